This design comes from an exercise in tuning for a short achievable clock period and few clock cycles on the open sky130 flow, not from production work. In this exercise RTL edits were held to simulation tests only and were not proved equivalent to the original. The runs stand in the order in which they began. Some may have run side by side, so a run need not build on the results above it, and the first need not be the original design. Some runs may be left out. An edit can pass the tests and still lose a function that they never use. Power and IR drop assume default switching activity.

==> design.v <==
`timescale 1ns / 1ps
module sector_cache_tags (
  input  logic        clk,
  input  logic        rst_n,
  input  logic        start,
  output logic        busy,
  input  logic [1:0]  in_func,
  input  logic [31:0] in_sector,
  output logic        out_strobe,
  output logic        out_hit,
  output logic [5:0]  out_slot,
  output logic        out_fetch,
  output logic        out_writeback,
  output logic [31:0] out_wb_sector,
  output logic        out_last
);
  localparam int N = 64;
  function automatic logic [N-1:0] pfx_or(input logic [N-1:0] x);
    logic [N-1:0] p;
    p = x;
    for (int k = 1; k < N; k = k * 2) begin
      p = p | (p << k);
    end
    pfx_or = p;
  endfunction
  function automatic logic [5:0] enc(input logic [N-1:0] oh);
    logic [5:0] b;
    b = '0;
    for (int i = 0; i < N; i++) begin
      if (oh[i]) b = b | 6'(i);
    end
    enc = b;
  endfunction
  logic [N-1:0][31:0] tag_r;
  logic [N-1:0] valid_r;
  logic [N-1:0] dirty_r;
  logic [N-1:0] ref_r;
  logic [N-1:0] hm_r;      
  logic [N-1:0] voh_r;     
  logic [N-1:0] vm_r;      
  logic [N-1:0] clr_r;     
  logic [N-1:0] fd_r;      
  logic [N-1:0] sel_r;     
  logic         acc_r;     
  logic         fl_r;      
  logic         wr_r;
  logic [31:0]  sec_r;
  logic [N-1:0] raw_r;     
  logic [N-1:0] fixv_r;    
  logic         eqp_r;     
  logic [N-1:0] match;
  logic         hit;
  logic         any_d;
  logic         more_d;
  logic         vwb;
  logic         wbg;
  logic [31:0]  sel_tag;
  always_comb begin
    for (int i = 0; i < N; i++) begin
      match[i] = fixv_r[i] ? eqp_r : raw_r[i];
    end
    hit    = |match;
    any_d  = |dirty_r;
    more_d = |(dirty_r & ~fd_r);
    vwb    = |(voh_r & dirty_r);
    sel_tag = '0;
    for (int i = 0; i < N; i++) begin
      sel_tag = sel_tag | (tag_r[i] & {32{sel_r[i]}});
    end
    wbg = fl_r ? any_d : (~hit & vwb);
  end
  assign busy          = fl_r & more_d;
  assign out_strobe    = acc_r | fl_r;
  assign out_hit       = acc_r & hit;
  assign out_slot      = (acc_r & hit) ? enc(match) : enc(sel_r);
  assign out_fetch     = acc_r & ~hit;
  assign out_writeback = wbg;
  assign out_wb_sector = sel_tag & {32{wbg}};
  assign out_last      = ~fl_r | ~more_d;
  logic         take;
  logic         take_acc;
  logic         take_fl;
  logic         fl_nxt;
  function automatic logic [3*N-1:0] search(input logic [N-1:0] r, input logic [N-1:0] m);
    logic [N-1:0] c, a, ia, ic, oh, vm, clr;
    c  = ~r;
    a  = c & m;
    ia = pfx_or(a);
    ic = pfx_or(c);
    if (ia[N-1]) begin
      oh  = a & ~(ia << 1);
      vm  = ia;
      clr = m & ~ia;
    end else if (ic[N-1]) begin
      oh  = c & ~(ic << 1);
      vm  = ic;
      clr = m | ~ic;
    end else begin
      oh  = m & ~(m << 1);
      vm  = m;
      clr = '1;
    end
    search = {oh, vm, clr};
  endfunction
  logic [N-1:0] ref_hit, ref_miss;
  logic [N-1:0] dirty_hit, dirty_miss, dirty_fl;
  logic [3*N-1:0] s_hit, s_miss;
  logic [N-1:0] fd_hit, fd_miss, fd_fl;
  logic [N-1:0] voh_nxt, vm_nxt, clr_nxt, fd_nxt;
  always_comb begin
    take     = rst_n & start & ~busy;
    take_acc = take & ~in_func[1];
    take_fl  = take & (in_func == 2'd2);
    fl_nxt   = take_fl | (fl_r & more_d);
    ref_hit    = ref_r | match;
    ref_miss   = (ref_r & ~clr_r) | voh_r;
    dirty_hit  = dirty_r | (match & {N{wr_r}});
    dirty_miss = (dirty_r & ~voh_r) | (voh_r & {N{wr_r}});
    dirty_fl   = dirty_r & ~fd_r;
    s_hit  = search(ref_hit, hm_r);
    s_miss = search(ref_miss, vm_r);
    fd_hit  = dirty_hit & ~(pfx_or(dirty_hit) << 1);
    fd_miss = dirty_miss & ~(pfx_or(dirty_miss) << 1);
    fd_fl   = dirty_fl & ~(pfx_or(dirty_fl) << 1);
    if (acc_r) begin
      if (hit) begin
        {voh_nxt, vm_nxt, clr_nxt} = s_hit;
        fd_nxt = fd_hit;
      end else begin
        {voh_nxt, vm_nxt, clr_nxt} = s_miss;
        fd_nxt = fd_miss;
      end
    end else begin
      voh_nxt = voh_r;
      vm_nxt  = vm_r;
      clr_nxt = clr_r;
      fd_nxt  = fl_r ? fd_fl : fd_r;
    end
  end
  always_ff @(posedge clk) begin
    if (!rst_n) begin
      valid_r <= '0;
      dirty_r <= '0;
      ref_r   <= '0;
      hm_r    <= '1;
      voh_r   <= N'(1);
      vm_r    <= '1;
      clr_r   <= '0;
      fd_r    <= '0;
      sel_r   <= '0;
      acc_r   <= 1'b0;
      fl_r    <= 1'b0;
    end else begin
      if (acc_r) begin
        if (hit) begin
          ref_r   <= ref_hit;
          dirty_r <= dirty_hit;
        end else begin
          ref_r   <= ref_miss;
          dirty_r <= dirty_miss;
          valid_r <= valid_r | voh_r;
          hm_r    <= vm_r;
        end
      end else if (fl_r) begin
        dirty_r <= dirty_fl;
      end
      voh_r <= voh_nxt;
      vm_r  <= vm_nxt;
      clr_r <= clr_nxt;
      fd_r  <= fd_nxt;
      sel_r <= fl_nxt ? fd_nxt : voh_nxt;
      acc_r <= take_acc;
      fl_r  <= fl_nxt;
    end
  end
  always_ff @(posedge clk) begin
    for (int i = 0; i < N; i++) begin
      if (acc_r && !hit && voh_r[i]) begin
        tag_r[i] <= sec_r;
      end
    end
  end
  always_ff @(posedge clk) begin
    wr_r  <= in_func[0];
    sec_r <= in_sector;
    eqp_r <= (in_sector == sec_r);
    for (int i = 0; i < N; i++) begin
      raw_r[i]  <= valid_r[i] && (tag_r[i] == in_sector);
      fixv_r[i] <= acc_r && !hit && voh_r[i];
    end
  end
endmodule
==> run.sh <==
#!/bin/bash
# synth_recipe.tcl (not shown) runs the flow's synth.tcl, then flattens the netlist and writes it again
# the make line also repeats each setting of config.mk as NAME=value (left out here)
make -C /OpenROAD-flow-scripts/flow DESIGN_CONFIG=/design/flow/config.mk WORK_HOME=/design/flow/orfs CLKGATE_MAP_FILE= SYNTH_SCRIPT=/design/flow/synth_recipe.tcl finish
==> config.mk <==
export PLATFORM = sky130hd
export DESIGN_NAME = sector_cache_tags
export DESIGN_NICKNAME = sector_cache_tags
export VERILOG_FILES = /design/flow/design.v
export SDC_FILE = /design/flow/constraint.sdc
export NUM_CORES = 4
export LEC_CHECK = 0
export CAP_MARGIN = 20
export CORE_MARGIN = 2
export CORE_UTILIZATION = 40
export SLEW_MARGIN = 20
==> constraint.sdc <==
create_clock -name core_clock -period 6.0 [get_ports {clk}]
set_input_delay 1.2000 -clock core_clock [delete_from_list [all_inputs] [get_ports {clk}]]
set_output_delay 1.2000 -clock core_clock [all_outputs]
set_load 0.01 [all_outputs]
==> impl_results.md, run 1 <==
* Post-synthesis cell count at 12440
* Syn Area/Cell at roughly 11 µm²
* Asr flop ratio synth at 0%
* Worst slack, placed at approximately 0.64 ns
* H-tree depth at 5
* CTS buffer count at 332
* Die width at roughly 600 µm
* EDFF count, synth at 2048
* Top FF cell, synth: edfxtp_1
* Clock sink count at between 2000 and 3000
* First-pass GRT wire length at 1763000 µm
* Yosys warns at 1
* Synthesized flop and latch total at roughly 2800
* Cell variety after synth at ~110
* Total global routing track utilization at about three quarters
* Register area share after synthesis at between 50% and 60%
* Initial core utilization at 40.23%
* HPWL Detailed at 970100 µm
* Port buffer count at 80
* Vias in the first global route at roughly 150k
* Site Rows at between 200 and 250
* I/O Pins at between 80 and 90
* Gr ovfl total at 52
* Mapped Nets at between 10000 and 15000
* Clock tree buffer depth at 4
* CTS Root Cell: clkbuf_16
* Error: [ERROR GRT-0116] Global routing finished with congestion. Check the congestion regions in the DRC Viewer.
* Post-Place Cells at approximately 17000
* Outcome: stopped before the end
* Post-Syn Area at between 100000 and 150000 µm²
* Failing step: 5_1_grt
* Largest net degree at the start of global routing at between 150 and 200
* Placer Congestion at about 1.4
* Die height at 597.1 µm
==> what timing repair did <==
item	CTS
pin swaps	1
setup endpoints to repair	5
hold endpoints to repair	0
setup buffers	1
resized for setup	6
hold buffers	0
==> metrics by stage <==
stage / instance area [µm²] / setup TNS, ns / power (mW)
floorplan: 140700 / 0 / 23.44
global placement: 155600 / -0.4214 / 27.21
detailed placement: 156000 / 0 / 27.20
CTS: 166800 / 0 / 47.65
==> worst min-delay path by stage <==
stage	startpoint	endpoint	slack (ns)	cells after the start
2_1_floorplan	valid_r[2]	valid_r[2]	0.43	1
3_3_place_gp	valid_r[57]	valid_r[57]	0.45	1
3_5_place_dp	valid_r[2]	valid_r[2]	0.45	1
4_1_cts	valid_r[48]	valid_r[48]	0.47	1
==> cell families after synthesis <==
logic type | synth area share, %
fa+ha+maj | 0.007115
mux | 0.8226
buf+inv | 2.987
compound gates | 15.35
flops | 54.24
xor+xnor | 12.90
simple gates | 13.69
==> per-layer routing <==
layer  GRT overflow  global-route usage [%]
met3              1                   68.23
met1              0                   77.78
met5              0                   52.43
met2             27                   86.48
met4             24                   70.16
==> Yosys cell counts (44+ instances only) <==
cell type	n	share of area [%]
o32ai_1	44	0.27
o22ai_1	52	0.23
nand4_1	709	3.2
a32oi_1	64	0.40
nand2_1	596	1.6
or3_1	55	0.24
nor2_1	529	1.4
o211ai_1	136	0.73
o21ai_0	286	1.0
nor3_1	228	0.81
o21a_1	112	0.60
clkbuf_1	674	1.8
inv_1	195	0.52
nor2b_1	128	0.57
buf_2	63	0.22
buf_1	125	0.33
and3_1	68	0.30
nand3_1	338	1.2
a211oi_1	52	0.28
a22o_1	536	3.3
and2_1	90	0.40
edfxtp_1	2048	44
xor2_1	308	1.9
dfxtp_1	740	11
nand2b_1	173	0.77
xnor2_1	1765	11
a21oi_1	403	1.4
a221oi_1	588	3.7
nor4_1	378	1.7
a31oi_1	94	0.42
mux2_2	67	0.54
==> power groups by stage <==
stage                     Sequential (mW)  Clock [mW]  Combinational, mW
after floorplan                      21.4           0               2.07
after global placement               21.7           0               5.55
after detailed placement             21.7           0               5.54
after CTS                            21.3        20.8               5.57
Testbench counts, summed over its fixed seeds: cycles 5,147.
==> inputs of run 2 (changes only) <==
==> design.v (replaced) <==
`timescale 1ns / 1ps
module sector_cache_tags (
  input  logic        clk,
  input  logic        rst_n,
  input  logic        start,
  output logic        busy,
  input  logic [1:0]  in_func,
  input  logic [31:0] in_sector,
  output logic        out_strobe,
  output logic        out_hit,
  output logic [5:0]  out_slot,
  output logic        out_fetch,
  output logic        out_writeback,
  output logic [31:0] out_wb_sector,
  output logic        out_last
);
  localparam int N = 64;
  function automatic logic [N-1:0] pfx_or(input logic [N-1:0] x);
    logic [N-1:0] p;
    logic [N/8-1:0] g, gp;
    for (int j = 0; j < N/8; j++) begin
      for (int b = 0; b < 8; b++) begin
        p[8*j+b] = |(x[8*j +: 8] & (8'hff >> (7 - b)));
      end
      g[j] = |x[8*j +: 8];
    end
    gp[0] = 1'b0;
    for (int j = 1; j < N/8; j++) begin
      gp[j] = gp[j-1] | g[j-1];
    end
    for (int i = 0; i < N; i++) begin
      p[i] = p[i] | gp[i/8];
    end
    pfx_or = p;
  endfunction
  function automatic logic [5:0] enc(input logic [N-1:0] oh);
    logic [5:0] b;
    b = '0;
    for (int i = 0; i < N; i++) begin
      if (oh[i]) b = b | 6'(i);
    end
    enc = b;
  endfunction
  function automatic logic [3*N-1:0] search(input logic [N-1:0] r, input logic [N-1:0] m);
    logic [N-1:0] c, a, ia, ic, oh, vm, clr;
    c  = ~r;
    a  = c & m;
    ia = pfx_or(a);
    ic = pfx_or(c);
    if (ia[N-1]) begin
      oh  = a & ~(ia << 1);
      vm  = ia;
      clr = m & ~ia;
    end else if (ic[N-1]) begin
      oh  = c & ~(ic << 1);
      vm  = ic;
      clr = m | ~ic;
    end else begin
      oh  = m & ~(m << 1);
      vm  = m;
      clr = '1;
    end
    search = {oh, vm, clr};
  endfunction
  logic [N-1:0][31:0] tag_r;
  logic [N-1:0] valid_r;
  logic [N-1:0] dirty_r;
  logic [N-1:0] ref_r;
  logic [N-1:0] hm_r;      
  logic [N-1:0] voh_r;     
  logic [N-1:0] vm_r;      
  logic [N-1:0] clr_r;     
  logic         busy_r;    
  logic         p_acc;
  logic         p_hit;
  logic         p_hitv;    
  logic         p_wr;
  logic [N-1:0] p_match;
  logic [31:0]  p_sec;
  logic [3*N-1:0] p_ms;    
  logic [3*N-1:0] p_hv;    
  logic         strobe_r;
  logic         hit_r;
  logic [5:0]   slot_r;
  logic         fetch_r;
  logic         wb_r;
  logic [31:0]  wbs_r;
  logic         last_r;
  assign busy          = busy_r;
  assign out_strobe    = strobe_r;
  assign out_hit       = hit_r;
  assign out_slot      = slot_r;
  assign out_fetch     = fetch_r;
  assign out_writeback = wb_r;
  assign out_wb_sector = wbs_r;
  assign out_last      = last_r;
  logic         pmiss;
  logic [N-1:0] pfill;
  logic [N-1:0] ref_e, valid_e, dirty_e, hm_e, voh_e, vm_e, clr_e;
  logic         take, take_acc, take_fl, fl_step, wr;
  logic         eqp;
  logic [N-1:0] match;
  logic         hit, hitv;
  logic [5:0]   hslot, vslot, fslot;
  logic         vwb, any_d, more_d;
  logic [31:0]  vtag, ftag;
  logic [N-1:0] fd;
  logic [3*N-1:0] s_miss, s_hv;
  always_comb begin
    pmiss = p_acc & ~p_hit;
    pfill = voh_r & {N{pmiss}};
    if (!p_acc) begin
      ref_e   = ref_r;
      dirty_e = dirty_r;
    end else if (p_hit) begin
      ref_e   = ref_r | p_match;
      dirty_e = dirty_r | (p_match & {N{p_wr}});
    end else begin
      ref_e   = (ref_r & ~clr_r) | voh_r;
      dirty_e = (dirty_r & ~voh_r) | (voh_r & {N{p_wr}});
    end
    valid_e = valid_r | pfill;
    hm_e    = pmiss ? vm_r : hm_r;
    if (pmiss) begin
      {voh_e, vm_e, clr_e} = p_ms;
    end else if (p_acc && p_hitv) begin
      {voh_e, vm_e, clr_e} = p_hv;
    end else begin
      voh_e = voh_r;
      vm_e  = vm_r;
      clr_e = clr_r;
    end
    take     = rst_n & start & ~busy_r;
    take_acc = take & ~in_func[1];
    take_fl  = take & (in_func == 2'd2);
    fl_step  = busy_r | take_fl;
    wr       = in_func[0];
    eqp = (p_sec == in_sector);
    for (int i = 0; i < N; i++) begin
      match[i] = pfill[i] ? eqp : (valid_r[i] & (tag_r[i] == in_sector));
    end
    hit   = |match;
    hitv  = |(match & voh_e);
    hslot = enc(match);
    vslot = enc(voh_e);
    vwb   = |(voh_e & dirty_e);
    vtag  = '0;
    for (int i = 0; i < N; i++) begin
      vtag = vtag | (tag_r[i] & {32{voh_e[i]}});
    end
    if (|(voh_e & pfill)) vtag = p_sec;
    fd     = dirty_e & ~(pfx_or(dirty_e) << 1);
    fslot  = enc(fd);
    any_d  = |dirty_e;
    more_d = |(dirty_e & ~fd);
    ftag   = '0;
    for (int i = 0; i < N; i++) begin
      ftag = ftag | (tag_r[i] & {32{fd[i]}});
    end
    if (|(fd & pfill)) ftag = p_sec;
    s_miss = search((ref_e & ~clr_e) | voh_e, vm_e);
    s_hv   = search(ref_e | voh_e, hm_e);
  end
  always_ff @(posedge clk) begin
    if (!rst_n) begin
      valid_r  <= '0;
      dirty_r  <= '0;
      ref_r    <= '0;
      hm_r     <= '1;
      voh_r    <= N'(1);
      vm_r     <= '1;
      clr_r    <= '0;
      busy_r   <= 1'b0;
      strobe_r <= 1'b0;
      p_acc    <= 1'b0;
    end else begin
      valid_r  <= valid_e;
      dirty_r  <= fl_step ? (dirty_e & ~fd) : dirty_e;
      ref_r    <= ref_e;
      hm_r     <= hm_e;
      voh_r    <= voh_e;
      vm_r     <= vm_e;
      clr_r    <= clr_e;
      busy_r   <= fl_step & more_d;
      strobe_r <= fl_step | take_acc;
      p_acc    <= take_acc;
    end
  end
  always_ff @(posedge clk) begin
    p_hit   <= hit;
    p_hitv  <= hitv;
    p_wr    <= wr;
    p_match <= match;
    p_sec   <= in_sector;
    p_ms    <= s_miss;
    p_hv    <= s_hv;
    if (fl_step) begin
      hit_r   <= 1'b0;
      slot_r  <= fslot;
      fetch_r <= 1'b0;
      wb_r    <= any_d;
      wbs_r   <= any_d ? ftag : '0;
      last_r  <= ~more_d;
    end else begin
      hit_r   <= hit;
      slot_r  <= hit ? hslot : vslot;
      fetch_r <= ~hit;
      wb_r    <= ~hit & vwb;
      wbs_r   <= (~hit & vwb) ? vtag : '0;
      last_r  <= 1'b1;
    end
    for (int i = 0; i < N; i++) begin
      if (pfill[i]) begin
        tag_r[i] <= p_sec;
      end
    end
  end
endmodule
--- a/config.mk
+++ b/config.mk
@@ -7,5 +7,9 @@
 export LEC_CHECK = 0
+export ABC_CLOCK_PERIOD_IN_PS = 2500
 export CAP_MARGIN = 20
 export CORE_MARGIN = 2
-export CORE_UTILIZATION = 40
+export CORE_UTILIZATION = 25
+export PLACE_DENSITY = 0.33
+export SETUP_SLACK_MARGIN = 2.5
 export SLEW_MARGIN = 20
+export TNS_END_PERCENT = 100
==> run 2 against run 1 <==
The run again fails in 5_1_grt. Synthesized area grew 12%. Synthesized cell count grew 16%.
==> impl_results.md, run 2 <==
* Outcome: stopped before the end
* Failing step: 5_1_grt
* Error: [ERROR GRT-0232] Routing congestion too high. Check the congestion heatmap in the GUI.
* Die height at roughly 800 µm
* Simple-gate area share of the yosys netlist at about an eighth
* Synthesized flop and latch total at a little over 3000
* Synth top area share at between 30% and 40%
* Placed cell area at roughly 190000 µm²
* Post-Syn Area at between 150000 and 200000 µm²
* Main combinational cell family by area after synthesis: compound AO/OA/AOI/OAI gates
* Post-CTS Hold Buffers at 0
* CTS buffer count at between 300 and 400
* Post-Place Cells at ~24000
* Die width at around 800 µm
* Asr flop ratio synth at 0%
* Placer Congestion at ~1.2
* Clock tree buffer depth at 4
* Post-synthesis cell count at between 10000 and 15000
* Initial core utilization at roughly 25%
* Cell variety after synth at between 100 and 150
* Clock sink count at 3022
* Port buffer count at 80
* Compound-Gate Fraction of Synth Area at roughly 20%
* H-tree depth at 5
* Total global routing track utilization at 65.60%
* Syn Area/Cell at roughly 11 µm²
* Post-synthesis xor/xnor area fraction at between 10% and 20%
* Mapped Nets at between 10000 and 15000
* Yosys warns at 1
* Gr ovfl total at 18
* CTS Root Cell: clkbuf_16
* HPWL Detailed at roughly 1600000 µm
* I/O Pins at 81
* Share of synthesized area spent on multiplexers at less than 1%
* Register area share after synthesis at between 50% and 60%
* Cell taking the most area after synthesis: edfxtp_1
* Most common cell in the netlist: edfxtp_1
* Adder-cell share of the synthesized area at less than 1%
* EDFF count, synth at a little over 2000
* Largest net degree at the start of global routing at approximately 130
* Site Rows at between 200 and 300
* Top FF cell, synth: edfxtp_1
* Top cells by area, synth: edfxtp_1, dfxtp_1, xnor2_1, a22oi_1, xor2_1
* Commonest cells post-synth: edfxtp_1, xnor2_1, dfxtp_1, nand2_1, a22oi_1
[run 2: changes by cell type after synthesis, sizes merged, moves of 136 or more]
cell	delta
a21o	+142
a222oi	+173
a22oi	+795
buf	+304
dfxtp	+234
nand2	+245
nor3	+136
o22ai	+289
xnor2	-300
xor2	+282
[run 2: metal layers]
metal,overflow,GRT usage [%]
met5,0,16.69
met2,15,81.60
met1,0,67.79
met3,0,46.93
met4,3,66.78
[run 2: worst min path at each step]
stage                   to  slack, ns
2_1_floorplan   valid_r[0]       0.43
3_3_place_gp   valid_r[10]       0.44
3_5_place_dp   valid_r[10]       0.45
4_1_cts          p_sec[23]       0.22
[run 2: kinds of logic after synthesis]
family | count (synthesis)
compound gates | 4191
xor+xnor | 2055
fa+ha+maj | 7
buf+inv | 1237
flops | 3022
mux | 74
simple gates | 3860
[run 2: per-stage QoR]
step / setup WS (ns) / total power [mW] / hold slack, ns
after CTS: 0.9266 / 58.24 / 0.2227
after detailed placement: -0.8026 / 32.66 / 0.4453
after global placement: -2.026 / 32.74 / 0.4381
after floorplan: 1.860 / 26.02 / 0.4325
[run 2: power by group through the flow]
| stage | Combinational (mW) | Clock, mW | Sequential [mW] |
|---|---|---|---|
| 4_1_cts | 9.55 | 25.8 | 22.9 |
| 2_1_floorplan | 2.93 | 0 | 23.1 |
| 3_3_place_gp | 9.42 | 0 | 23.3 |
| 3_5_place_dp | 9.36 | 0 | 23.3 |
[run 2: repair_timing]
action,in CTS
setup endpoints to repair,782
pin swaps,58
setup buffers,123
gates resized for setup,256
gates cloned,14
Testbench counts for the RTL of run 2, summed over its fixed seeds: cycles 5,147.
==> inputs of run 3 (changes only) <==
==> design.v (replaced) <==
`timescale 1ns / 1ps
module crst_tsel #(
  parameter int N = 64
) (
  input  logic [N-1:0][31:0] tag,
  input  logic [N-1:0]       sel,
  input  logic [N-1:0]       pfill,
  input  logic [31:0]        psec,
  output logic [31:0]        q
);
  always_comb begin
    q = '0;
    for (int i = 0; i < N; i++) begin
      q = q | (tag[i] & {32{sel[i]}});
    end
    if (|(sel & pfill)) q = psec;
  end
endmodule
`timescale 1ns / 1ps
module crst_eq (
  input  logic [31:0] a,
  input  logic [31:0] b,
  input  logic        valid,
  input  logic        pfill,
  input  logic        eqp,
  output logic        match
);
  assign match = pfill ? eqp : (valid & (a == b));
endmodule
module crst_or64 (
  input  logic [63:0] a,
  output logic        y
);
  assign y = |a;
endmodule
module crst_or32 (
  input  logic [31:0] a,
  output logic        y
);
  assign y = |a;
endmodule
module crst_cmp #(
  parameter int N = 64
) (
  input  logic [31:0]        sector,
  input  logic [N-1:0][31:0] tag,
  input  logic [N-1:0]       valid,
  input  logic [N-1:0]       pfill,
  input  logic [31:0]        psec,
  input  logic [N-1:0]       voh,       
  input  logic [N-1:0]       below_fd,  
  output logic [N-1:0]       match,
  output logic               hit,
  output logic               hitv,      
  output logic               hitb,      
  output logic [5:0]         hslot
);
  logic eqp;
  assign eqp = (psec == sector);
  for (genvar i = 0; i < N; i++) begin : g_eq
    crst_eq u_eq (
      .a     (tag[i]),
      .b     (sector),
      .valid (valid[i]),
      .pfill (pfill[i]),
      .eqp   (eqp),
      .match (match[i])
    );
  end
  crst_or64 u_hit  (.a(match), .y(hit));
  crst_or64 u_hitv (.a(match & voh), .y(hitv));
  crst_or64 u_hitb (.a(match & below_fd), .y(hitb));
  for (genvar k = 0; k < 6; k++) begin : g_slot
    logic [31:0] sl;
    for (genvar j = 0; j < 32; j++) begin : g_b
      assign sl[j] = match[((j >> k) << (k + 1)) | (1 << k) | (j & ((1 << k) - 1))];
    end
    crst_or32 u_or (.a(sl), .y(hslot[k]));
  end
endmodule
`timescale 1ns / 1ps
module sector_cache_tags (
  input  logic        clk,
  input  logic        rst_n,
  input  logic        start,
  output logic        busy,
  input  logic [1:0]  in_func,
  input  logic [31:0] in_sector,
  output logic        out_strobe,
  output logic        out_hit,
  output logic [5:0]  out_slot,
  output logic        out_fetch,
  output logic        out_writeback,
  output logic [31:0] out_wb_sector,
  output logic        out_last
);
  localparam int N = 64;
  function automatic logic [N-1:0] pfx_or(input logic [N-1:0] x);
    logic [N-1:0] p;
    logic [N/8-1:0] g, gp;
    for (int j = 0; j < N/8; j++) begin
      for (int b = 0; b < 8; b++) begin
        p[8*j+b] = |(x[8*j +: 8] & (8'hff >> (7 - b)));
      end
      g[j] = |x[8*j +: 8];
    end
    gp[0] = 1'b0;
    for (int j = 1; j < N/8; j++) begin
      gp[j] = gp[j-1] | g[j-1];
    end
    for (int i = 0; i < N; i++) begin
      p[i] = p[i] | gp[i/8];
    end
    pfx_or = p;
  endfunction
  function automatic logic [5:0] enc(input logic [N-1:0] oh);
    logic [5:0] b;
    b = '0;
    for (int i = 0; i < N; i++) begin
      if (oh[i]) b = b | 6'(i);
    end
    enc = b;
  endfunction
  function automatic logic [3*N-1:0] search(input logic [N-1:0] r, input logic [N-1:0] m);
    logic [N-1:0] c, a, ia, ic, oh, vm, clr;
    c  = ~r;
    a  = c & m;
    ia = pfx_or(a);
    ic = pfx_or(c);
    if (ia[N-1]) begin
      oh  = a & ~(ia << 1);
      vm  = ia;
      clr = m & ~ia;
    end else if (ic[N-1]) begin
      oh  = c & ~(ic << 1);
      vm  = ic;
      clr = m | ~ic;
    end else begin
      oh  = m & ~(m << 1);
      vm  = m;
      clr = '1;
    end
    search = {oh, vm, clr};
  endfunction
  logic [N-1:0][31:0] tag_r;
  logic [N-1:0] valid_r;
  logic [N-1:0] dirty_r;
  logic [N-1:0] ref_r;
  logic [N-1:0] hm_r;      
  logic [N-1:0] voh_r;     
  logic [N-1:0] vm_r;      
  logic [N-1:0] clr_r;     
  logic [N-1:0] fd_r;      
  logic         pmiss_r;   
  logic [N-1:0] pvoh_r;    
  logic [N-1:0] pvm_r;     
  logic [31:0]  psec_r;    
  logic         busy_r;    
  logic         strobe_r;
  logic         hit_r;
  logic [5:0]   slot_r;
  logic         fetch_r;
  logic         wb_r;
  logic [31:0]  wbs_r;
  logic         last_r;
  assign busy          = busy_r;
  assign out_strobe    = strobe_r;
  assign out_hit       = hit_r;
  assign out_slot      = slot_r;
  assign out_fetch     = fetch_r;
  assign out_writeback = wb_r;
  assign out_wb_sector = wbs_r;
  assign out_last      = last_r;
  logic         take, take_acc, take_fl, fl_step, wr;
  logic [N-1:0] match;
  logic         hit, hitv, hitb;
  logic [5:0]   hslot, vslot, fslot;
  logic         vwb, any_d, more_d;
  logic [3*N-1:0] s_miss, s_hv;
  logic [N-1:0] pfill, hm_e, sel;
  logic [31:0]  stag;
  logic [N-1:0] below_fd, dirty_miss, fd_hit, fd_miss, fd_fl, fd_clean;
  crst_cmp #(.N(N)) u_cmp (
    .sector   (in_sector),
    .tag      (tag_r),
    .valid    (valid_r),
    .pfill    (pfill),
    .psec     (psec_r),
    .voh      (voh_r),
    .below_fd (below_fd),
    .match    (match),
    .hit      (hit),
    .hitv     (hitv),
    .hitb     (hitb),
    .hslot    (hslot)
  );
  crst_tsel #(.N(N)) u_tsel (
    .tag   (tag_r),
    .sel   (sel),
    .pfill (pfill),
    .psec  (psec_r),
    .q     (stag)
  );
  always_comb begin
    take     = rst_n & start & ~busy_r;
    take_acc = take & ~in_func[1];
    take_fl  = take & (in_func == 2'd2);
    fl_step  = busy_r | take_fl;
    wr       = in_func[0];
    pfill = pvoh_r & {N{pmiss_r}};
    hm_e  = pmiss_r ? pvm_r : hm_r;
    vslot = enc(voh_r);
    vwb   = |(voh_r & dirty_r);
    fslot  = enc(fd_r);
    any_d  = |fd_r;
    more_d = |(dirty_r & ~fd_r);
    sel  = fl_step ? fd_r : voh_r;
    s_miss = search((ref_r & ~clr_r) | voh_r, vm_r);
    s_hv   = search(ref_r | voh_r, hm_e);
    below_fd   = ~pfx_or(fd_r);
    dirty_miss = (dirty_r & ~voh_r) | (voh_r & {N{wr}});
    fd_fl      = (dirty_r & ~fd_r) & ~(pfx_or(dirty_r & ~fd_r) << 1);
    fd_clean   = (dirty_r & ~voh_r) & ~(pfx_or(dirty_r & ~voh_r) << 1);
    fd_hit     = (wr && hitb) ? match : fd_r;
    if (wr) begin
      fd_miss = |(voh_r & below_fd) ? voh_r : fd_r;
    end else begin
      fd_miss = |(voh_r & fd_r) ? fd_clean : fd_r;
    end
  end
  logic [N-1:0] ref_h, ref_m, dirty_h, dirty_m, fd_h, fd_m;
  logic [N-1:0] voh_h, vm_h, clr_h, voh_m, vm_m, clr_m;
  logic         pmiss_m;
  logic         hit_o_h, fetch_o_m, wb_o_m, last_o;
  logic [5:0]   slot_o_h, slot_o_m;
  logic [31:0]  wbs_o_m, wbs_o_fl;
  always_comb begin
    ref_h   = ref_r;
    dirty_h = dirty_r;
    fd_h    = fd_r;
    {voh_h, vm_h, clr_h} = {voh_r, vm_r, clr_r};
    ref_m   = ref_r;
    dirty_m = dirty_r;
    fd_m    = fd_r;
    {voh_m, vm_m, clr_m} = {voh_r, vm_r, clr_r};
    pmiss_m = 1'b0;
    if (fl_step) begin
      dirty_h = dirty_r & ~fd_r;
      dirty_m = dirty_r & ~fd_r;
      fd_h    = fd_fl;
      fd_m    = fd_fl;
    end else if (take_acc) begin
      ref_h   = ref_r | match;
      dirty_h = dirty_r | (match & {N{wr}});
      fd_h    = fd_hit;
      if (hitv) {voh_h, vm_h, clr_h} = s_hv;
      ref_m   = (ref_r & ~clr_r) | voh_r;
      dirty_m = dirty_miss;
      fd_m    = fd_miss;
      {voh_m, vm_m, clr_m} = s_miss;
      pmiss_m = 1'b1;
    end
    hit_o_h   = ~fl_step;
    slot_o_h  = fl_step ? fslot : hslot;
    slot_o_m  = fl_step ? fslot : vslot;
    fetch_o_m = ~fl_step;
    wb_o_m    = fl_step ? any_d : vwb;
    wbs_o_fl  = any_d ? stag : '0;
    wbs_o_m   = fl_step ? wbs_o_fl : (vwb ? stag : '0);
    last_o    = ~fl_step | ~more_d;
  end
  always_ff @(posedge clk) begin
    if (!rst_n) begin
      valid_r  <= '0;
      dirty_r  <= '0;
      ref_r    <= '0;
      hm_r     <= '1;
      voh_r    <= N'(1);
      vm_r     <= '1;
      clr_r    <= '0;
      fd_r     <= '0;
      pmiss_r  <= 1'b0;
      busy_r   <= 1'b0;
      strobe_r <= 1'b0;
    end else begin
      busy_r   <= fl_step & more_d;
      strobe_r <= fl_step | take_acc;
      valid_r  <= valid_r | pfill;
      hm_r     <= hm_e;
      if (hit) begin
        ref_r   <= ref_h;
        dirty_r <= dirty_h;
        fd_r    <= fd_h;
        {voh_r, vm_r, clr_r} <= {voh_h, vm_h, clr_h};
        pmiss_r <= 1'b0;
      end else begin
        ref_r   <= ref_m;
        dirty_r <= dirty_m;
        fd_r    <= fd_m;
        {voh_r, vm_r, clr_r} <= {voh_m, vm_m, clr_m};
        pmiss_r <= pmiss_m;
      end
    end
  end
  always_ff @(posedge clk) begin
    psec_r <= in_sector;
    pvoh_r <= voh_r;
    pvm_r  <= vm_r;
    last_r <= last_o;
    if (hit) begin
      hit_r   <= hit_o_h;
      slot_r  <= slot_o_h;
      fetch_r <= 1'b0;
      wb_r    <= fl_step & any_d;
      wbs_r   <= fl_step ? wbs_o_fl : '0;
    end else begin
      hit_r   <= 1'b0;
      slot_r  <= slot_o_m;
      fetch_r <= fetch_o_m;
      wb_r    <= wb_o_m;
      wbs_r   <= wbs_o_m;
    end
    for (int i = 0; i < N; i++) begin
      if (pfill[i]) begin
        tag_r[i] <= psec_r;
      end
    end
  end
endmodule
--- a/config.mk
+++ b/config.mk
@@ -7,3 +7,2 @@
 export LEC_CHECK = 0
-export ABC_CLOCK_PERIOD_IN_PS = 2500
 export CAP_MARGIN = 20
@@ -14,2 +13,4 @@
 export SLEW_MARGIN = 20
+export SYNTH_HIERARCHICAL = 1
+export SYNTH_MINIMUM_KEEP_SIZE = 0
 export TNS_END_PERCENT = 100
==> run 3 against run 2 <==
The run now finishes clean. Synthesized area shrank 11%. Synthesized cell count shrank 15%.
==> impl_results.md, run 3 <==
* Arrival @ worst endpoint at between 6 and 7 ns
* CTS buffer count at 358
* Cell taking the most area after synthesis: edfxtp_1
* Largest net degree at the start of global routing at 80
* CTS Root Cell: clkbuf_16
* Total global routing track utilization at approximately 27%
* Vias per inst at around 5.6
* Max reg flops at 2048
* Syn Area/Cell at roughly 11 µm²
* Clock sink count at between 2000 and 3000
* Most common cell in the netlist: edfxtp_1
* Tmin final at around 5.2 ns
* GR Layer Usage met2 at between 40% and 50%
* Post-Syn Area at approximately 140000 µm²
* Share of cells above drive strength 1 at about 24%
* Relative slew slack at around a fifth
* Clock latency on the worst-skew pair at between 1 and 1.5 ns
* First-pass GRT wire length at between 1000000 and 1500000 µm
* Top FF cell, synth: edfxtp_1
* Crit path launch type: primary input
* Most flop-heavy register: tag_r
* Mapped Nets at 12360
* Top Usage Layer GRT: met2
* Clock Skew at 0.09211 ns
* Routed WL per cell at 37.39 µm
* RSZ-0062 raised after global routing: true
* Vias at 121900
* Worst hold path type: reg -> reg
* Final hold slack at around 0.43 ns
* Worst Max-Slew Pin Slew at about 1.2 ns
* Die width at 754.0 µm
* Final #Nets at between 10000 and 15000
* CP required at ~7 ns
* Setup slack after layout at around 0.80 ns
* Clock tree buffer depth at 4
* Worst slack, placed at -1.263 ns
* Commonest cells post-synth: edfxtp_1, xor2_1, dfxtp_1, nor4_1, clkbuf_1
* Total Neg Setup Slack at 0 ns
* TritonRoute pass-1 iters at 7
* Peak Freq at between 150 and 200 MHz
* Crit share post-route at between 80 and 90%
* Yosys warns at 8
* Top cells by area, synth: edfxtp_1, xor2_1, dfxtp_1, a221oi_1, a22o_1
* Post-synthesis cell count at 12320
* Initial core utilization at 25.09%
* # DRC at 0
* I/O Pins at 81
* Synthesized flop and latch total at 2765
* Core ar. at between 500000 and 600000 µm²
* Met3 Use GR at under 10%
* Met1 usage at approximately a third
* HPWL Detailed at 593000 µm
* DRT iter0 DRCs at roughly 14000
* Synth top area share at 43.73%
* Clock input transition at the sequential cells of the worst setup and hold paths at about 0.06 ns
* EDFF count, synth at between 2000 and 2500
* Commonest non-fill, non-tap cell in the layout: edfxtp_1
* Pleak at around 64 nW
* Site Rows at between 200 and 300
* Asr flop ratio synth at 0%
* Routed Antenna Nets at 0
* H-tree depth at 5
* Die height at roughly 750 µm
* Hold Fails Final Rpt at 0
* Final setup viols at 0
* Fill cells at roughly 56000
* Worst-path maximum fanout at 9
* Worst setup EP type: flip-flop
* Placer Congestion at between 0.9 and 1
* Register area share after synthesis at 53.94%
* Post-CTS Hold Buffers at 0
* CTS tree: built
* Maximum vdd drop at between 0.2 and 0.25 mV
* WS Path Type: in -> reg
* Port buffer count at 80
* Gr ovfl total at 0
* Initial antenna violation count at 67
* Commonest cells after routing, fill and taps aside: edfxtp_1, xor2_1, buf_4, dfxtp_1, a221oi_1
* Cell variety after synth at 94
* Area Growth Syn to Fin at 31.68%
* PwrDens at 266.0 nW/µm²
* Max Cap Viol at 0
* Fin. max-slew vios at 0
* Outcome: complete, no violations
* Vias in the first global route at 118100
* Die area at about 570000 µm²
* WL final at roughly 820000 µm
run 3: changes by cell type after synthesis, moves of 275 or more:
cell | previous run | this run
xor2_1 | 590 | 1888
xnor2_1 | 1465 | 192
nand4_1 | 661 | 362
nor4_1 | 311 | 642
o22ai_1 | 337 | 62
a22oi_1 | 829 | 64
run 3: layer usage:
metal	share of wire [%]	vias to the layer above
met4	6.1	8
met5	0.0060	-
met1	42	63020
met3	6.0	1525
met2	46	5975
li1	-	51370
run 3: per-stage QoR:
step | area, µm² | total power, mW | instances | util, %
final | 185200 | 49.25 | 21820 | 33.04
after global routing | 185100 | 50.56 | 21790 | 33.03
after CTS | 178600 | 49.36 | 21500 | 31.87
after detailed placement | 163500 | 26.98 | 20710 | 29.17
after global placement | 163400 | 27.02 | 20710 | 29.15
after floorplan | 141200 | 23.49 | 12320 | -
run 3: per-module statistics from Yosys (local to each module, per instance), excerpt:
module,flip-flops and latches,area [µm²],copies in the design
sector_cache_tags,2765,103300,1
crst_eq,0,365.4,64
crst_or64,0,138.9,3
crst_or32,0,75.07,6
run 3: cells by family (layout without fill, tap and decap cells):
group	count (synthesis)	after routing	synth area share [%]
AOI/OAI and AO/OA	2985	2985	16.07
other	0	105	0
DFF	2765	2765	53.94
buffers and inverters	879	2791	2.468
xor gates and xnor gates	2080	2080	12.95
and+or+nand+nor	3470	3470	13.41
muxes	142	142	1.160
run 3: power breakdown:
| part | switching (mW) | leakage (nW) | total (mW) | internal, mW |
|---|---|---|---|---|
| sequential | 0.217 | 24.3 | 21.0 | 20.7 |
| combinational | 4.12 | 33.7 | 6.19 | 2.07 |
| clock | 9.28 | 5.74 | 22.1 | 12.8 |
| total | 13.6 | 63.8 | 49.3 | 35.6 |
run 3: final timing paths:
kind           startpoint   endpoint  slack, ns  cells past startpoint
max reg2reg     psec_r[9]  slot_r[5]       0.86                     25
max          in_sector[0]  slot_r[5]       0.80                     23
min              vm_r[52]  pvm_r[52]       0.43                      0
min reg2reg      vm_r[52]  pvm_r[52]       0.43                      0
run 3: worst max-delay path: stages:
cell and delay (ns):
buf_6 0.14, buf_12 0.18, xor2_1 0.19, nor4_1 0.81, nand4_1 0.27, buf_4 0.21
o31ai_2 0.41, buf_4 0.24, buf_4 0.12, nor4_1 0.04, nand4_1 0.14, or4_4 0.21
inv_8 0.05, buf_4 0.13, buf_6 0.11, buf_6 0.10, buf_6 0.11, buf_12 0.15
buf_8 0.12, buf_12 0.14, mux2i_1 0.12, a21oi_1 0.57, buf_4 0.25
run 3: area by class of cell:
cell class                 count  area [µm²]  share of cell area, %
antenna                      105       262.8                 0.1419
inverter                     164       651.9                 0.3520
clock buffer                 479        9946                  5.371
clock inverter               179        1832                 0.9891
sequential                  2765       75980                  41.03
multi-input combinational   8677       66400                  35.86
tap                         7479        9358                  5.053
timing repair buffer        1969       20750                  11.21
run 3: timing repair:
item	4_1_cts	5_1_grt
endpoints found under the hold margin	0	0
gates resized for setup	347	870
pin swaps	80	250
cloned	19	44
setup buffers	107	171
setup endpoints to repair	429	429
Testbench counts for the RTL of run 3, summed over its fixed seeds: cycles 5,147.
==> inputs of run 4 (changes only) <==
--- a/design.v
+++ b/design.v
@@ -1,2 +1,38 @@
 `timescale 1ns / 1ps
+module crst_nor2 (
+  input  logic a,
+  input  logic b,
+  output logic y
+);
+  assign y = ~(a | b);
+endmodule
+module crst_nand2 (
+  input  logic a,
+  input  logic b,
+  output logic y
+);
+  assign y = ~(a & b);
+endmodule
+module crst_nand4g (
+  input  logic [3:0] a,
+  output logic       y
+);
+  assign y = ~&a;
+endmodule
+module crst_inv (
+  input  logic a,
+  output logic y
+);
+  assign y = ~a;
+endmodule
+module crst_aoi22 (
+  input  logic a0,
+  input  logic b0,
+  input  logic a1,
+  input  logic b1,
+  output logic y
+);
+  assign y = ~((a0 & b0) | (a1 & b1));
+endmodule
+`timescale 1ns / 1ps
 module crst_tsel #(
@@ -10,11 +46,32 @@
 );
-  always_comb begin
-    q = '0;
-    for (int i = 0; i < N; i++) begin
-      q = q | (tag[i] & {32{sel[i]}});
+  logic [31:0] qn;
+  for (genvar b = 0; b < 32; b++) begin : g_bit
+    logic [31:0] l1;
+    logic [7:0]  l2;
+    logic [3:0]  l3;
+    logic [1:0]  l4;
+    for (genvar i = 0; i < 32; i++) begin : g_l1
+      crst_aoi22 u (.a0(tag[2*i][b]), .b0(sel[2*i]), .a1(tag[2*i+1][b]), .b1(sel[2*i+1]), .y(l1[i]));
+    end
+    for (genvar i = 0; i < 8; i++) begin : g_l2
+      crst_nand4g u (.a(l1[4*i +: 4]), .y(l2[i]));
+    end
+    for (genvar i = 0; i < 4; i++) begin : g_l3
+      crst_nor2 u (.a(l2[2*i]), .b(l2[2*i+1]), .y(l3[i]));
     end
-    if (|(sel & pfill)) q = psec;
+    for (genvar i = 0; i < 2; i++) begin : g_l4
+      crst_nand2 u (.a(l3[2*i]), .b(l3[2*i+1]), .y(l4[i]));
+    end
+    crst_nor2 u_l5 (.a(l4[0]), .b(l4[1]), .y(qn[b]));
   end
+  assign q = |(sel & pfill) ? psec : ~qn;
 endmodule
 `timescale 1ns / 1ps
+module crst_xor2 (
+  input  logic a,
+  input  logic b,
+  output logic y
+);
+  assign y = a ^ b;
+endmodule
 module crst_eq (
@@ -22,14 +79,49 @@
   input  logic [31:0] b,
-  input  logic        valid,
-  input  logic        pfill,
-  input  logic        eqp,
+  input  logic        en,
   output logic        match
 );
-  assign match = pfill ? eqp : (valid & (a == b));
+  logic [31:0] d;
+  logic [15:0] l1;
+  logic [7:0]  l2;
+  logic [3:0]  l3;
+  logic [1:0]  l4;
+  logic        l5, en_n;
+  for (genvar i = 0; i < 32; i++) begin : g_x
+    crst_xor2 u (.a(a[i]), .b(b[i]), .y(d[i]));
+  end
+  for (genvar i = 0; i < 16; i++) begin : g_l1
+    crst_nor2 u (.a(d[2*i]), .b(d[2*i+1]), .y(l1[i]));
+  end
+  for (genvar i = 0; i < 8; i++) begin : g_l2
+    crst_nand2 u (.a(l1[2*i]), .b(l1[2*i+1]), .y(l2[i]));
+  end
+  for (genvar i = 0; i < 4; i++) begin : g_l3
+    crst_nor2 u (.a(l2[2*i]), .b(l2[2*i+1]), .y(l3[i]));
+  end
+  for (genvar i = 0; i < 2; i++) begin : g_l4
+    crst_nand2 u (.a(l3[2*i]), .b(l3[2*i+1]), .y(l4[i]));
+  end
+  crst_inv u_en (.a(en), .y(en_n));
+  crst_nor2 u_l5 (.a(l4[0]), .b(l4[1]), .y(l5));
+  assign match = l5 & ~en_n;
 endmodule
-module crst_or64 (
+module crst_or64n (
   input  logic [63:0] a,
-  output logic        y
+  output logic        y_n
 );
-  assign y = |a;
+  logic [31:0] l1;
+  logic [7:0]  l2;
+  logic [3:0]  l3;
+  logic        l4;
+  for (genvar i = 0; i < 32; i++) begin : g_l1
+    crst_nor2 u (.a(a[2*i]), .b(a[2*i+1]), .y(l1[i]));
+  end
+  for (genvar i = 0; i < 8; i++) begin : g_l2
+    crst_nand4g u (.a(l1[4*i +: 4]), .y(l2[i]));
+  end
+  for (genvar i = 0; i < 4; i++) begin : g_l3
+    crst_nor2 u (.a(l2[2*i]), .b(l2[2*i+1]), .y(l3[i]));
+  end
+  crst_nand4g u_l4 (.a(l3), .y(l4));
+  crst_inv u_l5 (.a(l4), .y(y_n));
 endmodule
@@ -39,3 +131,15 @@
 );
-  assign y = |a;
+  logic [15:0] l1;
+  logic [3:0]  l2;
+  logic [1:0]  l3;
+  for (genvar i = 0; i < 16; i++) begin : g_l1
+    crst_nor2 u (.a(a[2*i]), .b(a[2*i+1]), .y(l1[i]));
+  end
+  for (genvar i = 0; i < 4; i++) begin : g_l2
+    crst_nand4g u (.a(l1[4*i +: 4]), .y(l2[i]));
+  end
+  for (genvar i = 0; i < 2; i++) begin : g_l3
+    crst_nor2 u (.a(l2[2*i]), .b(l2[2*i+1]), .y(l3[i]));
+  end
+  crst_nand2 u_l4 (.a(l3[0]), .b(l3[1]), .y(y));
 endmodule
@@ -47,4 +151,5 @@
   input  logic [N-1:0]       valid,
-  input  logic [N-1:0]       pfill,
-  input  logic [31:0]        psec,
+  input  logic               pmiss,     
+  input  logic [N-1:0]       pvoh,      
+  input  logic [31:0]        psec,      
   input  logic [N-1:0]       voh,       
@@ -57,4 +162,15 @@
 );
-  logic eqp;
-  assign eqp = (psec == sector);
+  logic [N-1:0] pfill, en, mt;
+  logic         eqp, pe, hit_n, hitv_n, hitb_n;
+  logic [5:0]   pslot, tslot;
+  always_comb begin
+    pfill = pvoh & {N{pmiss}};
+    en    = valid & ~pfill;
+    pslot = '0;
+    for (int i = 0; i < N; i++) begin
+      if (pvoh[i]) pslot = pslot | 6'(i);
+    end
+  end
+  crst_eq u_eqp (.a(psec), .b(sector), .en(1'b1), .match(eqp));
+  assign pe  = pmiss & eqp;
   for (genvar i = 0; i < N; i++) begin : g_eq
@@ -63,11 +179,9 @@
       .b     (sector),
-      .valid (valid[i]),
-      .pfill (pfill[i]),
-      .eqp   (eqp),
-      .match (match[i])
+      .en    (en[i]),
+      .match (mt[i])
     );
   end
-  crst_or64 u_hit  (.a(match), .y(hit));
-  crst_or64 u_hitv (.a(match & voh), .y(hitv));
-  crst_or64 u_hitb (.a(match & below_fd), .y(hitb));
+  crst_or64n u_hit  (.a(mt), .y_n(hit_n));
+  crst_or64n u_hitv (.a(mt & voh), .y_n(hitv_n));
+  crst_or64n u_hitb (.a(mt & below_fd), .y_n(hitb_n));
   for (genvar k = 0; k < 6; k++) begin : g_slot
@@ -75,56 +189,70 @@
     for (genvar j = 0; j < 32; j++) begin : g_b
-      assign sl[j] = match[((j >> k) << (k + 1)) | (1 << k) | (j & ((1 << k) - 1))];
+      assign sl[j] = mt[((j >> k) << (k + 1)) | (1 << k) | (j & ((1 << k) - 1))];
     end
-    crst_or32 u_or (.a(sl), .y(hslot[k]));
+    crst_or32 u_or (.a(sl), .y(tslot[k]));
   end
+  assign match = mt | (pfill & {N{eqp}});
+  assign hit   = ~hit_n | pe;
+  assign hitv  = ~hitv_n | (pe & |(pvoh & voh));
+  assign hitb  = ~hitb_n | (pe & |(pvoh & below_fd));
+  assign hslot = tslot | (pe ? pslot : 6'd0);
 endmodule
 `timescale 1ns / 1ps
-module sector_cache_tags (
-  input  logic        clk,
-  input  logic        rst_n,
-  input  logic        start,
-  output logic        busy,
-  input  logic [1:0]  in_func,
-  input  logic [31:0] in_sector,
-  output logic        out_strobe,
-  output logic        out_hit,
-  output logic [5:0]  out_slot,
-  output logic        out_fetch,
-  output logic        out_writeback,
-  output logic [31:0] out_wb_sector,
-  output logic        out_last
+module crst_pfx #(
+  parameter int N = 64
+) (
+  input  logic [N-1:0] x,
+  output logic [N-1:0] y
 );
-  localparam int N = 64;
-  function automatic logic [N-1:0] pfx_or(input logic [N-1:0] x);
-    logic [N-1:0] p;
-    logic [N/8-1:0] g, gp;
-    for (int j = 0; j < N/8; j++) begin
-      for (int b = 0; b < 8; b++) begin
-        p[8*j+b] = |(x[8*j +: 8] & (8'hff >> (7 - b)));
+  logic [6:0][N-1:0] p;
+  assign p[0] = x;
+  for (genvar k = 0; k < 6; k++) begin : g_l
+    for (genvar i = 0; i < N; i++) begin : g_b
+      if (i < (1 << k)) begin : g_inv
+        crst_inv u (.a(p[k][i]), .y(p[k+1][i]));
+      end else if (k % 2 == 0) begin : g_nor
+        crst_nor2 u (.a(p[k][i]), .b(p[k][i - (1 << k)]), .y(p[k+1][i]));
+      end else begin : g_nand
+        crst_nand2 u (.a(p[k][i]), .b(p[k][i - (1 << k)]), .y(p[k+1][i]));
       end
-      g[j] = |x[8*j +: 8];
-    end
-    gp[0] = 1'b0;
-    for (int j = 1; j < N/8; j++) begin
-      gp[j] = gp[j-1] | g[j-1];
-    end
-    for (int i = 0; i < N; i++) begin
-      p[i] = p[i] | gp[i/8];
     end
-    pfx_or = p;
-  endfunction
-  function automatic logic [5:0] enc(input logic [N-1:0] oh);
-    logic [5:0] b;
+  end
+  assign y = p[6];
+endmodule
+module crst_lowest #(
+  parameter int N = 64
+) (
+  input  logic [N-1:0] x,
+  output logic [N-1:0] y
+);
+  logic [N-1:0] p;
+  crst_pfx #(.N(N)) u_p (.x(x), .y(p));
+  assign y = x & ~(p << 1);
+endmodule
+module crst_enc (
+  input  logic [63:0] oh,
+  output logic [5:0]  b
+);
+  always_comb begin
     b = '0;
-    for (int i = 0; i < N; i++) begin
+    for (int i = 0; i < 64; i++) begin
       if (oh[i]) b = b | 6'(i);
     end
-    enc = b;
-  endfunction
-  function automatic logic [3*N-1:0] search(input logic [N-1:0] r, input logic [N-1:0] m);
-    logic [N-1:0] c, a, ia, ic, oh, vm, clr;
-    c  = ~r;
-    a  = c & m;
-    ia = pfx_or(a);
-    ic = pfx_or(c);
+  end
+endmodule
+module crst_search #(
+  parameter int N = 64
+) (
+  input  logic [N-1:0] r,
+  input  logic [N-1:0] m,
+  output logic [N-1:0] oh,
+  output logic [N-1:0] vm,
+  output logic [N-1:0] clr
+);
+  logic [N-1:0] c, a, ia, ic;
+  assign c = ~r;
+  assign a = c & m;
+  crst_pfx #(.N(N)) u_pa (.x(a), .y(ia));
+  crst_pfx #(.N(N)) u_pc (.x(c), .y(ic));
+  always_comb begin
     if (ia[N-1]) begin
@@ -142,4 +270,21 @@
     end
-    search = {oh, vm, clr};
-  endfunction
+  end
+endmodule
+`timescale 1ns / 1ps
+module sector_cache_tags (
+  input  logic        clk,
+  input  logic        rst_n,
+  input  logic        start,
+  output logic        busy,
+  input  logic [1:0]  in_func,
+  input  logic [31:0] in_sector,
+  output logic        out_strobe,
+  output logic        out_hit,
+  output logic [5:0]  out_slot,
+  output logic        out_fetch,
+  output logic        out_writeback,
+  output logic [31:0] out_wb_sector,
+  output logic        out_last
+);
+  localparam int N = 64;
   logic [N-1:0][31:0] tag_r;
@@ -182,2 +327,30 @@
   logic [N-1:0] below_fd, dirty_miss, fd_hit, fd_miss, fd_fl, fd_clean;
+  logic [N-1:0] fd_pfx;
+  logic         vwb_n, any_d_n, more_d_n;
+  crst_or64n u_vwb  (.a(voh_r & dirty_r), .y_n(vwb_n));
+  crst_or64n u_anyd (.a(fd_r), .y_n(any_d_n));
+  crst_or64n u_more (.a(dirty_r & ~fd_r), .y_n(more_d_n));
+  assign vwb    = ~vwb_n;
+  assign any_d  = ~any_d_n;
+  assign more_d = ~more_d_n;
+  crst_enc u_vslot (.oh(voh_r), .b(vslot));
+  crst_enc u_fslot (.oh(fd_r), .b(fslot));
+  crst_search #(.N(N)) u_smiss (
+    .r   ((ref_r & ~clr_r) | voh_r),
+    .m   (vm_r),
+    .oh  (s_miss[3*N-1:2*N]),
+    .vm  (s_miss[2*N-1:N]),
+    .clr (s_miss[N-1:0])
+  );
+  crst_search #(.N(N)) u_shv (
+    .r   (ref_r | voh_r),
+    .m   (hm_e),
+    .oh  (s_hv[3*N-1:2*N]),
+    .vm  (s_hv[2*N-1:N]),
+    .clr (s_hv[N-1:0])
+  );
+  crst_pfx #(.N(N)) u_fdp (.x(fd_r), .y(fd_pfx));
+  assign below_fd = ~fd_pfx;
+  crst_lowest #(.N(N)) u_fdfl (.x(dirty_r & ~fd_r), .y(fd_fl));
+  crst_lowest #(.N(N)) u_fdcl (.x(dirty_r & ~voh_r), .y(fd_clean));
   crst_cmp #(.N(N)) u_cmp (
@@ -186,3 +359,4 @@
     .valid    (valid_r),
-    .pfill    (pfill),
+    .pmiss    (pmiss_r),
+    .pvoh     (pvoh_r),
     .psec     (psec_r),
@@ -211,14 +385,4 @@
     hm_e  = pmiss_r ? pvm_r : hm_r;
-    vslot = enc(voh_r);
-    vwb   = |(voh_r & dirty_r);
-    fslot  = enc(fd_r);
-    any_d  = |fd_r;
-    more_d = |(dirty_r & ~fd_r);
-    sel  = fl_step ? fd_r : voh_r;
-    s_miss = search((ref_r & ~clr_r) | voh_r, vm_r);
-    s_hv   = search(ref_r | voh_r, hm_e);
-    below_fd   = ~pfx_or(fd_r);
+    sel  = (busy_r | in_func[1]) ? fd_r : voh_r;
     dirty_miss = (dirty_r & ~voh_r) | (voh_r & {N{wr}});
-    fd_fl      = (dirty_r & ~fd_r) & ~(pfx_or(dirty_r & ~fd_r) << 1);
-    fd_clean   = (dirty_r & ~voh_r) & ~(pfx_or(dirty_r & ~voh_r) << 1);
     fd_hit     = (wr && hitb) ? match : fd_r;
--- a/config.mk
+++ b/config.mk
@@ -9,4 +9,4 @@
 export CORE_MARGIN = 2
-export CORE_UTILIZATION = 25
-export PLACE_DENSITY = 0.33
+export CORE_UTILIZATION = 30
+export PLACE_DENSITY = 0.38
 export SETUP_SLACK_MARGIN = 2.5
==> run 4 against run 3 <==
Critical path depth increased by 1. Power up 6.2%. Still clean on timing, DRC and antenna. Fmax is 22% higher. Final area grew 11%. Highest routed layer unchanged. Clock power is 2% higher. First-iteration DRC count up 11%. Count of clock-buffer cells in the layout is 1 lower. Final cell count up 19%. Critical endpoint is now fd_r[13]. Non-clock buffer count decreased by 563.
==> impl_results.md, run 4 <==
* Max reg flops at between 2000 and 2500
* Worst setup EP type: flip-flop
* CTS buffer count at 360
* Vias in the first global route at around 140k
* Worst Max-Slew Pin Slew at between 1 and 1.5 ns
* CP required at between 6 and 7 ns
* Outcome: complete, no violations
* Critical R2R Capture: fd_r[13]
* Routed WL per cell at 37.64 µm
* Clock Skew at ~0.11 ns
* PwrDens at between 200 and 300 nW/µm²
* Commonest cells after routing, fill and taps aside: nor2_1, xor2_1, edfxtp_1, nand2_1, a22oi_2
* Share of cells above drive strength 1 at around 24%
* I/O Pins at 81
* Area Growth Syn to Fin at 23.71%
* Gr ovfl total at 0
* Largest net degree at the start of global routing at roughly 150
* Routed Antenna Nets at 0
* DRT iter0 DRCs at between 15000 and 20000
* Post-Syn Area at approximately 170000 µm²
* Clock tree buffer depth at 4
* Crit path launch type: primary input
* Relative slew slack at 22.90%
* Peak Freq at 235.0 MHz
* Arrival @ worst endpoint at 5.20 ns
* Hold Crit Depth at 0
* H-tree depth at 5
* Vias at 141000
* First-pass GRT wire length at between 1000000 and 1500000 µm
* # DRC at 0
* Hold Fails Final Rpt at 0
* Final setup viols at 0
* Die width at roughly 750 µm
* Initial core utilization at a little under a third
* Final #Nets at between 15000 and 20000
* CTS tree: built
* Site Rows at ~270
* Fin util at between 30% and 40%
* Die area at around 560000 µm²
* Crit. Startpoint: in_sector[19]
* Initial antenna violation count at between 100 and 150
* Worst R2R Start: fd_r[19]
* Post-synthesis cell count at ~17000
* Mapped Nets at around 17000
* Yosys warns at 10
* Die height at approximately 750 µm
* Internal reg-to-reg setup slack at ~1.8 ns
* Core ar. at 553000 µm²
* Worst-path maximum fanout at 9
* Total global routing track utilization at between 30% and 40%
* Max Cap Viol at 0
* Maximum vdd drop at roughly 0.23 mV
* Port buffer count at 80
* CTS Root Cell: clkbuf_16
* Placer Congestion at between 1 and 1.5
* Final cell count without fillers at around 26000
* Syn Area/Cell at between 9 and 10 µm²
* Reg2reg path depth at 20
* Total Neg Setup Slack at 0 ns
* Worst setup path endpoint: fd_r[13]
* Pleak at around 76 nW
* Commonest non-fill, non-tap cell in the layout: nor2_1
* Clock sink count at about 2800
* Post-Place Cells at between 20000 and 25000
* Fin. max-slew vios at 0
* Clock latency on the worst-skew pair at ~1.1 ns
* Vias per inst at between 5 and 6
* Crit share post-route at between 70% and 80%
* TritonRoute pass-1 iters at 8
* WS Path Type: in -> reg
* Clock input transition at the sequential cells of the worst setup and hold paths at 0.06 ns
* Post-CTS Hold Buffers at 0
* Tmin final at ~4.3 ns
* Design area at ~210000 µm²
* Most flop-heavy register: tag_r
* RSZ-0062 raised after global routing: true
* HPWL Detailed at 686200 µm
* Worst hold path type: reg -> reg
* Placed cell area at ~180000 µm²
* WL final at a little under 1000000 µm
-- run 4: where the power goes --
part / leakage, nW / switching [mW] / internal (mW)
combinational: 46.1 / 6.09 / 2.51
clock: 5.75 / 9.46 / 13.0
sequential: 24.3 / 0.444 / 20.8
total: 76.2 / 16.0 / 36.3
-- run 4: timing repair --
action | 4_1_cts | 5_1_grt
pin swaps | 247 | 182
endpoints found under the setup margin | 430 | 424
gates resized for setup | 1567 | 362
setup buffers | 302 | 56
cloned | 133 | 15
hold endpoints to repair | 0 | 0
-- run 4: how the worst min path moves through the flow --
stage,start,slack (ns),end
CTS,in_sector[23],0.42,psec_r[23]
finish,vm_r[63],0.44,pvm_r[63]
global route,vm_r[63],0.44,pvm_r[63]
global placement,vm_r[0],0.42,pvm_r[0]
floorplan,vm_r[63],0.37,pvm_r[63]
detailed placement,vm_r[0],0.42,pvm_r[0]
-- run 4: routing by layer --
| metal | GRT usage [%] | part of all wire (%) | vias to the layer above | wire [µm] |
|---|---|---|---|---|
| met5 | 0.06797 | 0.020 | - | 194 |
| met4 | 22.35 | 8.2 | 32 | 79960 |
| met3 | 4.827 | 5.7 | 1882 | 55550 |
| met2 | 52.20 | 44 | 5835 | 432200 |
| met1 | 42.85 | 42 | 71710 | 405600 |
| li1 | - | - | 61500 | - |
-- run 4: area by class of cell --
class	instances	area, µm²
repair buffers	1406	18270
clock inverters	179	1977
fillers	55920	347000
multi-input cells	12720	86850
diodes	66	165.2
well taps	7287	9117
inverters	966	3754
clock buffers	478	9849
flip-flops and latches	2765	76020
-- run 4: stage by stage --
step	total power [mW]	hold WS (ns)	setup WS, ns
floorplan	24.95	0.3670	2.189
global placement	28.97	0.4247	-0.04431
detailed placement	28.93	0.4173	-0.05787
CTS	52.30	0.4155	2.057
global route	53.55	0.4386	1.800
finish	52.32	0.4426	1.744
-- run 4: critical path: stages --
cell and delay (ns):
buf_16 0.14, buf_16 0.20, buf_16 0.18, xor2_1 0.19, nor2_1 0.19, nand2_1 0.12
nor2_4 0.12, nand2_2 0.09, nor2_4 0.25, nor2b_4 0.30, and2_1 0.16, nor2_1 0.05
nand4_1 0.12, nor2_2 0.08, nand4_1 0.07, inv_1 0.05, o21ai_2 0.11, nand2_1 0.11
a222oi_1 0.43, o41a_2 0.30, buf_12 0.19, buf_12 0.12, buf_16 0.13, mux2i_1 0.18
Testbench counts for the RTL of run 4, summed over its fixed seeds: cycles 5,147.
==> inputs of run 5 (changes only) <==
--- a/design.v
+++ b/design.v
@@ -107,5 +107,7 @@
 endmodule
-module crst_or64n (
-  input  logic [63:0] a,
-  output logic        y_n
+module crst_or64n #(
+  parameter int C = 1
+) (
+  input  logic [63:0]  a,
+  output logic [C-1:0] y_n
 );
@@ -114,3 +116,3 @@
   logic [3:0]  l3;
-  logic        l4;
+  logic [C-1:0] l4;
   for (genvar i = 0; i < 32; i++) begin : g_l1
@@ -124,4 +126,6 @@
   end
-  crst_nand4g u_l4 (.a(l3), .y(l4));
-  crst_inv u_l5 (.a(l4), .y(y_n));
+  for (genvar k = 0; k < C; k++) begin : g_c
+    crst_nand4g u_l4 (.a(l3), .y(l4[k]));
+    crst_inv u_l5 (.a(l4[k]), .y(y_n[k]));
+  end
 endmodule
@@ -157,4 +161,4 @@
   output logic [N-1:0]       match,
-  output logic               hit,
-  output logic               hitv,      
+  output logic [3:0]         hit,       
+  output logic [1:0]         hitv,      
   output logic               hitb,      
@@ -163,3 +167,5 @@
   logic [N-1:0] pfill, en, mt;
-  logic         eqp, pe, hit_n, hitv_n, hitb_n;
+  logic         eqp, pe, hitb_n;
+  logic [3:0]   hit_n;
+  logic [1:0]   hitv_n;
   logic [5:0]   pslot, tslot;
@@ -183,4 +189,4 @@
   end
-  crst_or64n u_hit  (.a(mt), .y_n(hit_n));
-  crst_or64n u_hitv (.a(mt & voh), .y_n(hitv_n));
+  crst_or64n #(.C(4)) u_hit  (.a(mt), .y_n(hit_n));
+  crst_or64n #(.C(2)) u_hitv (.a(mt & voh), .y_n(hitv_n));
   crst_or64n u_hitb (.a(mt & below_fd), .y_n(hitb_n));
@@ -194,4 +200,4 @@
   assign match = mt | (pfill & {N{eqp}});
-  assign hit   = ~hit_n | pe;
-  assign hitv  = ~hitv_n | (pe & |(pvoh & voh));
+  assign hit   = ~hit_n | {4{pe}};
+  assign hitv  = ~hitv_n | {2{pe & |(pvoh & voh)}};
   assign hitb  = ~hitb_n | (pe & |(pvoh & below_fd));
@@ -206,5 +212,6 @@
 );
-  logic [6:0][N-1:0] p;
+  localparam int L = $clog2(N);
+  logic [L:0][N-1:0] p;
   assign p[0] = x;
-  for (genvar k = 0; k < 6; k++) begin : g_l
+  for (genvar k = 0; k < L; k++) begin : g_l
     for (genvar i = 0; i < N; i++) begin : g_b
@@ -219,3 +226,7 @@
   end
-  assign y = p[6];
+  if (L % 2 == 0) begin : g_even
+    assign y = p[L];
+  end else begin : g_odd
+    assign y = ~p[L];
+  end
 endmodule
@@ -251,21 +262,17 @@
 );
-  logic [N-1:0] c, a, ia, ic;
+  logic [N-1:0]   c, a;
+  logic [2*N-1:0] z, pz;
+  logic           any_a_n, any_c_n;
   assign c = ~r;
   assign a = c & m;
-  crst_pfx #(.N(N)) u_pa (.x(a), .y(ia));
-  crst_pfx #(.N(N)) u_pc (.x(c), .y(ic));
+  assign z = {c, a};
+  crst_pfx #(.N(2*N)) u_pz (.x(z), .y(pz));
+  crst_or64n u_aa (.a(a), .y_n(any_a_n));
+  crst_or64n u_ac (.a(c), .y_n(any_c_n));
   always_comb begin
-    if (ia[N-1]) begin
-      oh  = a & ~(ia << 1);
-      vm  = ia;
-      clr = m & ~ia;
-    end else if (ic[N-1]) begin
-      oh  = c & ~(ic << 1);
-      vm  = ic;
-      clr = m | ~ic;
-    end else begin
-      oh  = m & ~(m << 1);
-      vm  = m;
-      clr = '1;
-    end
+    oh  = (a & ~(pz[N-1:0] << 1)) | (c & ~pz[2*N-2:N-1]);
+    if (any_c_n) oh = m & ~(m << 1);
+    vm  = any_a_n ? pz[2*N-1:N] : pz[N-1:0];
+    clr = any_a_n ? (m | ~pz[2*N-1:N]) : (m & ~pz[N-1:0]);
+    if (any_c_n) vm = m;
   end
@@ -321,2 +328,4 @@
   logic         hit, hitv, hitb;
+  logic [3:0]   hitc;    
+  logic [1:0]   hitvc;
   logic [5:0]   hslot, vslot, fslot;
@@ -365,4 +374,4 @@
     .match    (match),
-    .hit      (hit),
-    .hitv     (hitv),
+    .hit      (hitc),
+    .hitv     (hitvc),
     .hitb     (hitb),
@@ -377,2 +386,4 @@
   );
+  assign hit  = hitc[0];
+  assign hitv = hitvc[0];
   always_comb begin
@@ -387,3 +398,3 @@
     dirty_miss = (dirty_r & ~voh_r) | (voh_r & {N{wr}});
-    fd_hit     = (wr && hitb) ? match : fd_r;
+    fd_hit     = (match & below_fd & {N{wr}}) | (fd_r & ~{N{wr & hitb}});
     if (wr) begin
@@ -419,3 +430,4 @@
       fd_h    = fd_hit;
-      if (hitv) {voh_h, vm_h, clr_h} = s_hv;
+      if (hitvc[0]) voh_h = s_hv[3*N-1:2*N];
+      if (hitvc[1]) {vm_h, clr_h} = s_hv[2*N-1:0];
       ref_m   = (ref_r & ~clr_r) | voh_r;
@@ -453,15 +465,9 @@
       hm_r     <= hm_e;
-      if (hit) begin
-        ref_r   <= ref_h;
-        dirty_r <= dirty_h;
-        fd_r    <= fd_h;
-        {voh_r, vm_r, clr_r} <= {voh_h, vm_h, clr_h};
-        pmiss_r <= 1'b0;
-      end else begin
-        ref_r   <= ref_m;
-        dirty_r <= dirty_m;
-        fd_r    <= fd_m;
-        {voh_r, vm_r, clr_r} <= {voh_m, vm_m, clr_m};
-        pmiss_r <= pmiss_m;
-      end
+      ref_r   <= hitc[1] ? ref_h : ref_m;
+      dirty_r <= hitc[1] ? dirty_h : dirty_m;
+      fd_r    <= hitc[2] ? fd_h : fd_m;
+      voh_r   <= hitc[2] ? voh_h : voh_m;
+      pmiss_r <= hitc[2] ? 1'b0 : pmiss_m;
+      vm_r    <= hitc[3] ? vm_h : vm_m;
+      clr_r   <= hitc[3] ? clr_h : clr_m;
     end
==> run 5 against run 4 <==
Via count rose by 7.0%. Worst setup slack worse by 0.12 ns. Register-to-register slack got worse by 0.15 ns. Synthesized area up 0.56%. Sequential cell count stayed put. First-iteration DRC count up 24%. Non-clock buffer count up 131. Final area up 2.6%. Count of clock-buffer cells in the layout stayed put. Clock power down 2%. Critical path type is now reg -> reg.
==> impl_results.md, run 5 <==
* DRT iter0 DRCs at about 19000
* Flip-flop and latch area at around 76000 µm²
* Outcome: complete, no violations
* Post-CTS Hold Buffers at 0
* Commonest non-fill, non-tap cell in the layout: nor2_1
* Most flop-heavy register: tag_r
* Peak Freq at between 200 and 250 MHz
* Fin util at between 30% and 40%
* # DRC at 0
* Post-Place Cells at approximately 26000
* Tmin final at about 4.4 ns
* Sw Ratio at 35.43%
* Hold Crit Depth at 1
* Pwr Total at 58.74 mW
* Routed Antenna Nets at 0
* CTS Root Cell: clkbuf_16
* WS Path Type: reg -> reg
* Fin. max-slew vios at 0
* Arrival @ worst endpoint at roughly 5.3 ns
* Clock power frac at a little under two fifths
* Clock Skew at approximately 0.050 ns
* Seq pwr share at a little under two fifths
* Final setup viols at 0
* Worst-path maximum fanout at 5
* HPWL Detailed at ~750000 µm
* Crit share post-route at approximately 73%
* Reg2reg path depth at 21
* CP top delay family: simple AND/OR/NAND/NOR gates
* Hold Fails Final Rpt at 0
* Worst setup EP type: flip-flop
* Levels on crit path at 21
* Initial antenna violation count at 127
* Final cell count without fillers at ~27000
* P_int at around 38 mW
* CP required at between 6 and 7 ns
* Maximum vdd drop at between 0.2 and 0.25 mV
* Fill cells at around 56000
* Pleak at 74.49 nW
* Clock sink count at ~2800
* CP Buf/Inv Count at 4
* Syn Area/Cell at 9.422 µm²
* Vias per inst at 5.617
* Clock tree buffer depth at 4
* Total Neg Setup Slack at 0 ns
* CTS tree: built
* Crit path launch type: flip-flop
* Area Growth Syn to Fin at 26.21%
* Routed wl met2 at between 400000 and 500000 µm
* Port buffer count at 80
* Core ar. at between 500000 and 600000 µm²
* Yosys warns at 10
* Max Cap Viol at 0
* Post-synthesis cell count at approximately 18000
* Die area at ~560000 µm²
* Comb pwr share at approximately 25%
* Routed WL per cell at ~40 µm
* Multi-input logic area at roughly 90000 µm²
* Slowest CP cell: inv_1
* Clock input transition at the sequential cells of the worst setup and hold paths at approximately 0.060 ns
* First-pass GRT wire length at between 1000000 and 1500000 µm
* Met3 WL at 88630 µm
* Vias in the first global route at between 100k and 150k
* Vias at 150800
* RSZ-0062 raised after global routing: true
* Final #Nets at between 15000 and 20000
* Worst Max-Slew Pin Slew at between 1 and 1.5 ns
* Uppermost layer routed: met5
* Die width at between 700 and 800 µm
* TritonRoute pass-1 iters at 7
* Site Rows at approximately 270
* Post-Syn Area at approximately 170000 µm²
* Placer Congestion at 1.060
* Clock latency on the worst-skew pair at roughly 1.0 ns
* Critical Path Max Stage Delay at approximately 0.56 ns
* I/O Pins at 81
* Max reg flops at approximately 2000
* Die height at about 750 µm
* Largest net degree at the start of global routing at between 100 and 150
* Initial core utilization at between 30% and 40%
* WL final at between 1000000 and 1500000 µm
* Gr ovfl total at 0
* Wire length on met1 at between 400000 and 500000 µm
* Share of cells above drive strength 1 at ~25%
* Switching power at 20.81 mW
* Worst hold path type: in -> reg
* Commonest cells after routing, fill and taps aside: nor2_1, xor2_1, edfxtp_1, nand2_1, inv_1
* CTS buffer count at 358
* Relative slew slack at 16.85%
* Mapped Nets at between 15000 and 20000
* Total global routing track utilization at a little over a third
* Crit path cell chain: nor2_2 -> nand2_1 -> nor2_1 -> nand2_1 -> nor2_1 -> nand2_1 -> inv_1 -> and2_1 -> nor2_1 -> nand4_1 -> nor2_2 -> nand4_1 -> inv_1 -> o21ai_2 -> nand2_4 -> buf_4 -> buf_16 -> a32oi_2 -> a21oi_1 -> o22ai_1 -> a22oi_2
* H-tree depth at 5
* PwrDens at 277.9 nW/µm²
[run 5: cell types whose count changed in the layout (fill, tap and decap cells not counted), sizes merged, moves of 64 or more]
| cell | delta |
|---|---|
| nor2 | +362 |
| inv | +279 |
| o22ai | +255 |
| a21oi | +146 |
| buf | +136 |
| a31oi | -135 |
| nor2b | +126 |
| nor3b | -124 |
| nand2 | -101 |
| o21bai | -98 |
| a22oi | +75 |
| a211oi | +67 |
| a32oi | +64 |
[run 5: what timing repair did]
| item | 4_1_cts | 5_1_grt |
|---|---|---|
| endpoints found under the setup margin | 426 | 425 |
| endpoints found under the hold margin | 0 | 0 |
| gates cloned | 133 | 38 |
| setup buffers | 339 | 109 |
| pin swaps | 155 | 160 |
| resized for setup | 1596 | 619 |
[run 5: final cells by class]
type / count / area share (%)
Antenna cell: 52 / 0.06157
Clock buffer: 478 / 4.631
Clock inverter: 187 / 0.8348
Inverter: 1241 / 2.299
Multi-Input combinational cell: 13140 / 42.40
Sequential cell: 2765 / 36.01
Tap cell: 7452 / 4.412
Timing Repair Buffer: 1537 / 9.355
[run 5: power by group through the flow]
| stage | clock [mW] | combinational [mW] | sequential [mW] |
|---|---|---|---|
| 2_1_floorplan | 0 | 5.74 | 21.9 |
| 3_3_place_gp | 0 | 12.6 | 22.1 |
| 3_5_place_dp | 0 | 12.6 | 22.1 |
| 4_1_cts | 22.4 | 13.8 | 21.7 |
| 5_1_grt | 23.1 | 14.9 | 21.8 |
| 6_report | 22.1 | 14.9 | 21.8 |
[run 5: final timing paths]
| kind | from | to | slack [ns] |
|---|---|---|---|
| worst max-delay path | fd_r[28] | fd_r[22] | 1.63 |
| worst min register to register | vm_r[48] | pvm_r[48] | 0.44 |
| worst max register to register | fd_r[28] | fd_r[22] | 1.63 |
| worst min-delay path | in_sector[17] | psec_r[17] | 0.41 |
[run 5: per-layer routing]
| metal | global-route usage, % | up-vias |
|---|---|---|
| met5 | 0 | - |
| met4 | 18.66 | 32 |
| met3 | 7.132 | 1821 |
| met2 | 54.01 | 7553 |
| met1 | 48.33 | 77640 |
| li1 | - | 63770 |
[run 5: worst reg2reg max path: cells and delay by family (launching register included)]
kind                   cells  cell delay [ns]
AO/OA/AOI/OAI              5             0.90
AND/OR/NAND/NOR           12             1.99
buffers and inverters      4             0.99
flip-flops                 1             0.37
[run 5: stage by stage]
stage               hold WS (ns)  cell area [µm²]  setup slack (ns)
finish                    0.4148           211300             1.629
detailed placement        0.4209           182400          -0.09108
CTS                       0.3451           206900             1.928
global placement          0.4209           182400           -0.1196
global route              0.4005           211200             1.720
floorplan                 0.3652           168000             2.188
Testbench counts for the RTL of run 5, summed over its fixed seeds: cycles 5,147.
==> inputs of run 6 (changes only) <==
--- a/config.mk
+++ b/config.mk
@@ -9,4 +9,4 @@
 export CORE_MARGIN = 2
-export CORE_UTILIZATION = 30
-export PLACE_DENSITY = 0.38
+export CORE_UTILIZATION = 25
+export PLACE_DENSITY = 0.33
 export SETUP_SLACK_MARGIN = 2.5
==> run 6 against run 5 <==
Sequential share of layout area fell by 0.42 points. First-iteration DRC count fell by 14%. Routed wire length barely moved. Synthesized cell count did not move. Power fell by 1.3%. Clock skew rose by 0.041 ns. Worst setup slack improved by 0.13 ns. Clock power barely moved. Combinational power fell by 7%. Sequential power barely moved. Still clean.
==> impl_results.md, run 6 <==
* Largest net degree at the start of global routing at ~120
* Routed WL per cell at roughly 37 µm
* Max Cap Viol at 0
* Worst Max-Slew Pin Slew at 1.185 ns
* Initial core utilization at 25.09%
* Commonest cells after routing, fill and taps aside: nor2_1, xor2_1, edfxtp_1, nand2_1, inv_1
* Clock input transition at the sequential cells of the worst setup and hold paths at ~0.060 ns
* Crit share post-route at ~70%
* Pwr Total at slightly below 60 mW
* Commonest non-fill, non-tap cell in the layout: nor2_1
* I/O Pins at 81
* Die height at around 820 µm
* Fin. max-slew vios at 0
* Port buffer count at 80
* Post-synthesis cell count at roughly 18000
* Arrival @ worst endpoint at approximately 5.2 ns
* Crit path launch type: flip-flop
* Worst setup EP type: flip-flop
* CTS Root Cell: clkbuf_16
* Site Rows at 300
* Post-Place Cells at approximately 27000
* Slowest CP cell: dfxtp_4
* CTS buffer count at about 370
* Post-CTS Hold Buffers at 0
* CP required at ~7.0 ns
* Fill cells at 69890
* Final setup viols at 0
* WL final at roughly 1100000 µm
* Die width at 822.4 µm
* Placed cell area at about 190000 µm²
* Total Neg Setup Slack at 0 ns
* CTS tree: built
* Hold Fails Final Rpt at 0
* Syn Area/Cell at 9.422 µm²
* PwrDens at 271.1 nW/µm²
* Relative slew slack at around a fifth
* Vias at about 150k
* Maximum vdd drop at 0.2261 mV
* CP top delay family: simple AND/OR/NAND/NOR gates
* Crit path cell chain: buf_6 -> nor2_1 -> nand2_2 -> nor2_1 -> nand2_2 -> nor2_1 -> nand2_1 -> clkinvlp_4 -> and2_1 -> nor2_1 -> nand4_1 -> nor2_1 -> buf_4 -> nand4_1 -> inv_2 -> o21ai_4 -> nand2_4 -> buf_8 -> buf_12 -> a32oi_1 -> a21oi_1 -> o22ai_1 -> a22oi_2
* Total global routing track utilization at between 20% and 30%
* WS Path Type: reg -> reg
* Vias in the first global route at 143300
* Worst slack, placed at -0.1020 ns
* CP Buf/Inv Count at 6
* Outcome: complete, no violations
* Fin util at roughly a third
* Post-Syn Area at between 150000 and 200000 µm²
* HPWL Detailed at ~770000 µm
* Mapped Nets at roughly 18000
* Critical Path Max Stage Delay at about 0.45 ns
* Worst-path maximum fanout at 19
* Most flop-heavy register: tag_r
* Core ar. at 667400 µm²
* RSZ-0062 raised after global routing: true
* Area Growth Syn to Fin at 27.68%
* Tmin final at about 4.2 ns
* Initial antenna violation count at roughly 120
* Gr ovfl total at 0
* Final hold slack at 0.3508 ns
* # DRC at 0
* Yosys warns at 10
* H-tree depth at 5
* Design area at about 210000 µm²
* Setup slack after layout at ~1.8 ns
* Final cell count without fillers at 28450
* Max reg flops at just over 2000
* Clock Skew at between 0.09 and 0.1 ns
* Clock sink count at 2765
* First-pass GRT wire length at about 1400000 µm
* TritonRoute pass-1 iters at 8
* Vias per inst at between 5 and 6
* Clock tree buffer depth at 4
* Placer Congestion at about 1.0
* Clock latency on the worst-skew pair at around 1.1 ns
* Worst hold path type: in -> reg
* Peak Freq at around 240 MHz
* Routed Antenna Nets at 0
* DRT iter0 DRCs at about 16000
* Share of cells above drive strength 1 at 25.49%
* Die area at about 680000 µm²
* Pleak at approximately 75 nW
* CP most frequent cell: nor2_1
* Final #Nets at between 15000 and 20000
==> run 6: cell types whose count changed in the layout (fill, tap and decap cells not counted), moves of 19 or more <==
cell / before / now
clkinv_2: 76 / 47
a21oi_1: 319 / 341
a21oi_2: 63 / 42
mux2i_4: 49 / 13
buf_4: 871 / 1015
clkinv_1: 52 / 71
buf_12: 207 / 184
nor2_2: 180 / 251
mux2i_1: 329 / 383
o21ai_0: 148 / 112
nor2_1: 3422 / 3288
o21ai_2: 78 / 105
nor2_4: 133 / 196
==> run 6: what timing repair did <==
action / CTS / global route
endpoints found under the setup margin: 437 / 426
resized for setup: 1647 / 721
pin swaps: 222 / 156
cloned: 112 / 26
setup buffers: 340 / 145
==> run 6: routing by layer <==
metal / part of all wire, % / up-vias / track usage, %
met5: 0.013 / - / 0
met1: 43 / 75900 / 39.74
met3: 5.8 / 1536 / 4.242
met4: 5.1 / 22 / 12.14
li1: - / 64040 / -
met2: 46 / 6018 / 48.56
==> run 6: final cells by class <==
class                           count  area [µm²]  area share [%]
Clock inverter                    166        1516          0.7093
Clock buffer                      505       10170           4.758
Tap cell                         8909       11150           5.214
Timing Repair inverter              1       8.758        0.004096
Timing Repair Buffer             1678       20430           9.556
Inverter                         1241        4865           2.275
Multi-Input combinational cell  13120       89400           41.82
Antenna cell                       67       167.7         0.07842
Sequential cell                  2765       76090           35.59
==> run 6: worst paths after layout <==
kind | cells past startpoint | endpoint | slack, ns | startpoint
max | 23 | fd_r[12] | 1.76 | fd_r[37]
min | 1 | psec_r[17] | 0.35 | in_sector[17]
max reg2reg | 23 | fd_r[12] | 1.76 | fd_r[37]
min reg2reg | 0 | pvm_r[47] | 0.43 | vm_r[47]
==> run 6: where the power goes <==
| part | switching [mW] | internal, mW |
|---|---|---|
| registers | 0.965 | 21.0 |
| logic | 9.74 | 4.04 |
| clock network | 9.52 | 12.7 |
| total | 20.2 | 37.7 |

==> re-timing with driven ports <==
The flow's constraints put no driver on any port. The routed layouts listed below were extracted and timed again, unchanged, in two steps. Step 1 (the two cells are an assumption about what drives the block):
set clk [get_ports {clk}]
set_driving_cell -lib_cell sky130_fd_sc_hd__clkbuf_16 $clk
set_driving_cell -lib_cell sky130_fd_sc_hd__buf_2 [delete_from_list [all_inputs] $clk]
Step 2 also shifts input and output timing later by t, the mid clock arrival at the registers, as if the neighbouring blocks saw the same clock. Slacks: no drivers / after step 1 / after step 2; pairs: no drivers / after step 1.
run	t (ns)	slack for setup (ns)	worst slew at a driven data input, ns	pins driven straight from the clock port
run 3	1.114	0.800 / 0.795 / -0.319	0.26	1
run 4	1.179	1.744 / 1.784 / 0.654	0.14	1
run 5	1.134	1.629 / 1.629 / 0.524	0.29	1
run 6	1.175	1.763 / 1.763 / 0.669	0.20	1
With both steps, setup timing fails in run 3, where it was met with ideal ports. The setup slack of run 3, which loses most, moves by -0.005 ns with the drivers and by -1.119 ns with both steps.
